This design comes from an exercise in tuning for small area and a short achievable clock period on the open sky130 flow, not from production work.
RTL that was checked went through simulation tests only; none was proved equivalent to the original.
Runs are listed by start time; runs that overlapped did not see each other's results, and the first one shown may already differ from the original design.
Not every run is shown, and edits may drop behaviour that the tests do not exercise.
For runs 3 to 5 and 7 to 10, only the layout was checked, not whether the RTL still works.

[run.sh]
#!/bin/bash
# synth_recipe.tcl (not shown) runs the flow's synth.tcl, then flattens the netlist and writes it again
# the make line also repeats each setting of config.mk as NAME=value (left out here)
make -C /OpenROAD-flow-scripts/flow DESIGN_CONFIG=/design/flow/config.mk WORK_HOME=/design/flow/orfs CLKGATE_MAP_FILE= SYNTH_SCRIPT=/design/flow/synth_recipe.tcl finish
[constraint.sdc]
create_clock -name core_clock -period 9.0 [get_ports {clk14m}]
set_input_delay 1.8000 -clock core_clock [delete_from_list [all_inputs] [get_ports {clk14m}]]
set_output_delay 1.8000 -clock core_clock [all_outputs]
set_load 0.01 [all_outputs]
[design.v]
package zx128_pkg;
  localparam int ADDR_W = 16;
  localparam int DATA_W = 8;
  localparam int SRAM_AW = 19;
  localparam int ROM_AW = 15;
  localparam int KB_ROWS = 8;
  localparam int KB_COLS = 5;
  localparam logic [7:0] PORT_FE_LO = 8'hfe;
  localparam logic [ADDR_W-1:0] PORT_7FFD = 16'h7ffd;
  localparam logic [ADDR_W-1:0] PORT_HL_DATA = 16'h0dff;
  localparam logic [ADDR_W-1:0] PORT_HL_STATUS = 16'h0eff;
  typedef logic [3:0] bank_t;
  localparam bank_t BANK_AT_4000 = 4'd5;
  localparam bank_t BANK_AT_8000 = 4'd2;
  localparam int FIFO_DEPTH = 512;
  localparam int FIFO_AW = 9;
  localparam int INT_PERIOD = 280000;
  localparam int INT_ON = 256;
  typedef struct packed {
    logic lock;
    logic rom_sel;
    logic shadow;
    logic [2:0] ram_page;
  } page_cfg_t;
endpackage
import zx128_pkg::*;
module cpu_bus_decode
(
  input  logic [ADDR_W-1:0] cpu_addr_i,
  input  logic              cpu_mreq_n_i,
  input  logic              cpu_iorq_n_i,
  input  logic              cpu_rd_n_i,
  input  logic              cpu_wr_n_i,
  input  logic [DATA_W-1:0] rom_data_i,
  input  logic [DATA_W-1:0] sram_data_i,
  input  logic [DATA_W-1:0] kb_data_i,
  input  zx128_pkg::page_cfg_t         page_cfg_i,
  input  logic [DATA_W-1:0] fifo_data_i,
  input  logic              fifo_empty_i,
  input  logic              fifo_full_i,
  output logic              fe_wr_o,
  output logic              p7ffd_wr_o,
  output logic              hreq_wr_o,
  output logic              ram_wr_o,
  output logic              hl_pop_o,
  output logic [DATA_W-1:0] cpu_data_o
);
  logic mem_rd;
  logic mem_wr;
  logic io_rd;
  logic io_wr;
  logic rom_area;
  logic hl_data_rd;
  logic hl_status_rd;
  logic fe_rd;
  logic p7ffd_rd;
  logic [DATA_W-1:0] hl_status;
  assign mem_rd = !cpu_mreq_n_i && !cpu_rd_n_i;
  assign mem_wr = !cpu_mreq_n_i && !cpu_wr_n_i;
  assign io_rd = !cpu_iorq_n_i && !cpu_rd_n_i;
  assign io_wr = !cpu_iorq_n_i && !cpu_wr_n_i;
  assign rom_area = (cpu_addr_i[15:14] == 2'b00);
  assign fe_wr_o = io_wr && !cpu_addr_i[0];
  assign p7ffd_wr_o = io_wr && (cpu_addr_i == PORT_7FFD);
  assign hreq_wr_o = io_wr && (cpu_addr_i == PORT_HL_STATUS);
  assign ram_wr_o = mem_wr && !rom_area;
  assign hl_data_rd = io_rd && (cpu_addr_i == PORT_HL_DATA);
  assign hl_status_rd = io_rd && (cpu_addr_i == PORT_HL_STATUS);
  assign fe_rd = io_rd && (cpu_addr_i[7:0] == PORT_FE_LO);
  assign p7ffd_rd = io_rd && (cpu_addr_i == PORT_7FFD);
  assign hl_pop_o = hl_data_rd && !fifo_empty_i;
  assign hl_status = {6'b000000, fifo_full_i, fifo_empty_i};
  always_comb begin
    if (hl_data_rd) begin
      cpu_data_o = fifo_empty_i ? 8'hff : fifo_data_i;
    end else if (hl_status_rd) begin
      cpu_data_o = hl_status;
    end else if (mem_rd) begin
      cpu_data_o = rom_area ? rom_data_i : sram_data_i;
    end else if (fe_rd) begin
      cpu_data_o = kb_data_i;
    end else if (p7ffd_rd) begin
      cpu_data_o = {2'b00, page_cfg_i};
    end else begin
      cpu_data_o = 8'hff;
    end
  end
endmodule
import zx128_pkg::*;
module io_regs
(
  input  logic              clk14m,
  input  logic              RESET_n,
  input  logic [DATA_W-1:0] cpu_data_i,
  input  logic              fe_wr_i,
  input  logic              p7ffd_wr_i,
  input  logic              hreq_wr_i,
  output logic [2:0]        border_o,
  output logic              mic_o,
  output logic              ear_o,
  output logic              tape_hreq_o,
  output zx128_pkg::page_cfg_t         page_cfg_o
);
  always_ff @(posedge clk14m) begin
    if (!RESET_n) begin
      border_o <= 3'b000;
      mic_o <= 1'b0;
      ear_o <= 1'b0;
    end else if (fe_wr_i) begin
      border_o <= cpu_data_i[2:0];
      mic_o <= cpu_data_i[3];
      ear_o <= cpu_data_i[4];
    end
  end
  always_ff @(posedge clk14m) begin
    if (!RESET_n) begin
      page_cfg_o <= '0;
    end else if (p7ffd_wr_i && !page_cfg_o.lock) begin
      page_cfg_o <= cpu_data_i[5:0];
    end
  end
  always_ff @(posedge clk14m) begin
    if (!RESET_n) begin
      tape_hreq_o <= 1'b0;
    end else if (hreq_wr_i) begin
      tape_hreq_o <= cpu_data_i[0];
    end
  end
endmodule
import zx128_pkg::*;
module mem_mapper
(
  input  logic [ADDR_W-1:0]  cpu_addr_i,
  input  zx128_pkg::page_cfg_t          page_cfg_i,
  input  logic               ram_wr_i,
  output logic [ROM_AW-1:0]  rom_addr_o,
  output logic [SRAM_AW-1:0] sram_addr_o,
  output logic               sram_we_o
);
  zx128_pkg::bank_t bank;
  always_comb begin
    unique case (cpu_addr_i[15:14])
      2'b01: bank = BANK_AT_4000;
      2'b10: bank = BANK_AT_8000;
      2'b11: bank = {1'b0, page_cfg_i.ram_page};
      default: bank = '0;
    endcase
  end
  assign rom_addr_o = {page_cfg_i.rom_sel, cpu_addr_i[13:0]};
  assign sram_addr_o = {1'b0, bank, cpu_addr_i[13:0]};
  assign sram_we_o = ram_wr_i;
endmodule
import zx128_pkg::*;
module keyboard_port
(
  input  logic [KB_ROWS-1:0]         row_sel_i,
  input  logic [KB_ROWS*KB_COLS-1:0] kb_rows_i,
  input  logic                       ear_i,
  output logic [DATA_W-1:0]          kb_data_o
);
  logic [KB_COLS-1:0] keys;
  always_comb begin
    keys = '1;
    for (int r = 0; r < KB_ROWS; r++) begin
      if (!row_sel_i[r]) begin
        keys = keys & kb_rows_i[r*KB_COLS +: KB_COLS];
      end
    end
  end
  assign kb_data_o = {1'b1, ear_i, 1'b1, keys};
endmodule
import zx128_pkg::*;
module frame_interrupt
(
  input  logic clk14m,
  input  logic RESET_n,
  output logic int_o
);
  logic [$clog2(INT_PERIOD)-1:0] cnt;
  logic [$clog2(INT_PERIOD)-1:0] cnt_next;
  assign cnt_next = (cnt == INT_PERIOD - 1) ? '0 : cnt + 1'b1;
  always_ff @(posedge clk14m) begin
    if (!RESET_n) begin
      cnt <= '0;
      int_o <= 1'b0;
    end else begin
      cnt <= cnt_next;
      int_o <= (cnt_next >= 1) && (cnt_next <= INT_ON);
    end
  end
endmodule
import zx128_pkg::*;
module hyperload_fifo
(
  input  logic              clk14m,
  input  logic              RESET_n,
  input  logic [DATA_W-1:0] tape_data_i,
  input  logic              tape_valid_i,
  input  logic              pop_i,
  output logic              tape_ready_o,
  output logic [DATA_W-1:0] data_o,
  output logic              empty_o,
  output logic              full_o
);
  logic [DATA_W-1:0] mem [FIFO_DEPTH];
  logic [FIFO_AW-1:0] wr_ptr;
  logic [FIFO_AW-1:0] rd_ptr;
  logic [FIFO_AW:0] count;
  logic push;
  logic pop;
  assign empty_o = (count == '0);
  assign full_o = (count == (FIFO_AW + 1)'(FIFO_DEPTH));
  assign tape_ready_o = !full_o;
  assign push = tape_valid_i && tape_ready_o;
  assign pop = pop_i && !empty_o;
  assign data_o = mem[rd_ptr];
  always_ff @(posedge clk14m) begin
    if (push) begin
      mem[wr_ptr] <= tape_data_i;
    end
  end
  always_ff @(posedge clk14m) begin
    if (!RESET_n) begin
      wr_ptr <= '0;
      rd_ptr <= '0;
      count <= '0;
    end else begin
      if (push) wr_ptr <= wr_ptr + 1'b1;
      if (pop) rd_ptr <= rd_ptr + 1'b1;
      unique case ({push, pop})
        2'b10: count <= count + 1'b1;
        2'b01: count <= count - 1'b1;
        default: count <= count;
      endcase
    end
  end
endmodule
import zx128_pkg::*;
module zx128_glue
(
  input  logic                       clk14m,
  input  logic                       RESET_n,
  input  logic [ADDR_W-1:0]          cpu_addr_i,
  input  logic [DATA_W-1:0]          cpu_data_i,
  input  logic                       cpu_mreq_n_i,
  input  logic                       cpu_iorq_n_i,
  input  logic                       cpu_rd_n_i,
  input  logic                       cpu_wr_n_i,
  input  logic [DATA_W-1:0]          rom_data_i,
  input  logic [DATA_W-1:0]          sram_data_i,
  input  logic [KB_ROWS*KB_COLS-1:0] kb_rows_i,
  input  logic                       ear_i,
  input  logic [DATA_W-1:0]          tape_data_i,
  input  logic                       tape_valid_i,
  output logic [DATA_W-1:0]          cpu_data_o,
  output logic [ROM_AW-1:0]          rom_addr_o,
  output logic [SRAM_AW-1:0]         sram_addr_o,
  output logic [DATA_W-1:0]          sram_data_o,
  output logic                       sram_we_o,
  output logic [2:0]                 border_o,
  output logic                       mic_o,
  output logic                       ear_o,
  output logic                       tape_hreq_o,
  output logic                       tape_ready_o,
  output logic                       int_o
);
  logic fe_wr;
  logic p7ffd_wr;
  logic hreq_wr;
  logic ram_wr;
  logic hl_pop;
  logic [DATA_W-1:0] kb_data;
  logic [DATA_W-1:0] fifo_data;
  logic fifo_empty;
  logic fifo_full;
  zx128_pkg::page_cfg_t page_cfg;
  assign sram_data_o = cpu_data_i;
  cpu_bus_decode u_decode (
    .cpu_addr_i(cpu_addr_i), .cpu_mreq_n_i(cpu_mreq_n_i), .cpu_iorq_n_i(cpu_iorq_n_i),
    .cpu_rd_n_i(cpu_rd_n_i), .cpu_wr_n_i(cpu_wr_n_i), .rom_data_i(rom_data_i),
    .sram_data_i(sram_data_i), .kb_data_i(kb_data), .page_cfg_i(page_cfg),
    .fifo_data_i(fifo_data), .fifo_empty_i(fifo_empty), .fifo_full_i(fifo_full),
    .fe_wr_o(fe_wr), .p7ffd_wr_o(p7ffd_wr), .hreq_wr_o(hreq_wr), .ram_wr_o(ram_wr),
    .hl_pop_o(hl_pop), .cpu_data_o(cpu_data_o)
  );
  io_regs u_io_regs (
    .clk14m(clk14m), .RESET_n(RESET_n), .cpu_data_i(cpu_data_i), .fe_wr_i(fe_wr),
    .p7ffd_wr_i(p7ffd_wr), .hreq_wr_i(hreq_wr), .border_o(border_o), .mic_o(mic_o),
    .ear_o(ear_o), .tape_hreq_o(tape_hreq_o), .page_cfg_o(page_cfg)
  );
  mem_mapper u_mem_mapper (
    .cpu_addr_i(cpu_addr_i), .page_cfg_i(page_cfg), .ram_wr_i(ram_wr),
    .rom_addr_o(rom_addr_o), .sram_addr_o(sram_addr_o), .sram_we_o(sram_we_o)
  );
  keyboard_port u_keyboard (
    .row_sel_i(cpu_addr_i[15:8]), .kb_rows_i(kb_rows_i), .ear_i(ear_i), .kb_data_o(kb_data)
  );
  frame_interrupt u_frame_int (
    .clk14m(clk14m), .RESET_n(RESET_n), .int_o(int_o)
  );
  hyperload_fifo u_hl_fifo (
    .clk14m(clk14m), .RESET_n(RESET_n), .tape_data_i(tape_data_i),
    .tape_valid_i(tape_valid_i), .pop_i(hl_pop), .tape_ready_o(tape_ready_o),
    .data_o(fifo_data), .empty_o(fifo_empty), .full_o(fifo_full)
  );
endmodule
[config.mk]
export PLATFORM = sky130hd
export DESIGN_NAME = zx128_glue
export DESIGN_NICKNAME = zx128_glue
export VERILOG_FILES = /design/flow/design.v
export SDC_FILE = /design/flow/constraint.sdc
export NUM_CORES = 4
export LEC_CHECK = 0
export CAP_MARGIN = 20
export CORE_MARGIN = 2
export CORE_UTILIZATION = 40
export SLEW_MARGIN = 20
==> results.sh, run 1 <==
export IMPL_grt_pass1_vias=84290
export IMPL_vias=85240
export IMPL_grt_pass1_wl_um=653000
export IMPL_synth_simple_area_share_pct=3.140
export IMPL_slew_headroom_pct=9.102
export IMPL_r2r_slack_ps=4680
export IMPL_die_x_um=643.3
export IMPL_start_util_pct=40.20
export IMPL_yosysUniqueCellTypes=84
export IMPL_finalCritPeriodShare_pct=92.95
export IMPL_dr_pass1_iters=12
export IMPL_arrival_ps=6570
export IMPL_tritoncts="done"
export IMPL_numCtsBuffers=417
export IMPL_ios=155
export IMPL_synth_top_area_share_pct=75.24
export IMPL_synth_edff_count=4096
export IMPL_fmax_mhz=119.5
export IMPL_worstHoldPathType="reg2reg"
export IMPL_finalWirelength_um=468000
export IMPL_cp_required_ps=7200
export IMPL_fillers=33890
export IMPL_ys_warn_count=6
export IMPL_fp_dieH_um=643.3
export IMPL_gp_congestion=0.8711
export IMPL_cp_start_kind="flip-flop"
export IMPL_synth_compound_area_share_pct=3.526
export IMPL_regArea_mm2=0.1244
export IMPL_drt_iter0_markers=12560
export IMPL_cts_htree_levels=5
export IMPL_finClkSkew_ps=39.07
export IMPL_grt_util_all_layers_pct=22.11
export IMPL_cts_setup_buffers=0
export IMPL_clk_path_buf_depth=4
export IMPL_dp_hpwl_um=283700
export IMPL_grt_overflow=0
export IMPL_yosys_area_top_type="edfxtp_1"
export IMPL_crit_path_end_kind="primary output"
export IMPL_synth_yosys_seq_area_share_pct=76.08
export IMPL_clkLatencyLatePin_ps=970
export IMPL_outcome="finished clean"
export IMPL_synth_flop_cell="edfxtp_1"
export IMPL_rsz0062_at_grt="false"
export IMPL_synthTopCellsByArea="edfxtp_1, mux4_2, mux2i_1, nor2_1, dfxtp_1"
export IMPL_tightest_slew_ps=1360
export IMPL_core_area_mm2=0.4067
export IMPL_multi_input_area_mm2=0.03596
export IMPL_crit_path_max_fanout=46
export IMPL_synth_xor_area_share_pct=0.1929
export IMPL_yosysMostFrequentCell="edfxtp_1"
export IMPL_synth_avg_cell_area_um2=20.05
export IMPL_drv_cap=0
export IMPL_routedWlPerCell_um=32.97
export IMPL_synth_mux_area_share_pct=14.82
export IMPL_synth_async_reset_ratio_pct=0
export IMPL_avgViaCountPerCell=6.004
export IMPL_synth_seq_cells=4165
export IMPL_area_growth_pct=12.69
export IMPL_clk_root_buffer_cell="clkbuf_16"
export IMPL_port_buffers=148
export IMPL_dieArea_mm2=0.4138
export IMPL_synth_comb_area_leader="multiplexers"
export IMPL_synth_area_mm2=0.1635
export IMPL_ant_nets=0
export IMPL_synthAdderAreaFrac_pct=0.1270
export IMPL_post_cts_resized=0
export IMPL_worstSetupPathType="reg2out"
export IMPL_finalSetupViolations=0
export IMPL_period_minus_slack_ps=8365
export IMPL_clkTransAtPathRegs_ps=60
export IMPL_grt_max_degree=190
export IMPL_numClockSinks=4165
export IMPL_drive_gt1_share_pct=19.84
export IMPL_rows=234
export IMPL_post_route_drc_count=0
export IMPL_nets=8532
export IMPL_ctsHoldBuffers=0
export IMPL_drv_slew=0
export IMPL_hold_violations=0
export IMPL_antenna_found_initial=38
export IMPL_synth_commonest_cells="edfxtp_1, mux4_2, nor2_1, mux2i_1, nand2_1"
export IMPL_fin_setup_tns_ps=0
export IMPL_synth_cells=8154
-- cell type report --
| cell class | count | share of cell area, % |
|---|---|---|
| sequential | 4165 | 67.52 |
| multi-input combinational | 3426 | 19.52 |
| clock buffer | 517 | 5.941 |
| tap | 5428 | 3.686 |
| timing repair buffer | 387 | 2.114 |
| clock inverter | 233 | 1.142 |
| inverter | 23 | 0.05229 |
| antenna | 17 | 0.02309 |
-- critical path, cell delays in order, from the launching register on --
cell             delay, ps
dfxtp_4                820
buf_12                 420
buf_12                 330
mux4_2                 560
mux4_2                 550
a221oi_1               720
nor3_1                 330
nor3_1                 620
a41oi_1                430
clkdlybuf4s50_1        620
-- sequential cells by signal (all words and copies together), names as in the netlist, named ones only --
name and count:
u_hl_fifo.mem 4096, u_hl_fifo.rd_ptr 9, u_io_regs.mic_o 1, u_io_regs.border_o 3
u_io_regs.tape_hreq_o 1, u_hl_fifo.wr_ptr 9, u_io_regs.page_cfg_o 6, u_hl_fifo.count 10
u_io_regs.ear_o 1, u_frame_int.int_o 1, u_frame_int.cnt 19
-- logic make-up after synthesis --
logic type	after synthesis
flip-flops	4165
AO/OA/AOI/OAI	842
XOR/XNOR	36
AND/OR/NAND/NOR	1193
other	1
adder cells (fa/ha/maj)	16
buffers and inverters	564
multiplexers	1337
-- stage by stage --
step | hold slack (ps) | instances | util (%) | worst slack, ps | instance area [um2]
global placement | 446.3 | 13430 | 42.07 | 582.9 | 171100
finish | 469.5 | 14200 | 45.30 | 634.6 | 184200
CTS | 466.0 | 14180 | 45.29 | 667.3 | 184200
global route | 497.1 | 14180 | 45.29 | 507.0 | 184200
floorplan | 429.8 | 8155 | - | 3614 | 163500
detailed placement | 451.2 | 13430 | 42.08 | 1253 | 171100
-- path summary, 6_finish.rpt --
kind | startpoint | to | cells after the start
worst min register to register | u_frame_int.cnt[0] | u_frame_int.cnt[0] | 1
worst max-delay path | flip-flop | cpu_data_o[4] | 9
worst max register to register | u_hl_fifo.count[0] | u_hl_fifo.mem[233][4] | 8
worst min-delay path | u_frame_int.cnt[0] | u_frame_int.cnt[0] | 1
-- layout by cell type (no fill, tap or decap), types with 88 or more instances in the layout --
cell type        instances
a21oi_1                151
a22oi_1                 99
buf_4                  192
clkbuf_1                91
clkbuf_16              421
clkdlybuf4s50_1        140
clkinv_1                98
edfxtp_1              4096
mux2i_1                468
mux4_2                 846
nand2_1                200
nor2_1                 672
o21ai_0                 88
o221ai_1               110
o22ai_1                155
-- routing by layer --
metal / track usage [%] / wire length (um)
met4: 7.745 / 17380
met1: 30.64 / 185100
met5: 0.05782 / 137
met2: 34.55 / 217600
met3: 4.943 / 47800
Power of run 1 is not shown: the default activity estimate is doubtful for this run.
==> inputs of run 2 (changes only) <==
--- a/design.v
+++ b/design.v
@@ -203,34 +203,112 @@
   output logic              full_o
 );
-  logic [DATA_W-1:0] mem [FIFO_DEPTH];
-  logic [FIFO_AW-1:0] wr_ptr;
-  logic [FIFO_AW-1:0] rd_ptr;
+  localparam int RING_LEN = FIFO_DEPTH;
+  localparam int RING_AW = FIFO_AW;
+  localparam int RING_TAPS = 64;
+  localparam int TAP_GAP = RING_LEN / RING_TAPS;
+  localparam int GAP_W = $clog2(TAP_GAP);
+  localparam int TAP_W = RING_AW - GAP_W;
+  localparam int SUB_W = GAP_W;
+  logic [DATA_W-1:0] ring [RING_LEN];
+  logic [RING_AW-1:0] wr_pos;
+  logic [RING_AW-1:0] rd_pos;
+  logic [DATA_W-1:0] hd_mem [TAP_GAP];
+  logic [SUB_W-1:0] hd_rd;
+  logic [SUB_W-1:0] hd_wr;
+  logic [SUB_W:0] hd_cnt;
+  logic [DATA_W-1:0] st_mem [TAP_GAP];
+  logic [SUB_W-1:0] st_rd;
+  logic [SUB_W-1:0] st_wr;
+  logic [SUB_W:0] st_cnt;
   logic [FIFO_AW:0] count;
   logic push;
   logic pop;
-  assign empty_o = (count == '0);
-  assign full_o = (count == (FIFO_AW + 1)'(FIFO_DEPTH));
+  logic [RING_AW-1:0] rd_pos_inc;
+  logic ring_empty;
+  logic st_empty;
+  logic hd_room;
+  logic wr_align;
+  logic rd_align;
+  logic ring_to_hd;
+  logic st_to_hd;
+  logic push_to_hd;
+  logic st_to_ring;
+  logic push_to_ring;
+  logic ring_wr;
+  logic ring_rd;
+  logic st_push;
+  logic st_pop;
+  logic hd_push;
+  logic [DATA_W-1:0] ring_rdata;
+  logic [DATA_W-1:0] ring_wdata;
+  logic [DATA_W-1:0] hd_wdata;
+  assign full_o = count[FIFO_AW];
+  assign empty_o = (hd_cnt == '0);
   assign tape_ready_o = !full_o;
-  assign push = tape_valid_i && tape_ready_o;
+  assign push = tape_valid_i && !full_o;
   assign pop = pop_i && !empty_o;
-  assign data_o = mem[rd_ptr];
-  always_ff @(posedge clk14m) begin
-    if (push) begin
-      mem[wr_ptr] <= tape_data_i;
+  assign data_o = hd_mem[hd_rd];
+  assign rd_pos_inc = rd_pos + 1'b1;
+  assign ring_empty = (wr_pos == rd_pos_inc);
+  assign st_empty = (st_cnt == '0);
+  assign hd_room = !hd_cnt[SUB_W] || pop;
+  assign wr_align = (wr_pos[GAP_W-1:0] == '0);
+  assign rd_align = (rd_pos[GAP_W-1:0] == '0);
+  assign ring_to_hd = hd_room && !ring_empty && rd_align;
+  assign st_to_hd = hd_room && ring_empty && !st_empty && !wr_align;
+  assign push_to_hd = hd_room && ring_empty && st_empty && push;
+  assign st_to_ring = !st_empty && wr_align;
+  assign push_to_ring = st_empty && push && !push_to_hd && wr_align;
+  assign ring_wr = st_to_ring || push_to_ring;
+  assign ring_rd = ring_to_hd;
+  assign st_pop = st_to_hd || st_to_ring;
+  assign st_push = push && !push_to_hd && !push_to_ring;
+  assign hd_push = ring_to_hd || st_to_hd || push_to_hd;
+  assign ring_rdata = ring[{rd_pos[RING_AW-1:GAP_W], {GAP_W{1'b0}}}];
+  assign ring_wdata = st_empty ? tape_data_i : st_mem[st_rd];
+  assign hd_wdata = !ring_empty ? ring_rdata : (st_empty ? tape_data_i : st_mem[st_rd]);
+  for (genvar p = 0; p < RING_LEN; p++) begin : g_ring
+    if (p % TAP_GAP == 0) begin : g_tap
+      always_ff @(posedge clk14m) begin
+        if (ring_wr && wr_pos[RING_AW-1:GAP_W] == TAP_W'(p / TAP_GAP)) begin
+          ring[p] <= ring_wdata;
+        end else begin
+          ring[p] <= ring[(p + RING_LEN - 1) % RING_LEN];
+        end
+      end
+    end else begin : g_shift
+      always_ff @(posedge clk14m) begin
+        ring[p] <= ring[p - 1];
+      end
     end
   end
   always_ff @(posedge clk14m) begin
+    if (hd_push) hd_mem[hd_wr] <= hd_wdata;
+    if (st_push) st_mem[st_wr] <= tape_data_i;
+  end
+  always_ff @(posedge clk14m) begin
     if (!RESET_n) begin
-      wr_ptr <= '0;
-      rd_ptr <= '0;
+      wr_pos <= '0;
+      rd_pos <= '1;
+      hd_rd <= '0;
+      hd_wr <= '0;
+      hd_cnt <= '0;
+      st_rd <= '0;
+      st_wr <= '0;
+      st_cnt <= '0;
       count <= '0;
     end else begin
-      if (push) wr_ptr <= wr_ptr + 1'b1;
-      if (pop) rd_ptr <= rd_ptr + 1'b1;
-      unique case ({push, pop})
-        2'b10: count <= count + 1'b1;
-        2'b01: count <= count - 1'b1;
-        default: count <= count;
-      endcase
+      if (!ring_wr) wr_pos <= wr_pos + 1'b1;
+      if (!ring_rd) rd_pos <= rd_pos_inc;
+      if (hd_push) hd_wr <= hd_wr + 1'b1;
+      if (pop) hd_rd <= hd_rd + 1'b1;
+      if (hd_push && !pop) hd_cnt <= hd_cnt + 1'b1;
+      else if (!hd_push && pop) hd_cnt <= hd_cnt - 1'b1;
+      if (st_push) st_wr <= st_wr + 1'b1;
+      if (st_pop) st_rd <= st_rd + 1'b1;
+      if (st_push && !st_pop) st_cnt <= st_cnt + 1'b1;
+      else if (!st_push && st_pop) st_cnt <= st_cnt - 1'b1;
+      if (push && !pop) count <= count + 1'b1;
+      else if (!push && pop) count <= count - 1'b1;
     end
   end
==> run 2 against run 1 <==
Still clean; critical path depth unchanged; worst hold slack worse by 210 ps; synthesized cell count down 23%; cell count down 27%; die area down 36%; wire length down 42%; area after synthesis down 36%; critical endpoint is now cpu_data_o[0].
==> results.sh, run 2 <==
export IMPL_layout_common_cells="dfxtp_1, mux2_2, clkbuf_16"
export IMPL_ant_nets=0
export IMPL_drv_cap=0
export IMPL_fin_setup_tns_ps=0
export IMPL_fmax_mhz=145.0
export IMPL_synth_xor_area_share_pct=0.5373
export IMPL_cts_setup_buffers=0
export IMPL_routedWlPerCell_um=25.86
export IMPL_period_minus_slack_ps=6898
export IMPL_vias=48750
export IMPL_dieArea_mm2=0.2643
export IMPL_fp_dieH_um=514.1
export IMPL_synthAdderAreaFrac_pct=0.3462
export IMPL_numClockSinks=4310
export IMPL_tightest_slew_ps=1172
export IMPL_largest_reg_flops=4096
export IMPL_synth_mux_area_share_pct=6.592
export IMPL_synth_cells=6315
export IMPL_synth_async_reset_ratio_pct=0
export IMPL_finalSetupViolations=0
export IMPL_hp_start="u_hl_fifo.ring[485][5]"
export IMPL_clk_path_buf_depth=4
export IMPL_cp_required_ps=7200
export IMPL_nets=6818
export IMPL_clkLatencyLatePin_ps=990
export IMPL_die_x_um=514.1
export IMPL_port_buffers=148
export IMPL_dp_hpwl_um=188600
export IMPL_yosysMostFrequentCell="dfxtp_1"
export IMPL_yosys_area_top_type="dfxtp_1"
export IMPL_critPathLaunch="cpu_addr_i[15]"
export IMPL_post_cts_resized=0
export IMPL_crit_path_max_fanout=13
export IMPL_finalCritPeriodShare_pct=76.64
export IMPL_arrival_ps=5100
export IMPL_slowest_delay_ps=710
export IMPL_ctsHoldBuffers=0
export IMPL_regArea_mm2=0.08756
export IMPL_ys_warn_count=7
export IMPL_post_route_worst_setup_slack_ps=2102
export IMPL_gp_congestion=0.9925
export IMPL_r2r_start="u_hl_fifo.rd_pos[8]"
export IMPL_slew_headroom_pct=21.78
export IMPL_core_area_mm2=0.2592
export IMPL_synth_simple_area_share_pct=3.057
export IMPL_drive_gt1_share_pct=19.52
export IMPL_synth_compound_area_share_pct=4.166
export IMPL_yosysUniqueCellTypes=77
export IMPL_worstSetupPathType="in2out"
export IMPL_start_util_pct=40.15
export IMPL_hold_violations=0
export IMPL_cp_slowest_cell="clkdlybuf4s50_1"
export IMPL_synth_seq_cells=4310
export IMPL_grt_pass1_vias=47860
export IMPL_final_util_pct=47.49
export IMPL_top_register="u_hl_fifo.ring"
export IMPL_synth_flop_cell="dfxtp_1"
export IMPL_synth_comb_area_leader="multiplexers"
export IMPL_ios=155
export IMPL_grt_max_degree=48
export IMPL_dr_pass1_iters=6
export IMPL_pre_cts_ws_ps=2112
export IMPL_area_growth_pct=18.28
export IMPL_rows=187
export IMPL_worstHoldPathType="reg2reg"
export IMPL_cts_htree_levels=5
export IMPL_rsz0062_at_grt="false"
export IMPL_synth_yosys_seq_area_share_pct=84.12
export IMPL_clkTransAtPathRegs_ps=60
export IMPL_synth_edff_count=128
export IMPL_finClkSkew_ps=94.64
export IMPL_avgViaCountPerCell=4.675
export IMPL_grt_pass1_wl_um=367100
export IMPL_outcome="finished clean"
export IMPL_grt_util_all_layers_pct=20.02
export IMPL_crit_path_end_kind="primary output"
export IMPL_fillers=21750
export IMPL_largestRegisters="u_hl_fifo.ring x4096, u_hl_fifo.hd_mem x64, u_hl_fifo.st_mem x64"
export IMPL_tritoncts="done"
export IMPL_synth_top_area_share_pct=80.43
export IMPL_grt_overflow=0
export IMPL_post_route_drc_count=0
export IMPL_drv_slew=0
export IMPL_synth_avg_cell_area_um2=16.48
export IMPL_drt_iter0_markers=4382
export IMPL_synthTopCellsByArea="dfxtp_1, mux2_2, edfxtp_1, a22oi_1, o31ai_4"
export IMPL_synth_commonest_cells="dfxtp_1, mux2_2, a22oi_1, clkbuf_1, nand2_1"
export IMPL_antenna_found_initial=52
export IMPL_cpMostUsedCell="clkdlybuf4s50_1"
export IMPL_multi_input_area_mm2=0.01556
export IMPL_numCtsBuffers=395
export IMPL_hold_slack_ps=263.4
export IMPL_cp_start_kind="input pin"
export IMPL_final_common_cell="dfxtp_1"
export IMPL_clk_root_buffer_cell="clkbuf_16"
export IMPL_synth_area_mm2=0.1041
export IMPL_cp_cell_sequence="clkdlybuf4s50_1 > nor2_4 > nand4_1 > nor4_1 > nand2_1 > o211ai_1 > o21ai_0 > a21oi_1 > clkdlybuf4s50_1"
export IMPL_finalWirelength_um=269600
-- run 2: path summary, 6_finish.rpt --
path / end / slack [ps] / cells past startpoint
setup / recovery: cpu_data_o[0] / 2100 / 9
hold reg to reg: u_hl_fifo.ring[486][5] / 260 / 0
setup reg to reg: u_hl_fifo.hd_mem[5][2] / 3550 / 8
hold / removal: u_hl_fifo.ring[486][5] / 260 / 0
-- run 2: final cells by class --
cell class,instances,area share (%)
Sequential cell,4310,71.12
Antenna cell,19,0.03862
Multi-Input combinational cell,1740,12.64
Clock buffer,565,9.450
Tap cell,3402,3.457
Clock inverter,144,1.528
Timing Repair Buffer,224,1.693
Inverter,24,0.07317
-- run 2: layer usage --
metal	global-route usage, %	vias to the layer above	wire length, um
met5	0	-	27
met4	10.95	4	16120
met3	3.791	580	17700
met2	30.28	1863	116500
met1	27.08	24220	119300
li1	-	22090	-
-- run 2: critical path: cells and delay by family --
kind	cells	cell delay, ps
AND/OR/NAND/NOR	4	1420
buffers and inverters	2	1330
AO/OA/AOI/OAI	3	540
-- run 2: per-stage QoR --
stage               instances  cell area, um2
global route            10410          123100
detailed placement       9700          109500
global placement         9699          109500
floorplan                6316          104100
finish                  10430          123100
CTS                     10410          123100
-- run 2: cells by family after synthesis --
logic type,after synthesis
XOR/XNOR,59
multiplexers,579
adder cells (fa/ha/maj),27
AND/OR/NAND/NOR,604
other,1
buffers and inverters,266
AO/OA/AOI/OAI,469
flip-flops,4310
Power of run 2 is not shown: the default activity estimate is doubtful for this run.
==> inputs of run 3 (changes only) <==
--- a/design.v
+++ b/design.v
@@ -205,5 +205,5 @@
   localparam int RING_LEN = FIFO_DEPTH;
   localparam int RING_AW = FIFO_AW;
-  localparam int RING_TAPS = 64;
+  localparam int RING_TAPS = 32;
   localparam int TAP_GAP = RING_LEN / RING_TAPS;
   localparam int GAP_W = $clog2(TAP_GAP);
--- a/config.mk
+++ b/config.mk
@@ -8,4 +8,6 @@
 export CAP_MARGIN = 20
 export CORE_MARGIN = 2
-export CORE_UTILIZATION = 40
+export CORE_UTILIZATION = 65
+export CTS_BUF_LIST = sky130_fd_sc_hd__clkbuf_4 sky130_fd_sc_hd__clkbuf_8
+export SETUP_SLACK_MARGIN = 4.0
 export SLEW_MARGIN = 20
==> run 3 against run 2 <==
Synthesized cell count is 7.2% lower; sequential cell count is 136 higher; fmax is 32% higher; worst hold slack worse by 5.7 ps; utilization is 29 points higher; register-to-register slack better by 870 ps; via count is 8.5% lower.
==> results.sh, run 3 <==
export IMPL_die_x_um=402.9
export IMPL_pre_cts_ws_ps=1810
export IMPL_outcome="finished clean"
export IMPL_finalSetupViolations=0
export IMPL_dp_cells=7993
export IMPL_synth_top_area_share_pct=81.11
export IMPL_grt_overflow=0
export IMPL_period_minus_slack_ps=5238
export IMPL_post_route_drc_count=0
export IMPL_ant_nets=0
export IMPL_crit_path_end_kind="primary output"
export IMPL_cpMostUsedCell="buf_2"
export IMPL_clkTransAtPathRegs_ps=60
export IMPL_yosysUniqueCellTypes=81
export IMPL_largest_reg_flops=4096
export IMPL_fin_setup_tns_ps=0
export IMPL_grt_pass1_vias=44710
export IMPL_cp_slowest_cell="nor3_4"
export IMPL_clk_root_buffer_cell="clkbuf_8"
export IMPL_numCtsBuffers=627
export IMPL_post_route_worst_setup_slack_ps=3762
export IMPL_grt_util_all_layers_pct=23.77
export IMPL_dr_pass1_iters=5
export IMPL_gp_congestion=0.8920
export IMPL_postPlaceCellArea_mm2=0.1073
export IMPL_tritoncts="done"
export IMPL_final_common_cell="dfxtp_1"
export IMPL_drt_iter0_markers=2948
export IMPL_finalWirelength_um=192600
export IMPL_numClockSinks=4446
export IMPL_path_buf_inv=2
export IMPL_synth_area_mm2=0.1034
export IMPL_postLayoutCellArea_mm2=0.1203
export IMPL_finalCritPeriodShare_pct=58.20
export IMPL_port_buffers=148
export IMPL_tightest_slew_ps=1149
export IMPL_grt_max_degree=59
export IMPL_synth_edff_count=256
export IMPL_worstHoldPathType="reg2reg"
export IMPL_slew_headroom_pct=23.10
export IMPL_cts_htree_levels=6
export IMPL_synth_cells=5858
export IMPL_vias=44610
export IMPL_core_area_mm2=0.1582
export IMPL_synthTopCellsByArea="dfxtp_1, edfxtp_1, mux2_2, mux4_2, a22oi_1"
export IMPL_worstSetupPathType="in2out"
export IMPL_grt_pass1_wl_um=278800
export IMPL_layout_cells_non_filler=9076
export IMPL_cp_cell_sequence="buf_2 > nand4b_1 > nor3_4 > nand2_8 > o221ai_2 > o211ai_1 > o21ai_2 > a21oi_2 > buf_2"
export IMPL_fmax_mhz=190.9
export IMPL_slowest_delay_ps=330
export IMPL_dieArea_mm2=0.1623
export IMPL_avgViaCountPerCell=4.915
export IMPL_ys_warn_count=7
export IMPL_crit_path_max_fanout=12
export IMPL_ios=155
export IMPL_synth_commonest_cells="dfxtp_1, edfxtp_1, mux2_2, nor2_1"
export IMPL_cp_start_kind="input pin"
export IMPL_rows=146
export IMPL_path_delay_family="simple AND/OR/NAND/NOR gates"
export IMPL_rsz0062_at_grt="true"
export IMPL_layout_common_cells="dfxtp_1, clkbuf_8, edfxtp_1"
export IMPL_cp_required_ps=7200
export IMPL_area_growth_pct=16.36
export IMPL_hold_violations=0
export IMPL_nets=6700
export IMPL_synth_avg_cell_area_um2=17.65
export IMPL_synth_async_reset_ratio_pct=0
export IMPL_yosys_area_top_type="dfxtp_1"
export IMPL_clkLatencyLatePin_ps=1060
export IMPL_drive_gt1_share_pct=22.43
export IMPL_clk_path_buf_depth=4
export IMPL_synth_yosys_seq_area_share_pct=88.55
export IMPL_drv_cap=0
export IMPL_routedWlPerCell_um=21.22
export IMPL_r2r_slack_ps=4420
export IMPL_fp_dieH_um=402.9
export IMPL_synth_seq_cells=4446
export IMPL_largestRegisters="u_hl_fifo.ring x4096, u_hl_fifo.hd_mem x128, u_hl_fifo.st_mem x128"
export IMPL_dp_hpwl_um=120200
export IMPL_top_register="u_hl_fifo.ring"
export IMPL_antenna_found_initial=37
export IMPL_drv_slew=0
export IMPL_start_util_pct=65.37
export IMPL_yosysMostFrequentCell="dfxtp_1"
export IMPL_arrival_ps=3440
export IMPL_finClkSkew_ps=88.80
export IMPL_synth_flop_cell="dfxtp_1"
## run 3: metal layers
metal	vias to the layer above	GRT usage (%)	routed length, um
li1	21010	-	-
met1	21730	32.73	87170
met2	1388	35.84	85760
met3	475	5.877	11590
met4	6	11.07	8007
met5	-	0	34
## run 3: stage by stage
step | utilization, % | hold slack (ps)
finish | 76.07 | 257.7
global route | 76.04 | 274.1
floorplan | - | 309.6
CTS | 75.94 | 265.0
detailed placement | 67.84 | 312.1
global placement | 67.81 | 309.5
## run 3: cell families after synthesis
family,after synthesis,share of synthesized area [%]
xor gates and xnor gates,53,0.4755
buffers and inverters,180,0.8542
muxes,376,4.963
AOI/OAI and AO/OA,272,1.815
adders and majority gates,35,0.4452
DFF,4446,88.55
other,1,0.003626
and+or+nand+nor,495,2.898
## run 3: timing repair
item,4_1_cts,5_1_grt
setup buffers,13,4
gates resized for setup,148,36
pin swaps,24,17
endpoints found under the setup margin,285,10
hold buffers,0,0
## run 3: cell type report
cell class,instances,area [um2]
Tap cell,2072,2592
Clock inverter,63,496.7
Antenna cell,22,55.05
Clock buffer,979,12090
Multi-Input combinational cell,1233,11330
Fill cell,9304,37860
Inverter,31,120.1
Sequential cell,4446,91580
Timing Repair Buffer,230,2074
## run 3: path summary, 6_finish.rpt
kind / from / end / cells after the start
worst max-delay path: cpu_addr_i[15] / cpu_data_o[1] / 9
worst min-delay path: u_hl_fifo.ring[26][7] / u_hl_fifo.ring[27][7] / 0
worst max register to register: u_hl_fifo.rd_pos[4] / u_hl_fifo.hd_cnt[4] / 16
worst min register to register: u_hl_fifo.ring[26][7] / u_hl_fifo.ring[27][7] / 0
Power of run 3 is not shown: the default activity estimate is doubtful for this run.
==> inputs of run 4 (changes only) <==
--- a/config.mk
+++ b/config.mk
@@ -9,5 +9,7 @@
 export CORE_MARGIN = 2
 export CORE_UTILIZATION = 65
-export CTS_BUF_LIST = sky130_fd_sc_hd__clkbuf_4 sky130_fd_sc_hd__clkbuf_8
+export CTS_BUF_LIST = sky130_fd_sc_hd__clkbuf_8
+export CTS_CLUSTER_DIAMETER = 60
+export CTS_CLUSTER_SIZE = 20
 export SETUP_SLACK_MARGIN = 4.0
 export SLEW_MARGIN = 20
==> run 4 against run 3 <==
Still clean; count of clock-buffer cells in the layout shrank 694; fmax grew 0.40%; synthesized cell count is the same; setup slack gained 21 ps.
==> results.sh, run 4 <==
export IMPL_outcome="finished clean"
export IMPL_ys_warn_count=7
export IMPL_rr_endpoint="u_hl_fifo.hd_cnt[4]"
export IMPL_grt_pass1_wl_um=261400
export IMPL_synth_commonest_cells="dfxtp_1, edfxtp_1, mux2_2, nor2_1"
export IMPL_die_x_um=402.9
export IMPL_port_buffers=148
export IMPL_worstSetupPathType="in2out"
export IMPL_grt_pass1_vias=40370
export IMPL_synth_cells=5858
export IMPL_grt_max_degree=59
export IMPL_r2r_slack_ps=4420
export IMPL_fp_dieH_um=402.9
export IMPL_synth_edff_count=256
export IMPL_slew_headroom_pct=17.16
export IMPL_synth_yosys_seq_area_share_pct=88.55
export IMPL_finalWirelength_um=182900
export IMPL_routedWlPerCell_um=21.89
export IMPL_grt_util_all_layers_pct=22.46
export IMPL_worstHoldEndpoint="u_hl_fifo.ring[89][2]"
export IMPL_clkTransAtPathRegs_ps=110
export IMPL_grt_overflow=0
export IMPL_clkLatencyLatePin_ps=1040
export IMPL_tritoncts="done"
export IMPL_top_register="u_hl_fifo.ring"
export IMPL_drv_slew=0
export IMPL_area_growth_pct=8.269
export IMPL_tightest_slew_ps=1238
export IMPL_rows=146
export IMPL_synth_top_area_share_pct=81.11
export IMPL_hold_depth=0
export IMPL_numCtsBuffers=278
export IMPL_clk_path_buf_depth=4
export IMPL_period_minus_slack_ps=5217
export IMPL_dp_hpwl_um=120200
export IMPL_r2r_cells=16
export IMPL_synth_async_reset_ratio_pct=0
export IMPL_cp_required_ps=7200
export IMPL_largestRegisters="u_hl_fifo.ring x4096, u_hl_fifo.hd_mem x128, u_hl_fifo.st_mem x128"
export IMPL_dieArea_mm2=0.1623
export IMPL_largest_reg_flops=4096
export IMPL_synth_avg_cell_area_um2=17.65
export IMPL_yosysMostFrequentCell="dfxtp_1"
export IMPL_cts_htree_levels=5
export IMPL_r2r_start="u_hl_fifo.rd_pos[4]"
export IMPL_antenna_found_initial=33
export IMPL_crit_path_max_fanout=8
export IMPL_finalSetupViolations=0
export IMPL_nets=6351
export IMPL_ios=155
export IMPL_drt_iter0_markers=2891
export IMPL_clk_root_buffer_cell="clkbuf_8"
export IMPL_final_common_cell="dfxtp_1"
export IMPL_ant_nets=0
export IMPL_layout_common_cells="dfxtp_1, clkbuf_8, edfxtp_1"
export IMPL_numClockSinks=4446
export IMPL_synth_area_mm2=0.1034
export IMPL_dr_pass1_iters=6
export IMPL_finalCritPeriodShare_pct=57.97
export IMPL_worstHoldPathType="reg2reg"
export IMPL_rsz0062_at_grt="true"
export IMPL_fmax_mhz=191.7
export IMPL_cp_start_kind="input pin"
export IMPL_avgViaCountPerCell=5.007
export IMPL_crit_path_end_kind="primary output"
export IMPL_synth_seq_cells=4446
export IMPL_arrival_ps=3420
export IMPL_start_util_pct=65.37
export IMPL_ctsHoldBuffers=0
export IMPL_post_route_drc_count=0
export IMPL_hold_violations=0
export IMPL_gp_congestion=0.8920
export IMPL_hp_start="u_hl_fifo.ring[88][2]"
export IMPL_yosysUniqueCellTypes=81
export IMPL_synth_flop_cell="dfxtp_1"
export IMPL_finClkSkew_ps=74.41
export IMPL_fin_setup_tns_ps=0
export IMPL_vias=41840
export IMPL_drv_cap=0
export IMPL_core_area_mm2=0.1582
export IMPL_synthTopCellsByArea="dfxtp_1, edfxtp_1, mux2_2, mux4_2, a22oi_1"
export IMPL_yosys_area_top_type="dfxtp_1"
export IMPL_drive_gt1_share_pct=13.53
[run 4: critical path, cell delays in order]
cell,delay [ps]
clkbuf_4,190
nand3_2,130
nor4_4,280
nand4b_1,160
buf_6,160
nor2_4,130
clkinvlp_4,160
buf_6,150
nor2_4,70
a21oi_2,40
buf_2,140
[run 4: cells by family (layout without fill, tap and decap cells)]
kind of cell / after synthesis / after routing / share of synthesized area [%]
other cells: 1 / 25 / 0.003626
mux: 376 / 376 / 4.963
fa+ha+maj: 35 / 35 / 0.4452
xor+xnor: 53 / 53 / 0.4755
compound gates: 272 / 272 / 1.815
buf+inv: 180 / 582 / 0.8542
flops: 4446 / 4446 / 88.55
simple gates: 495 / 495 / 2.898
[run 4: how the worst max path moves through the flow]
| stage | start | endpoint | slack [ps] | cells after the start |
|---|---|---|---|---|
| 2_1_floorplan | cpu_iorq_n_i | u_hl_fifo.st_cnt[4] | 3970 | 17 |
| 3_3_place_gp | cpu_addr_i[14] | cpu_data_o[1] | 1980 | 9 |
| 3_5_place_dp | cpu_addr_i[14] | cpu_data_o[1] | 1810 | 9 |
| 4_1_cts | cpu_rd_n_i | cpu_data_o[1] | 3770 | 10 |
| 5_1_grt | cpu_addr_i[4] | cpu_data_o[1] | 3690 | 11 |
| 6_report | cpu_addr_i[10] | cpu_data_o[1] | 3780 | 11 |
[run 4: routing by layer]
| layer | track usage, % | share of wire, % |
|---|---|---|
| met1 | 32.02 | 46 |
| met2 | 34.12 | 44 |
| met3 | 5.024 | 6.1 |
| met4 | 8.240 | 3.7 |
| met5 | 0 | 0.022 |
[run 4: through the flow]
stage | setup WS, ps | util (%) | hold WS [ps] | cells | area (um2)
after floorplan | 3973 | - | 309.6 | 5859 | 103400
after global placement | 1980 | 67.81 | 309.5 | 7992 | 107300
after detailed placement | 1810 | 67.84 | 312.1 | 7993 | 107300
after CTS | 3774 | 70.64 | 293.2 | 8327 | 111800
after global routing | 3687 | 70.74 | 295.5 | 8336 | 111900
final | 3783 | 70.77 | 290.9 | 8356 | 112000
[run 4: repair_timing]
| action | CTS | global route |
|---|---|---|
| setup endpoints to repair | 285 | 10 |
| setup buffers | 13 | 4 |
| gates resized for setup | 149 | 36 |
| pin swaps | 24 | 16 |
[run 4: area by class of cell]
cell class	instances	area, um2
Sequential cell	4446	91580
Clock buffer	285	3923
Tap cell	2072	2592
Inverter	31	120.1
Multi-Input combinational cell	1233	11340
Antenna cell	23	57.56
Timing Repair Buffer	230	2079
Clock inverter	36	275.3
Fill cell	10300	46230
Power of run 4 is not shown: the default activity estimate is doubtful for this run.
==> inputs of run 5 (changes only) <==
--- a/config.mk
+++ b/config.mk
@@ -9,7 +9,7 @@
 export CORE_MARGIN = 2
 export CORE_UTILIZATION = 65
-export CTS_BUF_LIST = sky130_fd_sc_hd__clkbuf_8
-export CTS_CLUSTER_DIAMETER = 60
-export CTS_CLUSTER_SIZE = 20
+export CTS_BUF_LIST = sky130_fd_sc_hd__clkbuf_16 sky130_fd_sc_hd__clkbuf_8
+export CTS_CLUSTER_DIAMETER = 100
+export CTS_CLUSTER_SIZE = 30
 export SETUP_SLACK_MARGIN = 4.0
 export SLEW_MARGIN = 20
==> run 5 against run 4 <==
Still clean on timing, DRC and antenna; critical path depth down 2; sequential cell count unchanged; first-iteration DRC count up 9.8%; via count down 1.2%; cell area up 0.29%; global-route usage up 0.056 points; fmax down 0.58%; utilization up 0.21 points; synthesized cell count unchanged; cell count down 1.5%; setup slack worse by 30 ps; die area unchanged; critical endpoint unchanged; largest cell class unchanged; highest routed layer unchanged.
==> results.sh, run 5 <==
export IMPL_worstSetupPathType="in2out"
export IMPL_worstHoldPathType="reg2reg"
export IMPL_clkLatencyLatePin_ps=840
export IMPL_regArea_mm2=0.09157
export IMPL_synth_seq_cells=4446
export IMPL_synth_area_mm2=0.1034
export IMPL_synth_edff_count=256
export IMPL_ant_nets=0
export IMPL_vias=41350
export IMPL_synthTopCellsByArea="dfxtp_1, edfxtp_1, mux2_2, mux4_2, a22oi_1"
export IMPL_rsz0062_at_grt="true"
export IMPL_multi_input_area_mm2=0.01135
export IMPL_hold_slack_ps=280.0
export IMPL_area_growth_pct=8.585
export IMPL_numClockSinks=4446
export IMPL_avgViaCountPerCell=5.025
export IMPL_path_buf_inv=2
export IMPL_grt_util_all_layers_pct=22.52
export IMPL_nets=6239
export IMPL_port_buffers=148
export IMPL_drv_slew=0
export IMPL_clkTransAtPathRegs_ps=120
export IMPL_finalWirelength_um=183800
export IMPL_grt_pass1_wl_um=262200
export IMPL_yosysUniqueCellTypes=81
export IMPL_yosysMostFrequentCell="dfxtp_1"
export IMPL_numCtsBuffers=166
export IMPL_worstHoldEndpoint="u_hl_fifo.ring[479][3]"
export IMPL_pre_cts_ws_ps=1810
export IMPL_finClkSkew_ps=57.79
export IMPL_fp_dieH_um=402.9
export IMPL_slew_headroom_pct=21.89
export IMPL_antenna_found_initial=36
export IMPL_dp_hpwl_um=120200
export IMPL_cp_slowest_cell="nor3_4"
export IMPL_hold_depth=0
export IMPL_finalCritPeriodShare_pct=58.31
export IMPL_crit_path_end_kind="primary output"
export IMPL_ios=155
export IMPL_synth_flop_cell="dfxtp_1"
export IMPL_top_register="u_hl_fifo.ring"
export IMPL_path_delay_family="simple AND/OR/NAND/NOR gates"
export IMPL_arrival_ps=3450
export IMPL_slowest_delay_ps=330
export IMPL_r2r_slack_ps=4370
export IMPL_grt_max_degree=59
export IMPL_r2r_start="u_hl_fifo.rd_pos[4]"
export IMPL_cp_cell_sequence="buf_2 > nand4b_1 > nor3_4 > nand2_8 > o221ai_2 > o211ai_1 > o21ai_2 > a21oi_2 > buf_2"
export IMPL_die_x_um=402.9
export IMPL_rows=146
export IMPL_synth_cells=5858
export IMPL_largest_reg_flops=4096
export IMPL_clk_path_buf_depth=3
export IMPL_cts_htree_levels=4
export IMPL_ys_warn_count=7
export IMPL_finalSetupViolations=0
export IMPL_post_route_drc_count=0
export IMPL_largestRegisters="u_hl_fifo.ring x4096, u_hl_fifo.hd_mem x128, u_hl_fifo.st_mem x128"
export IMPL_grt_pass1_vias=39790
export IMPL_clk_root_buffer_cell="clkbuf_16"
export IMPL_crit_path_max_fanout=12
export IMPL_r2r_cells=16
export IMPL_cp_required_ps=7200
export IMPL_drv_cap=0
export IMPL_gp_congestion=0.8920
export IMPL_post_route_worst_setup_slack_ps=3752
export IMPL_grt_overflow=0
export IMPL_outcome="finished clean"
export IMPL_synth_commonest_cells="dfxtp_1, edfxtp_1, mux2_2, nor2_1"
export IMPL_start_util_pct=65.37
export IMPL_core_area_mm2=0.1582
export IMPL_final_common_cell="dfxtp_1"
export IMPL_drt_iter0_markers=3174
export IMPL_tightest_slew_ps=1167
export IMPL_dr_pass1_iters=7
export IMPL_dieArea_mm2=0.1623
export IMPL_cp_start_kind="input pin"
export IMPL_synth_top_area_share_pct=81.11
export IMPL_hp_start="u_hl_fifo.ring[478][3]"
export IMPL_fmax_mhz=190.6
export IMPL_yosys_area_top_type="dfxtp_1"
export IMPL_tritoncts="done"
export IMPL_final_util_pct=70.98
export IMPL_fillers=10200
export IMPL_synth_avg_cell_area_um2=17.65
export IMPL_critPathLaunch="cpu_addr_i[15]"
export IMPL_period_minus_slack_ps=5248
export IMPL_layout_common_cells="dfxtp_1, edfxtp_1, mux2_2"
export IMPL_rr_endpoint="u_hl_fifo.hd_cnt[4]"
export IMPL_hold_violations=0
export IMPL_drive_gt1_share_pct=11.80
export IMPL_synth_yosys_seq_area_share_pct=88.55
export IMPL_synth_async_reset_ratio_pct=0
export IMPL_routedWlPerCell_um=22.34
export IMPL_cpMostUsedCell="buf_2"
export IMPL_fin_setup_tns_ps=0
==> run 5: cell counts after synthesis <==
Identical to the previous run, type by type.
==> run 5: per-layer routing <==
metal,wire length [um],vias to the layer above,track usage (%)
met1,85860,20310,32.66
met2,81310,976,34.76
met3,9976,326,3.898
met4,6621,4,7.602
met5,27,-,0
li1,-,19730,-
==> run 5: metrics by stage <==
step / area, um2 / instances
6_report: 112300 / 8228
5_1_grt: 112200 / 8211
4_1_cts: 112100 / 8203
3_5_place_dp: 107300 / 7993
3_3_place_gp: 107300 / 7992
2_1_floorplan: 103400 / 5859
==> run 5: final cells by class <==
cell class | instances | share of cell area (%)
antenna | 19 | 0.04234
clock buffer | 168 | 3.734
clock inverter | 29 | 0.3142
inverter | 31 | 0.1070
multi-input combinational | 1233 | 10.10
sequential | 4446 | 81.55
tap | 2072 | 2.309
timing repair buffer | 230 | 1.841
==> run 5: logic make-up (layout without fill, tap and decap cells) <==
family / count (synthesis) / after routing / share of synthesized area, %
flip-flops: 4446 / 4446 / 88.55
AND/OR/NAND/NOR: 495 / 495 / 2.898
multiplexers: 376 / 376 / 4.963
AO/OA/AOI/OAI: 272 / 272 / 1.815
buffers and inverters: 180 / 458 / 0.8542
XOR/XNOR: 53 / 53 / 0.4755
adder cells (fa/ha/maj): 35 / 35 / 0.4452
other: 1 / 21 / 0.003626
==> run 5: what timing repair did <==
action                     CTS  global route
hold buffers                 0             0
pin swaps                   24            17
setup buffers               13             4
resized for setup          145            38
setup endpoints to repair  328            11
gates cloned                 0             0
==> run 5: worst max-delay path by stage <==
stage,to,cells past startpoint
after global placement,cpu_data_o[1],9
after detailed placement,cpu_data_o[1],9
after CTS,cpu_data_o[1],10
after global routing,cpu_data_o[0],9
final,cpu_data_o[1],9
after floorplan,u_hl_fifo.st_cnt[4],17
Power of run 5 is not shown: the default activity estimate is doubtful for this run.
==> inputs of run 6 (changes only) <==
--- a/design.v
+++ b/design.v
@@ -205,20 +205,25 @@
   localparam int RING_LEN = FIFO_DEPTH;
   localparam int RING_AW = FIFO_AW;
-  localparam int RING_TAPS = 32;
-  localparam int TAP_GAP = RING_LEN / RING_TAPS;
-  localparam int GAP_W = $clog2(TAP_GAP);
-  localparam int TAP_W = RING_AW - GAP_W;
-  localparam int SUB_W = GAP_W;
+  localparam int WR_TAPS = 32;
+  localparam int RD_TAPS = 32;
+  localparam int WR_GAP = RING_LEN / WR_TAPS;
+  localparam int RD_GAP = RING_LEN / RD_TAPS;
+  localparam int WG_W = $clog2(WR_GAP);
+  localparam int RG_W = $clog2(RD_GAP);
+  localparam int WT_W = RING_AW - WG_W;
+  localparam int RT_W = RING_AW - RG_W;
+  localparam int SUB_W = RG_W;
+  localparam int ST_LEN = WR_GAP - 1;
   logic [DATA_W-1:0] ring [RING_LEN];
   logic [RING_AW-1:0] wr_pos;
   logic [RING_AW-1:0] rd_pos;
-  logic [DATA_W-1:0] hd_mem [TAP_GAP];
+  logic [DATA_W-1:0] hd_mem [RD_GAP];
   logic [SUB_W-1:0] hd_rd;
   logic [SUB_W-1:0] hd_wr;
   logic [SUB_W:0] hd_cnt;
-  logic [DATA_W-1:0] st_mem [TAP_GAP];
-  logic [SUB_W-1:0] st_rd;
-  logic [SUB_W-1:0] st_wr;
-  logic [SUB_W:0] st_cnt;
+  logic [DATA_W-1:0] st_line [ST_LEN];
+  logic [ST_LEN-1:0] st_vld;
+  logic [ST_LEN-1:0] st_head;
+  logic [DATA_W-1:0] st_data;
   logic [FIFO_AW:0] count;
   logic push;
@@ -231,6 +236,7 @@
   logic rd_align;
   logic ring_to_hd;
-  logic st_to_hd;
   logic push_to_hd;
+  logic ring_jump;
+  logic [WT_W-1:0] wr_tap;
   logic st_to_ring;
   logic push_to_ring;
@@ -251,25 +257,36 @@
   assign rd_pos_inc = rd_pos + 1'b1;
   assign ring_empty = (wr_pos == rd_pos_inc);
-  assign st_empty = (st_cnt == '0);
+  assign st_empty = !(|st_vld);
   assign hd_room = !hd_cnt[SUB_W] || pop;
-  assign wr_align = (wr_pos[GAP_W-1:0] == '0);
-  assign rd_align = (rd_pos[GAP_W-1:0] == '0);
+  assign wr_align = (wr_pos[WG_W-1:0] == '0);
+  assign rd_align = (rd_pos[RG_W-1:0] == '0);
   assign ring_to_hd = hd_room && !ring_empty && rd_align;
-  assign st_to_hd = hd_room && ring_empty && !st_empty && !wr_align;
-  assign push_to_hd = hd_room && ring_empty && st_empty && push;
-  assign st_to_ring = !st_empty && wr_align;
-  assign push_to_ring = st_empty && push && !push_to_hd && wr_align;
-  assign ring_wr = st_to_ring || push_to_ring;
+  assign push_to_hd = hd_room && ring_empty && push;
+  assign ring_jump = ring_empty && push && !hd_room;
+  assign st_to_ring = !ring_empty && !st_empty && wr_align;
+  assign push_to_ring = !ring_empty && st_empty && push && wr_align;
+  assign ring_wr = ring_jump || st_to_ring || push_to_ring;
   assign ring_rd = ring_to_hd;
-  assign st_pop = st_to_hd || st_to_ring;
-  assign st_push = push && !push_to_hd && !push_to_ring;
-  assign hd_push = ring_to_hd || st_to_hd || push_to_hd;
-  assign ring_rdata = ring[{rd_pos[RING_AW-1:GAP_W], {GAP_W{1'b0}}}];
-  assign ring_wdata = st_empty ? tape_data_i : st_mem[st_rd];
-  assign hd_wdata = !ring_empty ? ring_rdata : (st_empty ? tape_data_i : st_mem[st_rd]);
+  assign st_pop = st_to_ring;
+  assign st_push = push && !ring_empty && !push_to_ring;
+  assign hd_push = ring_to_hd || push_to_hd;
+  assign wr_tap = ring_empty ? '0 : wr_pos[RING_AW-1:WG_W];
+  always_comb begin
+    st_data = '0;
+    for (int i = 0; i < ST_LEN; i++) begin
+      st_head[i] = st_vld[i];
+      for (int j = i + 1; j < ST_LEN; j++) begin
+        if (st_vld[j]) st_head[i] = 1'b0;
+      end
+      if (st_head[i]) st_data = st_data | st_line[i];
+    end
+  end
+  assign ring_rdata = ring[{rd_pos[RING_AW-1:RG_W], {RG_W{1'b0}}}];
+  assign ring_wdata = st_empty ? tape_data_i : st_data;
+  assign hd_wdata = ring_empty ? tape_data_i : ring_rdata;
   for (genvar p = 0; p < RING_LEN; p++) begin : g_ring
-    if (p % TAP_GAP == 0) begin : g_tap
+    if (p % WR_GAP == 0) begin : g_tap
       always_ff @(posedge clk14m) begin
-        if (ring_wr && wr_pos[RING_AW-1:GAP_W] == TAP_W'(p / TAP_GAP)) begin
+        if (ring_wr && wr_tap == WT_W'(p / WR_GAP)) begin
           ring[p] <= ring_wdata;
         end else begin
@@ -285,5 +302,8 @@
   always_ff @(posedge clk14m) begin
     if (hd_push) hd_mem[hd_wr] <= hd_wdata;
-    if (st_push) st_mem[st_wr] <= tape_data_i;
+  end
+  always_ff @(posedge clk14m) begin
+    st_line[0] <= tape_data_i;
+    for (int i = 1; i < ST_LEN; i++) st_line[i] <= st_line[i - 1];
   end
   always_ff @(posedge clk14m) begin
@@ -294,19 +314,19 @@
       hd_wr <= '0;
       hd_cnt <= '0;
-      st_rd <= '0;
-      st_wr <= '0;
-      st_cnt <= '0;
+      st_vld <= '0;
       count <= '0;
     end else begin
-      if (!ring_wr) wr_pos <= wr_pos + 1'b1;
-      if (!ring_rd) rd_pos <= rd_pos_inc;
+      if (ring_jump) begin
+        wr_pos <= '0;
+        rd_pos <= '0;
+      end else begin
+        if (!ring_wr) wr_pos <= wr_pos + 1'b1;
+        if (!ring_rd) rd_pos <= rd_pos_inc;
+      end
       if (hd_push) hd_wr <= hd_wr + 1'b1;
       if (pop) hd_rd <= hd_rd + 1'b1;
       if (hd_push && !pop) hd_cnt <= hd_cnt + 1'b1;
       else if (!hd_push && pop) hd_cnt <= hd_cnt - 1'b1;
-      if (st_push) st_wr <= st_wr + 1'b1;
-      if (st_pop) st_rd <= st_rd + 1'b1;
-      if (st_push && !st_pop) st_cnt <= st_cnt + 1'b1;
-      else if (!st_push && st_pop) st_cnt <= st_cnt - 1'b1;
+      st_vld <= {st_vld[ST_LEN-2:0] & ~(st_head[ST_LEN-2:0] & {(ST_LEN-1){st_pop}}), st_push};
       if (push && !pop) count <= count + 1'b1;
       else if (!push && pop) count <= count - 1'b1;
--- a/config.mk
+++ b/config.mk
@@ -9,7 +9,7 @@
 export CORE_MARGIN = 2
 export CORE_UTILIZATION = 65
-export CTS_BUF_LIST = sky130_fd_sc_hd__clkbuf_16 sky130_fd_sc_hd__clkbuf_8
-export CTS_CLUSTER_DIAMETER = 100
-export CTS_CLUSTER_SIZE = 30
+export CTS_BUF_LIST = sky130_fd_sc_hd__clkbuf_8
+export CTS_CLUSTER_DIAMETER = 60
+export CTS_CLUSTER_SIZE = 20
 export SETUP_SLACK_MARGIN = 4.0
 export SLEW_MARGIN = 20
==> run 6 against run 5 <==
Cell area shrank 2.4%; sequential share of layout area rose by 0.67 points; die area fell by 2.3%; first-iteration DRC count grew 3.5%; register-to-register slack lost 110 ps; setup slack worse by 2.7 ps; still clean on timing, DRC and antenna; global-route usage rose by 0.25 points; utilization grew 0.061 points; count of clock-buffer cells in the layout grew 118; synthesized cell count hardly changed; sequential cell count down 10; wire length down 1.6%.
==> results.sh, run 6 <==
export IMPL_clkLatencyLatePin_ps=1000
export IMPL_grt_pass1_wl_um=259300
export IMPL_tritoncts="done"
export IMPL_synth_top_area_share_pct=85.36
export IMPL_gp_congestion=0.8828
export IMPL_drt_iter0_markers=3285
export IMPL_antenna_found_initial=34
export IMPL_r2r_slack_ps=4260
export IMPL_largestRegisters="u_hl_fifo.ring x4096, u_hl_fifo.hd_mem x128, u_hl_fifo.st_line x120"
export IMPL_final_common_cell="dfxtp_1"
export IMPL_die_x_um=398.3
export IMPL_routedWlPerCell_um=21.76
export IMPL_tightest_slew_ps=1144
export IMPL_cts_htree_levels=5
export IMPL_outcome="finished clean"
export IMPL_synth_edff_count=128
export IMPL_fin_setup_tns_ps=0
export IMPL_cp_required_ps=7200
export IMPL_path_delay_family="simple AND/OR/NAND/NOR gates"
export IMPL_grt_use_met3_pct=3.981
export IMPL_yosysUniqueCellTypes=85
export IMPL_synth_flop_cell="dfxtp_1"
export IMPL_synth_seq_cells=4436
export IMPL_rr_endpoint="u_hl_fifo.hd_cnt[4]"
export IMPL_ant_nets=0
export IMPL_synth_cells=5859
export IMPL_cp_slowest_cell="or3_4"
export IMPL_clk_root_buffer_cell="clkbuf_8"
export IMPL_area_growth_pct=8.443
export IMPL_worstSetupPathType="in2out"
export IMPL_hp_start="u_hl_fifo.ring[27][0]"
export IMPL_hold_violations=0
export IMPL_slowest_delay_ps=420
export IMPL_cp_start_kind="input pin"
export IMPL_path_buf_inv=3
export IMPL_finalWirelength_um=180800
export IMPL_rows=144
export IMPL_finalCritPeriodShare_pct=58.34
export IMPL_cp_cell_sequence="buf_6 > nand4_1 > buf_6 > nor3_4 > nand4_1 > or3_4 > o211ai_1 > o21ai_1 > a21oi_1 > buf_2"
export IMPL_numCtsBuffers=276
export IMPL_synth_yosys_seq_area_share_pct=89.16
export IMPL_port_buffers=148
export IMPL_regArea_mm2=0.09009
export IMPL_multi_input_area_mm2=0.01053
export IMPL_crit_path_end_kind="primary output"
export IMPL_avgViaCountPerCell=4.968
export IMPL_r2r_start="u_hl_fifo.rd_pos[6]"
export IMPL_yosysMostFrequentCell="dfxtp_1"
export IMPL_finClkSkew_ps=86.00
export IMPL_ctsHoldBuffers=0
export IMPL_nets=6333
export IMPL_ys_warn_count=8
export IMPL_clkTransAtPathRegs_ps=110
export IMPL_r2r_cells=14
export IMPL_largest_reg_flops=4096
export IMPL_yosys_area_top_type="dfxtp_1"
export IMPL_dp_hpwl_um=118600
export IMPL_hold_depth=0
export IMPL_synthTopCellsByArea="dfxtp_1, edfxtp_1, mux2_2, mux4_2, a22oi_1"
export IMPL_drv_slew=0
export IMPL_grt_util_met1_pct=32.54
export IMPL_worstHoldPathType="reg2reg"
export IMPL_synth_async_reset_ratio_pct=0
export IMPL_busiest_layer="met2"
export IMPL_crit_path_max_fanout=7
export IMPL_vias=41270
export IMPL_period_minus_slack_ps=5250
export IMPL_slew_headroom_pct=23.01
export IMPL_grt_overflow=0
export IMPL_layout_common_cells="dfxtp_1, clkbuf_8, mux2_2"
export IMPL_dr_pass1_iters=6
export IMPL_fmax_mhz=190.5
export IMPL_post_route_drc_count=0
export IMPL_core_area_mm2=0.1542
export IMPL_drive_gt1_share_pct=12.67
export IMPL_dieArea_mm2=0.1586
export IMPL_drv_cap=0
export IMPL_finalSetupViolations=0
export IMPL_worstHoldEndpoint="u_hl_fifo.ring[28][0]"
export IMPL_grt_util_all_layers_pct=22.77
export IMPL_start_util_pct=65.51
export IMPL_grt_use_met2_pct=35.45
export IMPL_synth_commonest_cells="dfxtp_1, mux2_2, nor2_1, edfxtp_1, a22oi_1"
export IMPL_synth_avg_cell_area_um2=17.24
export IMPL_synth_area_mm2=0.1010
export IMPL_clk_path_buf_depth=4
export IMPL_fp_dieH_um=398.3
export IMPL_fillers=9954
export IMPL_grt_pass1_vias=40010
export IMPL_numClockSinks=4436
export IMPL_arrival_ps=3450
export IMPL_grt_max_degree=48
export IMPL_ios=155
export IMPL_top_register="u_hl_fifo.ring"
export IMPL_rsz0062_at_grt="true"
## run 6: how the worst max path moves through the flow
stage,from,to,slack (ps),cells after the start
after global placement,cpu_addr_i[14],cpu_data_o[5],2500,7
after floorplan,cpu_addr_i[9],u_hl_fifo.count[9],4000,17
after detailed placement,cpu_addr_i[14],cpu_data_o[3],2530,9
after global routing,cpu_addr_i[2],cpu_data_o[1],3630,10
after CTS,cpu_addr_i[2],cpu_data_o[1],3790,10
final,cpu_addr_i[2],cpu_data_o[1],3750,10
## run 6: cell type report
type	count	share of cell area (%)
flip-flops and latches	4436	82.22
repair buffers	220	1.867
inverters	26	0.09364
clock buffers	286	3.593
clock inverters	25	0.2330
well taps	2044	2.334
diodes	19	0.04339
multi-input cells	1252	9.614
## run 6: through the flow
step                cells  worst slack, ps  cell area (um2)  util (%)  hold slack [ps]
finish               8308             3750           109600     71.04            282.0
detailed placement   7958             2530           104900     68.01            312.1
global placement     7956             2501           104800     67.98            309.5
CTS                  8282             3787           109300     70.88            260.7
global route         8291             3627           109500     71.02            271.8
floorplan            5860             3999           101000         -            309.6
## run 6: logic make-up after synthesis
| kind of cell | after synthesis | share of synthesized area [%] |
|---|---|---|
| other | 1 | 0.003711 |
| muxes | 324 | 4.058 |
| AOI/OAI and AO/OA | 352 | 2.572 |
| DFF | 4436 | 89.16 |
| buffers and inverters | 172 | 0.8421 |
| adders and majority gates | 25 | 0.3245 |
| and+or+nand+nor | 491 | 2.536 |
| xor gates and xnor gates | 58 | 0.5028 |
## run 6: timing repair
action / in CTS / in global routing
setup endpoints to repair: 14 / 9
setup buffers: 13 / 7
resized for setup: 175 / 35
pin swaps: 29 / 12
## run 6: metal layers
metal  routed length, um  vias up
met5                   0        -
met4                5864        0
met3                9476      357
met2               81300     1089
met1               84150    20090
li1                    -    19740
## run 6: worst register-to-register path: stages, from the launching register on
cell and delay [ps]:
dfxtp_2 600, nand4_1 530, xnor2_1 320, nand2_1 70, a22oi_1 530, and2_1 500, a31o_2 370, ha_1 230
inv_1 110, fa_1 480, a21o_1 200, a21oi_1 170, xnor2_1 90, or3_1 290, a21boi_0 150
Power of run 6 is not shown: the default activity estimate is doubtful for this run.
==> inputs of run 7 (changes only) <==
--- a/design.v
+++ b/design.v
@@ -71,19 +71,20 @@
   assign hl_pop_o = hl_data_rd && !fifo_empty_i;
   assign hl_status = {6'b000000, fifo_full_i, fifo_empty_i};
-  always_comb begin
-    if (hl_data_rd) begin
-      cpu_data_o = fifo_empty_i ? 8'hff : fifo_data_i;
-    end else if (hl_status_rd) begin
-      cpu_data_o = hl_status;
-    end else if (mem_rd) begin
-      cpu_data_o = rom_area ? rom_data_i : sram_data_i;
-    end else if (fe_rd) begin
-      cpu_data_o = kb_data_i;
-    end else if (p7ffd_rd) begin
-      cpu_data_o = {2'b00, page_cfg_i};
-    end else begin
-      cpu_data_o = 8'hff;
-    end
-  end
+  logic hl_any_n;
+  logic [DATA_W-1:0] z_fifo;
+  logic [DATA_W-1:0] z_stat;
+  logic [DATA_W-1:0] z_rom;
+  logic [DATA_W-1:0] z_sram;
+  logic [DATA_W-1:0] z_kb;
+  logic [DATA_W-1:0] z_page;
+  assign hl_any_n = !(!cpu_iorq_n_i && (cpu_addr_i[7:0] == 8'hff) &&
+                      ((cpu_addr_i[15:8] == 8'h0d) || (cpu_addr_i[15:8] == 8'h0e)));
+  assign z_fifo = {DATA_W{hl_data_rd && !fifo_empty_i}} & ~fifo_data_i;
+  assign z_stat = {DATA_W{hl_status_rd}} & ~hl_status;
+  assign z_rom = {DATA_W{mem_rd && hl_any_n && rom_area}} & ~rom_data_i;
+  assign z_sram = {DATA_W{mem_rd && hl_any_n && !rom_area}} & ~sram_data_i;
+  assign z_kb = {DATA_W{fe_rd && !mem_rd}} & ~kb_data_i;
+  assign z_page = {DATA_W{p7ffd_rd && !mem_rd}} & ~{2'b00, page_cfg_i};
+  assign cpu_data_o = ~(z_fifo | z_stat | z_rom | z_sram | z_kb | z_page);
 endmodule
 import zx128_pkg::*;
==> run 7 against run 6 <==
Non-clock buffer count is 25 lower; critical endpoint is now cpu_data_o[0]; utilization decreased by 0.69 points; worst hold slack got worse by 4.9 ps; count of clock-buffer cells in the layout is 3 lower; cell count about the same; area after synthesis is 1.4% higher; first-iteration DRC count down 20%; critical path type unchanged; critical path depth unchanged.
==> results.sh, run 7 <==
export IMPL_multi_input_area_mm2=0.01121
export IMPL_grt_pass1_wl_um=260700
export IMPL_core_area_mm2=0.1564
export IMPL_synth_commonest_cells="dfxtp_1, mux2_4, edfxtp_1, nand3_1, nor2_1"
export IMPL_area_growth_pct=7.438
export IMPL_clk_root_buffer_cell="clkbuf_8"
export IMPL_port_buffers=148
export IMPL_fp_dieH_um=400.9
export IMPL_slew_headroom_pct=27.28
export IMPL_hold_slack_ps=277.2
export IMPL_dp_hpwl_um=116600
export IMPL_worstHoldPathType="reg2reg"
export IMPL_numCtsBuffers=277
export IMPL_synth_edff_count=128
export IMPL_synth_flop_cell="dfxtp_1"
export IMPL_post_route_drc_count=0
export IMPL_ctsHoldBuffers=0
export IMPL_final_util_pct=70.35
export IMPL_start_util_pct=65.48
export IMPL_r2r_cells=7
export IMPL_worstSetupPathType="in2out"
export IMPL_yosys_area_top_type="dfxtp_1"
export IMPL_drive_gt1_share_pct=12.22
export IMPL_ant_nets=0
export IMPL_hold_depth=0
export IMPL_gp_congestion=0.8107
export IMPL_clkLatencyLatePin_ps=1020
export IMPL_tritoncts="done"
export IMPL_synth_seq_cells=4436
export IMPL_final_common_cell="dfxtp_1"
export IMPL_synth_area_mm2=0.1024
export IMPL_synth_avg_cell_area_um2=17.27
export IMPL_fillers=10220
export IMPL_layout_common_cells="dfxtp_1, clkbuf_8, mux2_4"
export IMPL_largest_reg_flops=4096
export IMPL_rsz0062_at_grt="true"
export IMPL_top_register="u_hl_fifo.ring"
export IMPL_finalWirelength_um=180900
export IMPL_period_minus_slack_ps=5217
export IMPL_crit_path_max_fanout=6
export IMPL_synth_top_area_share_pct=84.22
export IMPL_dieArea_mm2=0.1607
export IMPL_clkTransAtPathRegs_ps=100
export IMPL_grt_max_degree=43
export IMPL_grt_util_all_layers_pct=22.34
export IMPL_die_x_um=400.9
export IMPL_ys_warn_count=7
export IMPL_yosysUniqueCellTypes=87
export IMPL_grt_overflow=0
export IMPL_arrival_ps=3420
export IMPL_cts_htree_levels=5
export IMPL_rows=145
export IMPL_synthTopCellsByArea="dfxtp_1, edfxtp_1, mux2_4, mux2_2, mux4_2"
export IMPL_synth_async_reset_ratio_pct=0
export IMPL_fin_setup_tns_ps=0
export IMPL_yosysMostFrequentCell="dfxtp_1"
export IMPL_drv_slew=0
export IMPL_drv_cap=0
export IMPL_tightest_slew_ps=1091
export IMPL_drt_iter0_markers=2644
export IMPL_finalCritPeriodShare_pct=57.97
export IMPL_cp_start_kind="input pin"
export IMPL_outcome="finished clean"
export IMPL_vias=41340
export IMPL_grt_pass1_vias=39930
export IMPL_clk_path_buf_depth=4
export IMPL_synth_yosys_seq_area_share_pct=87.97
export IMPL_antenna_found_initial=34
export IMPL_largestRegisters="u_hl_fifo.ring x4096, u_hl_fifo.hd_mem x128, u_hl_fifo.st_line x120"
export IMPL_synth_cells=5929
export IMPL_routedWlPerCell_um=21.79
export IMPL_ios=155
export IMPL_fmax_mhz=191.7
export IMPL_regArea_mm2=0.09009
export IMPL_dr_pass1_iters=7
export IMPL_hold_violations=0
export IMPL_finClkSkew_ps=79.49
export IMPL_cp_required_ps=7200
export IMPL_nets=6323
export IMPL_avgViaCountPerCell=4.977
export IMPL_numClockSinks=4436
export IMPL_crit_path_end_kind="primary output"
export IMPL_finalSetupViolations=0
==> run 7: cell count changes after synthesis, sizes merged, moves of 31 or more <==
| cell | delta |
|---|---|
| a22oi | -64 |
| a32oi | +70 |
| buf | +39 |
| nand2 | -33 |
| nand3 | +86 |
| or4 | +31 |
==> run 7: cell families after synthesis <==
group,share of synthesized area [%]
AOI/OAI and AO/OA,2.346
xor gates and xnor gates,0.4924
adders and majority gates,0.3201
buffers and inverters,1.346
DFF,87.97
muxes,4.715
other,0.003662
and+or+nand+nor,2.806
==> run 7: metal layers <==
layer	track usage [%]	wire length (um)	up-vias
li1	-	-	19860
met1	32.96	87540	20270
met2	34.44	80580	893
met3	3.119	7443	313
met4	7.335	5387	0
met5	0	0	-
==> run 7: final timing paths <==
| path | from | endpoint | slack, ps |
|---|---|---|---|
| setup / recovery | cpu_addr_i[13] | cpu_data_o[0] | 3780 |
| hold / removal | u_hl_fifo.ring[20][7] | u_hl_fifo.ring[21][7] | 280 |
| setup reg to reg | u_hl_fifo.st_vld[13] | u_hl_fifo.ring[272][5] | 4300 |
| hold reg to reg | u_hl_fifo.ring[20][7] | u_hl_fifo.ring[21][7] | 280 |
==> run 7: worst max-delay path: stages <==
cell and delay [ps]:
buf_12 100, nor4b_4 300, nand4bb_4 150, or4_4 500, buf_6 150, nor2_1 90, nor2_1 50, o21ai_1 70
a21oi_1 50, buf_2 150
==> run 7: timing repair <==
item	4_1_cts	5_1_grt
pin swaps	28	3
setup buffers	21	1
setup endpoints to repair	20	26
resized for setup	180	4
==> run 7: cell type report <==
type	count	area share, %
repair buffers	195	1.657
clock inverters	28	0.2775
multi-input cells	1267	10.18
flip-flops and latches	4436	81.88
clock buffers	283	3.540
well taps	2058	2.340
inverters	25	0.08529
diodes	14	0.03184
==> run 7: metrics by stage <==
step                      worst slack, ps  cells  cell area, um2
after detailed placement             2352   7959          105400
final                                3783   8306          110000
after CTS                            3785   8291          110000
after global routing                 3688   8296          110000
after floorplan                      4009   5930          102400
after global placement               2411   7959          105400
Power of run 7 is not shown: the default activity estimate is doubtful for this run.
==> inputs of run 8 (changes only) <==
--- a/design.v
+++ b/design.v
@@ -178,14 +178,16 @@
   output logic int_o
 );
-  logic [$clog2(INT_PERIOD)-1:0] cnt;
-  logic [$clog2(INT_PERIOD)-1:0] cnt_next;
-  assign cnt_next = (cnt == INT_PERIOD - 1) ? '0 : cnt + 1'b1;
+  localparam logic [18:0] POS_INT_OFF = 19'h3583d;   
+  localparam logic [18:0] POS_LAST = 19'h07282;      
+  logic [18:0] pos;
+  logic feedback;
+  assign feedback = !(pos[18] ^ pos[17] ^ pos[16] ^ pos[13]);
   always_ff @(posedge clk14m) begin
     if (!RESET_n) begin
-      cnt <= '0;
+      pos <= '0;
       int_o <= 1'b0;
     end else begin
-      cnt <= cnt_next;
-      int_o <= (cnt_next >= 1) && (cnt_next <= INT_ON);
+      pos <= (pos == POS_LAST) ? '0 : {pos[17:0], feedback};
+      int_o <= (pos == '0) || (int_o && pos != POS_INT_OFF);
     end
   end
==> flow/run.sh (new file) <==
#!/bin/bash
# Own layout flow: the standard flow with a cell set that leaves out the
# slow wide OR/NOR-style cells (flow/dont_use.txt, the platform's list plus those).
set -euo pipefail
WORK=$(pwd)
DU="$(cat $WORK/flow/dont_use.txt)"
bash standard.sh synth DONT_USE_CELLS="$DU" > $WORK/synth.log 2>&1
bash standard.sh finish DONT_USE_CELLS="$DU" > $WORK/finish.log 2>&1
==> flow/dont_use.txt (new file) <==
sky130_fd_sc_hd__probe_p_8 sky130_fd_sc_hd__probec_p_8 sky130_fd_sc_hd__lpflow_bleeder_1 sky130_fd_sc_hd__lpflow_clkbufkapwr_1 sky130_fd_sc_hd__lpflow_clkbufkapwr_16 sky130_fd_sc_hd__lpflow_clkbufkapwr_2 sky130_fd_sc_hd__lpflow_clkbufkapwr_4 sky130_fd_sc_hd__lpflow_clkbufkapwr_8 sky130_fd_sc_hd__lpflow_clkinvkapwr_1 sky130_fd_sc_hd__lpflow_clkinvkapwr_16 sky130_fd_sc_hd__lpflow_clkinvkapwr_2 sky130_fd_sc_hd__lpflow_clkinvkapwr_4 sky130_fd_sc_hd__lpflow_clkinvkapwr_8 sky130_fd_sc_hd__lpflow_decapkapwr_12 sky130_fd_sc_hd__lpflow_decapkapwr_3 sky130_fd_sc_hd__lpflow_decapkapwr_4 sky130_fd_sc_hd__lpflow_decapkapwr_6 sky130_fd_sc_hd__lpflow_decapkapwr_8 sky130_fd_sc_hd__lpflow_inputiso0n_1 sky130_fd_sc_hd__lpflow_inputiso0p_1 sky130_fd_sc_hd__lpflow_inputiso1n_1 sky130_fd_sc_hd__lpflow_inputiso1p_1 sky130_fd_sc_hd__lpflow_inputisolatch_1 sky130_fd_sc_hd__lpflow_isobufsrc_1 sky130_fd_sc_hd__lpflow_isobufsrc_16 sky130_fd_sc_hd__lpflow_isobufsrc_2 sky130_fd_sc_hd__lpflow_isobufsrc_4 sky130_fd_sc_hd__lpflow_isobufsrc_8 sky130_fd_sc_hd__lpflow_isobufsrckapwr_16 sky130_fd_sc_hd__lpflow_lsbuf_lh_hl_isowell_tap_1 sky130_fd_sc_hd__lpflow_lsbuf_lh_hl_isowell_tap_2 sky130_fd_sc_hd__lpflow_lsbuf_lh_hl_isowell_tap_4 sky130_fd_sc_hd__lpflow_lsbuf_lh_isowell_4 sky130_fd_sc_hd__lpflow_lsbuf_lh_isowell_tap_1 sky130_fd_sc_hd__lpflow_lsbuf_lh_isowell_tap_2 sky130_fd_sc_hd__lpflow_lsbuf_lh_isowell_tap_4  sky130_fd_sc_hd__or4_0 sky130_fd_sc_hd__or4_1 sky130_fd_sc_hd__or4_2 sky130_fd_sc_hd__or4_4 sky130_fd_sc_hd__or4b_0 sky130_fd_sc_hd__or4b_1 sky130_fd_sc_hd__or4b_2 sky130_fd_sc_hd__or4b_4 sky130_fd_sc_hd__or4bb_0 sky130_fd_sc_hd__or4bb_1 sky130_fd_sc_hd__or4bb_2 sky130_fd_sc_hd__or4bb_4 sky130_fd_sc_hd__nor4_0 sky130_fd_sc_hd__nor4_1 sky130_fd_sc_hd__nor4_2 sky130_fd_sc_hd__nor4_4 sky130_fd_sc_hd__nor4b_0 sky130_fd_sc_hd__nor4b_1 sky130_fd_sc_hd__nor4b_2 sky130_fd_sc_hd__nor4b_4 sky130_fd_sc_hd__nor4bb_0 sky130_fd_sc_hd__nor4bb_1 sky130_fd_sc_hd__nor4bb_2 sky130_fd_sc_hd__nor4bb_4 sky130_fd_sc_hd__or3_0 sky130_fd_sc_hd__or3_1 sky130_fd_sc_hd__or3_2 sky130_fd_sc_hd__or3_4 sky130_fd_sc_hd__or3b_0 sky130_fd_sc_hd__or3b_1 sky130_fd_sc_hd__or3b_2 sky130_fd_sc_hd__or3b_4 sky130_fd_sc_hd__nor3_0 sky130_fd_sc_hd__nor3_1 sky130_fd_sc_hd__nor3_2 sky130_fd_sc_hd__nor3_4 sky130_fd_sc_hd__nor3b_0 sky130_fd_sc_hd__nor3b_1 sky130_fd_sc_hd__nor3b_2 sky130_fd_sc_hd__nor3b_4 sky130_fd_sc_hd__o41ai_0 sky130_fd_sc_hd__o41ai_1 sky130_fd_sc_hd__o41ai_2 sky130_fd_sc_hd__o41ai_4 sky130_fd_sc_hd__o41a_0 sky130_fd_sc_hd__o41a_1 sky130_fd_sc_hd__o41a_2 sky130_fd_sc_hd__o41a_4 sky130_fd_sc_hd__o311ai_0 sky130_fd_sc_hd__o311ai_1 sky130_fd_sc_hd__o311ai_2 sky130_fd_sc_hd__o311ai_4 sky130_fd_sc_hd__o311a_0 sky130_fd_sc_hd__o311a_1 sky130_fd_sc_hd__o311a_2 sky130_fd_sc_hd__o311a_4 sky130_fd_sc_hd__o2111ai_0 sky130_fd_sc_hd__o2111ai_1 sky130_fd_sc_hd__o2111ai_2 sky130_fd_sc_hd__o2111ai_4 sky130_fd_sc_hd__o2111a_0 sky130_fd_sc_hd__o2111a_1 sky130_fd_sc_hd__o2111a_2 sky130_fd_sc_hd__o2111a_4 sky130_fd_sc_hd__a2111oi_0 sky130_fd_sc_hd__a2111oi_1 sky130_fd_sc_hd__a2111oi_2 sky130_fd_sc_hd__a2111oi_4 sky130_fd_sc_hd__a2111o_0 sky130_fd_sc_hd__a2111o_1 sky130_fd_sc_hd__a2111o_2 sky130_fd_sc_hd__a2111o_4 sky130_fd_sc_hd__o32ai_0 sky130_fd_sc_hd__o32ai_1 sky130_fd_sc_hd__o32ai_2 sky130_fd_sc_hd__o32ai_4 sky130_fd_sc_hd__o32a_0 sky130_fd_sc_hd__o32a_1 sky130_fd_sc_hd__o32a_2 sky130_fd_sc_hd__o32a_4
==> standard.sh (new file) <==
#!/bin/bash
# synth_recipe.tcl (not shown) runs the flow's synth.tcl, then flattens the netlist and writes it again
# the make line also repeats each setting of config.mk as NAME=value (left out here)
make -C /OpenROAD-flow-scripts/flow DESIGN_CONFIG=/design/flow/config.mk WORK_HOME=/design/flow/orfs CLKGATE_MAP_FILE= SYNTH_SCRIPT=/design/flow/synth_recipe.tcl "${@:-finish}"
removed: run.sh
==> run 8 against run 7 <==
Still clean on timing, DRC and antenna; non-clock buffer count down 5; count of clock-buffer cells in the layout up 1; setup slack better by 130 ps; register-to-register slack better by 280 ps; area after synthesis down 0.71%; sequential cell count unchanged; sequential share of layout area up 0.38 points; first-iteration DRC count up 14%; cell area down 0.46%; critical path depth down 1; utilization down 0.078 points; cell count down 0.88%.
==> results.sh, run 8 <==
export IMPL_numCtsBuffers=278
export IMPL_fp_dieH_um=399.5
export IMPL_yosys_area_top_type="dfxtp_1"
export IMPL_yosysUniqueCellTypes=74
export IMPL_synth_async_reset_ratio_pct=0
export IMPL_ant_nets=0
export IMPL_dp_hpwl_um=120700
export IMPL_finalCritPeriodShare_pct=56.56
export IMPL_finClkSkew_ps=84.86
export IMPL_worstHoldPathType="reg2reg"
export IMPL_grt_pass1_wl_um=258800
export IMPL_synth_commonest_cells="dfxtp_1, edfxtp_1, a22oi_1, mux2_4, mux2_2"
export IMPL_cp_required_ps=7200
export IMPL_synth_yosys_seq_area_share_pct=88.60
export IMPL_fillers=10170
export IMPL_synth_area_mm2=0.1017
export IMPL_rows=145
export IMPL_drt_iter0_markers=3015
export IMPL_clkTransAtPathRegs_ps=130
export IMPL_synthTopCellsByArea="dfxtp_1, edfxtp_1, mux2_4, mux2_2, a22oi_1"
export IMPL_drv_slew=0
export IMPL_dr_pass1_iters=5
export IMPL_synth_top_area_share_pct=84.82
export IMPL_numClockSinks=4436
export IMPL_tightest_slew_ps=1092
export IMPL_cp_start_kind="input pin"
export IMPL_final_common_cell="dfxtp_1"
export IMPL_cts_htree_levels=5
export IMPL_routedWlPerCell_um=22.17
export IMPL_largest_reg_flops=4096
export IMPL_clkLatencyLatePin_ps=1040
export IMPL_regArea_mm2=0.09009
export IMPL_antenna_found_initial=36
export IMPL_gp_congestion=0.9344
export IMPL_post_route_drc_count=0
export IMPL_tritoncts="done"
export IMPL_slew_headroom_pct=26.92
export IMPL_clk_root_buffer_cell="clkbuf_8"
export IMPL_core_area_mm2=0.1558
export IMPL_crit_path_end_kind="primary output"
export IMPL_drive_gt1_share_pct=11.52
export IMPL_area_growth_pct=7.715
export IMPL_crit_path_max_fanout=6
export IMPL_synth_cells=5851
export IMPL_hold_violations=0
export IMPL_worstSetupPathType="in2out"
export IMPL_largestRegisters="u_hl_fifo.ring x4096, u_hl_fifo.hd_mem x128, u_hl_fifo.st_line x120"
export IMPL_arrival_ps=3290
export IMPL_synth_seq_cells=4436
export IMPL_grt_util_all_layers_pct=22.85
export IMPL_avgViaCountPerCell=4.976
export IMPL_layout_common_cells="dfxtp_1, clkbuf_8, edfxtp_1"
export IMPL_clk_path_buf_depth=4
export IMPL_grt_pass1_vias=39420
export IMPL_ys_warn_count=7
export IMPL_yosysMostFrequentCell="dfxtp_1"
export IMPL_synth_edff_count=128
export IMPL_finalSetupViolations=0
export IMPL_start_util_pct=65.24
export IMPL_vias=40970
export IMPL_synth_flop_cell="dfxtp_1"
export IMPL_multi_input_area_mm2=0.01079
export IMPL_port_buffers=148
export IMPL_rsz0062_at_grt="true"
export IMPL_ios=155
export IMPL_fin_setup_tns_ps=0
export IMPL_grt_overflow=0
export IMPL_nets=6261
export IMPL_period_minus_slack_ps=5091
export IMPL_top_register="u_hl_fifo.ring"
export IMPL_drv_cap=0
export IMPL_grt_max_degree=64
export IMPL_outcome="finished clean"
export IMPL_finalWirelength_um=182500
export IMPL_synth_avg_cell_area_um2=17.38
export IMPL_die_x_um=399.5
export IMPL_dieArea_mm2=0.1596
export IMPL_fmax_mhz=196.4
run 8: cell families (layout without fill, tap and decap cells):
logic type | Yosys count | in the layout | synth area share (%)
adder cells (fa/ha/maj) | 24 | 24 | 0.3101
other | 1 | 7 | 0.003688
multiplexers | 327 | 327 | 4.458
AND/OR/NAND/NOR | 471 | 471 | 2.732
XOR/XNOR | 39 | 39 | 0.3569
buffers and inverters | 216 | 534 | 1.088
flip-flops | 4436 | 4436 | 88.60
AO/OA/AOI/OAI | 337 | 337 | 2.449
run 8: area by class of cell:
cell class | count | area share, %
flip-flops and latches | 4436 | 82.26
multi-input cells | 1200 | 9.851
clock buffers | 284 | 3.569
well taps | 2058 | 2.351
repair buffers | 190 | 1.605
clock inverters | 25 | 0.2319
inverters | 35 | 0.1200
diodes | 5 | 0.01142
run 8: worst paths after layout:
kind                          from               endpoint  slack, ps  cells after the start
max                  cpu_addr_i[4]          cpu_data_o[0]       3910                      9
max reg2reg    u_hl_fifo.rd_pos[4]    u_hl_fifo.hd_cnt[4]       4580                     16
min reg2reg  u_hl_fifo.ring[12][2]  u_hl_fifo.ring[13][2]        290                      0
min          u_hl_fifo.ring[12][2]  u_hl_fifo.ring[13][2]        290                      0
run 8: metal layers:
layer	part of all wire [%]	up-vias	routed length [um]	global-route usage, %
met1	47	20090	85970	32.41
met2	43	1021	79060	34.54
met3	5.3	365	9591	4.443
met5	0.0071	-	13	0
li1	-	19490	-	-
met4	4.3	2	7916	9.969
run 8: critical path, stage by stage:
cell	delay (ps)
buf_6	90
and4_1	200
and4_4	210
and3b_2	280
o31ai_2	90
o21ai_1	110
a311oi_2	190
o21a_1	170
buf_2	140
run 8: what timing repair did:
item / 4_1_cts / 5_1_grt
resized for setup: 155 / 24
pin swaps: 25 / 17
hold endpoints to repair: 0 / 0
setup buffers: 13 / 3
endpoints found under the setup margin: 12 / 8
hold buffers: 0 / 0
run 8: stage by stage:
stage                     utilization [%]  setup slack [ps]  hold WS [ps]  instance area [um2]  instances
after global placement              67.40              2557         309.5               105000       7902
after floorplan                         -              4021         309.6               101700       5852
final                               70.28              3909         292.0               109500       8233
after global routing                70.27              3860         283.2               109500       8229
after CTS                           70.19              3859         288.1               109400       8224
after detailed placement            67.40              2518         312.1               105000       7902
Power of run 8 is not shown: the default activity estimate is doubtful for this run.
==> inputs of run 9 (changes only) <==
--- a/config.mk
+++ b/config.mk
@@ -10,6 +10,6 @@
 export CORE_UTILIZATION = 65
 export CTS_BUF_LIST = sky130_fd_sc_hd__clkbuf_8
-export CTS_CLUSTER_DIAMETER = 60
-export CTS_CLUSTER_SIZE = 20
+export CTS_CLUSTER_DIAMETER = 50
+export CTS_CLUSTER_SIZE = 16
 export SETUP_SLACK_MARGIN = 4.0
 export SLEW_MARGIN = 20
==> run 9 against run 8 <==
Still clean; sequential share of layout area is 0.63 points lower; first-iteration DRC count is 0.43% higher; utilization is 0.55 points higher; global-route usage is 0.079 points higher; critical endpoint unchanged; highest routed layer is now met4.
==> results.sh, run 9 <==
export IMPL_finalWirelength_um=183100
export IMPL_clk_root_buffer_cell="clkbuf_8"
export IMPL_yosysMostFrequentCell="dfxtp_1"
export IMPL_drv_slew=0
export IMPL_final_common_cell="dfxtp_1"
export IMPL_rr_endpoint="u_hl_fifo.hd_cnt[4]"
export IMPL_post_route_worst_setup_slack_ps=3911
export IMPL_largest_reg_flops=4096
export IMPL_fmax_mhz=196.5
export IMPL_avgViaCountPerCell=4.974
export IMPL_drt_iter0_markers=3028
export IMPL_top_register="u_hl_fifo.ring"
export IMPL_grt_overflow=0
export IMPL_start_util_pct=65.24
export IMPL_drv_cap=0
export IMPL_r2r_slack_ps=4590
export IMPL_hold_depth=0
export IMPL_yosys_area_top_type="dfxtp_1"
export IMPL_crit_path_max_fanout=6
export IMPL_synth_commonest_cells="dfxtp_1, edfxtp_1, a22oi_1, mux2_4, mux2_2"
export IMPL_layout_common_cells="dfxtp_1, clkbuf_8, edfxtp_1"
export IMPL_finClkSkew_ps=88.57
export IMPL_clkTransAtPathRegs_ps=80
export IMPL_die_x_um=399.5
export IMPL_grt_pass1_vias=40020
export IMPL_ys_warn_count=7
export IMPL_tritoncts="done"
export IMPL_hp_start="u_hl_fifo.ring[110][4]"
export IMPL_r2r_start="u_hl_fifo.rd_pos[4]"
export IMPL_crit_path_end_kind="primary output"
export IMPL_port_buffers=148
export IMPL_numClockSinks=4436
export IMPL_synth_flop_cell="dfxtp_1"
export IMPL_yosysUniqueCellTypes=74
export IMPL_nets=6316
export IMPL_largestRegisters="u_hl_fifo.ring x4096, u_hl_fifo.hd_mem x128, u_hl_fifo.st_line x120"
export IMPL_grt_max_degree=64
export IMPL_vias=41270
export IMPL_ant_nets=0
export IMPL_synth_avg_cell_area_um2=17.38
export IMPL_fp_dieH_um=399.5
export IMPL_synth_cells=5851
export IMPL_dieArea_mm2=0.1596
export IMPL_post_route_drc_count=0
export IMPL_rows=145
export IMPL_tightest_slew_ps=1149
export IMPL_fin_setup_tns_ps=0
export IMPL_area_growth_pct=8.550
export IMPL_core_area_mm2=0.1558
export IMPL_antenna_found_initial=39
export IMPL_synth_seq_cells=4436
export IMPL_period_minus_slack_ps=5089
export IMPL_cts_htree_levels=5
export IMPL_r2r_cells=16
export IMPL_numCtsBuffers=333
export IMPL_worstHoldEndpoint="u_hl_fifo.ring[111][4]"
export IMPL_hold_violations=0
export IMPL_synth_yosys_seq_area_share_pct=88.60
export IMPL_rsz0062_at_grt="true"
export IMPL_worstSetupPathType="in2out"
export IMPL_dr_pass1_iters=9
export IMPL_outcome="finished clean"
export IMPL_drive_gt1_share_pct=12.37
export IMPL_grt_pass1_wl_um=260300
export IMPL_synth_edff_count=128
export IMPL_finalSetupViolations=0
export IMPL_routedWlPerCell_um=22.07
export IMPL_fillers=10100
export IMPL_cp_required_ps=7200
export IMPL_pre_cts_ws_ps=2518
export IMPL_worstHoldPathType="reg2reg"
export IMPL_ios=155
export IMPL_slew_headroom_pct=23.40
export IMPL_synth_top_area_share_pct=84.82
export IMPL_ctsHoldBuffers=0
export IMPL_synthTopCellsByArea="dfxtp_1, edfxtp_1, mux2_4, mux2_2, a22oi_1"
export IMPL_synth_async_reset_ratio_pct=0
export IMPL_gp_congestion=0.9344
export IMPL_synth_area_mm2=0.1017
export IMPL_dp_hpwl_um=120700
export IMPL_cp_start_kind="input pin"
export IMPL_finalCritPeriodShare_pct=56.54
export IMPL_clk_path_buf_depth=4
export IMPL_final_util_pct=70.82
export IMPL_arrival_ps=3290
export IMPL_clkLatencyLatePin_ps=1030
export IMPL_grt_util_all_layers_pct=22.93
## run 9: final cells by class
class	instances	area [um2]	area share [%]
well taps	2058	2575	2.333
diodes	7	17.52	0.01587
inverters	35	131.4	0.1190
repair buffers	190	1750	1.586
flip-flops and latches	4436	90090	81.63
clock inverters	30	321.6	0.2914
clock buffers	341	4693	4.252
multi-input cells	1200	10790	9.776
## run 9: worst max path at each step
stage                         from                  to  slack, ps  depth (start not counted)
detailed placement  cpu_addr_i[14]       cpu_data_o[1]       2520                          9
CTS                  cpu_addr_i[5]       cpu_data_o[0]       3860                          9
global placement    cpu_addr_i[14]       cpu_data_o[1]       2560                          9
finish               cpu_addr_i[4]       cpu_data_o[0]       3910                          9
floorplan            cpu_addr_i[9]  u_hl_fifo.count[9]       4020                         15
global route         cpu_addr_i[4]       cpu_data_o[1]       3860                          9
## run 9: stage by stage
| stage | hold slack, ps | instances | cell area, um2 |
|---|---|---|---|
| after floorplan | 309.6 | 5852 | 101700 |
| after global placement | 309.5 | 7902 | 105000 |
| after detailed placement | 312.1 | 7902 | 105000 |
| after CTS | 288.8 | 8287 | 110200 |
| after global routing | 296.2 | 8291 | 110400 |
| final | 289.7 | 8297 | 110400 |
## run 9: cell families after synthesis
| logic type | after synthesis | synth area share, % |
|---|---|---|
| AO/OA/AOI/OAI | 337 | 2.449 |
| XOR/XNOR | 39 | 0.3569 |
| adder cells (fa/ha/maj) | 24 | 0.3101 |
| buffers and inverters | 216 | 1.088 |
| flip-flops | 4436 | 88.60 |
| multiplexers | 327 | 4.458 |
| other | 1 | 0.003688 |
| AND/OR/NAND/NOR | 471 | 2.732 |
## run 9: routing by layer
layer  global-route usage, %  routed length, um  up-vias
met1                   32.38              85690    20210
li1                        -                  -    19650
met4                   10.02               7617        0
met3                   4.720              10020      336
met5                       0                  0        -
met2                   34.61              79800     1079
## run 9: timing repair
item / CTS / global route
setup buffers: 14 / 3
endpoints found under the hold margin: 0 / 0
pin swaps: 25 / 17
gates resized for setup: 155 / 24
endpoints found under the setup margin: 12 / 8
## run 9: critical path, stage by stage
cell,delay [ps]
buf_6,90
and4_1,200
and4_4,210
and3b_2,280
o31ai_2,90
o21ai_1,110
a311oi_2,190
o21a_1,170
buf_2,140
Power of run 9 is not shown: the default activity estimate is doubtful for this run.
==> inputs of run 10 (changes only) <==
--- a/flow/run.sh
+++ b/flow/run.sh
@@ -6,3 +6,3 @@
 DU="$(cat $WORK/flow/dont_use.txt)"
 bash standard.sh synth DONT_USE_CELLS="$DU" > $WORK/synth.log 2>&1
-bash standard.sh finish DONT_USE_CELLS="$DU" > $WORK/finish.log 2>&1
+bash standard.sh finish DONT_USE_CELLS="$DU" BUFFER_PORTS_ARGS="-buffer_cell sky130_fd_sc_hd__buf_1" > $WORK/finish.log 2>&1
--- a/config.mk
+++ b/config.mk
@@ -10,6 +10,6 @@
 export CORE_UTILIZATION = 65
 export CTS_BUF_LIST = sky130_fd_sc_hd__clkbuf_8
-export CTS_CLUSTER_DIAMETER = 50
-export CTS_CLUSTER_SIZE = 16
+export CTS_CLUSTER_DIAMETER = 55
+export CTS_CLUSTER_SIZE = 18
 export SETUP_SLACK_MARGIN = 4.0
 export SLEW_MARGIN = 20
==> run 10 against run 9 <==
Cell count decreased by 0.35%; setup slack worse by 12 ps; first-iteration DRC count shrank 1.9%; critical endpoint is now cpu_data_o[4]; global-route usage fell by 0.17 points; utilization shrank 0.83 points; clock skew fell by 4.0 ps; still clean on timing, DRC and antenna; count of clock-buffer cells in the layout fell by 30; via count decreased by 0.46%; non-clock buffer count decreased by 2; fmax down 0.24%; area after synthesis is the same.
==> results.sh, run 10 <==
export IMPL_slowest_delay_ps=290
export IMPL_avgViaCountPerCell=4.969
export IMPL_antenna_found_initial=33
export IMPL_synth_cells=5851
export IMPL_period_minus_slack_ps=5101
export IMPL_start_util_pct=65.24
export IMPL_outcome="finished clean"
export IMPL_yosysUniqueCellTypes=74
export IMPL_grt_use_met3_pct=3.946
export IMPL_vias=41080
export IMPL_layout_cells_non_filler=8268
export IMPL_regArea_mm2=0.09009
export IMPL_grt_util_met1_pct=32.62
export IMPL_crit_path_max_fanout=6
export IMPL_clk_root_buffer_cell="clkbuf_8"
export IMPL_dieArea_mm2=0.1596
export IMPL_drv_cap=0
export IMPL_rsz0062_at_grt="true"
export IMPL_post_route_worst_setup_slack_ps=3899
export IMPL_nets=6284
export IMPL_synthTopCellsByArea="dfxtp_1, edfxtp_1, mux2_4, mux2_2, a22oi_1"
export IMPL_dr_pass1_iters=5
export IMPL_ys_warn_count=7
export IMPL_hold_violations=0
export IMPL_synth_edff_count=128
export IMPL_synth_area_mm2=0.1017
export IMPL_rows=145
export IMPL_fp_dieH_um=399.5
export IMPL_area_growth_pct=7.283
export IMPL_synth_commonest_cells="dfxtp_1, edfxtp_1, a22oi_1, mux2_4, mux2_2"
export IMPL_grt_pass1_wl_um=258400
export IMPL_synth_top_area_share_pct=84.82
export IMPL_fin_setup_tns_ps=0
export IMPL_slew_headroom_pct=25.41
export IMPL_worstSetupPathType="in2out"
export IMPL_worstHoldEndpoint="u_hl_fifo.ring[387][2]"
export IMPL_fillers=10200
export IMPL_numCtsBuffers=302
export IMPL_synth_flop_cell="dfxtp_1"
export IMPL_hp_start="u_hl_fifo.ring[386][2]"
export IMPL_clkTransAtPathRegs_ps=100
export IMPL_fmax_mhz=196.1
export IMPL_post_route_drc_count=0
export IMPL_finalSetupViolations=0
export IMPL_drive_gt1_share_pct=11.68
export IMPL_dp_hpwl_um=120900
export IMPL_busiest_layer="met2"
export IMPL_grt_max_degree=74
export IMPL_routedWlPerCell_um=22.09
export IMPL_largestRegisters="u_hl_fifo.ring x4096, u_hl_fifo.hd_mem x128, u_hl_fifo.st_line x120"
export IMPL_r2r_start="u_hl_fifo.st_vld[13]"
export IMPL_gp_congestion=0.9106
export IMPL_tritoncts="done"
export IMPL_rr_endpoint="u_hl_fifo.ring[432][6]"
export IMPL_multi_input_area_mm2=0.01073
export IMPL_arrival_ps=3300
export IMPL_cp_required_ps=7200
export IMPL_ant_nets=0
export IMPL_drv_slew=0
export IMPL_hold_depth=0
export IMPL_final_common_cell="dfxtp_1"
export IMPL_grt_util_all_layers_pct=22.76
export IMPL_layout_common_cells="dfxtp_1, clkbuf_8, edfxtp_1"
export IMPL_r2r_slack_ps=4410
export IMPL_ios=155
export IMPL_synth_seq_cells=4436
export IMPL_clk_path_buf_depth=4
export IMPL_ctsHoldBuffers=0
export IMPL_tightest_slew_ps=1115
export IMPL_grt_pass1_vias=39540
export IMPL_yosys_area_top_type="dfxtp_1"
export IMPL_drt_iter0_markers=2971
export IMPL_cp_slowest_cell="and3b_2"
export IMPL_pre_cts_ws_ps=2962
export IMPL_cp_cell_sequence="buf_12 > and4_1 > and4_4 > and3b_2 > o31ai_2 > o211ai_1 > a211oi_2 > buf_2"
export IMPL_finalCritPeriodShare_pct=56.67
export IMPL_grt_overflow=0
export IMPL_finClkSkew_ps=84.54
export IMPL_yosysMostFrequentCell="dfxtp_1"
export IMPL_core_area_mm2=0.1558
export IMPL_numClockSinks=4436
export IMPL_cp_start_kind="input pin"
export IMPL_die_x_um=399.5
export IMPL_top_register="u_hl_fifo.ring"
export IMPL_worstHoldPathType="reg2reg"
export IMPL_crit_path_end_kind="primary output"
export IMPL_grt_use_met2_pct=34.63
export IMPL_path_buf_inv=2
export IMPL_final_util_pct=69.99
export IMPL_r2r_cells=8
export IMPL_synth_yosys_seq_area_share_pct=88.60
export IMPL_cts_htree_levels=5
export IMPL_port_buffers=148
export IMPL_finalWirelength_um=182700
export IMPL_path_delay_family="simple AND/OR/NAND/NOR gates"
export IMPL_dp_cells=7904
export IMPL_synth_avg_cell_area_um2=17.38
export IMPL_largest_reg_flops=4096
export IMPL_synth_async_reset_ratio_pct=0
export IMPL_clkLatencyLatePin_ps=1010
==> run 10: worst max-delay path by stage <==
| stage | start | end | slack (ps) | cells past startpoint |
|---|---|---|---|---|
| finish | cpu_addr_i[5] | cpu_data_o[4] | 3900 | 8 |
| global route | cpu_addr_i[5] | cpu_data_o[4] | 3870 | 8 |
| CTS | cpu_addr_i[2] | cpu_data_o[0] | 3920 | 9 |
| detailed placement | cpu_addr_i[8] | u_hl_fifo.hd_cnt[4] | 2960 | 17 |
| global placement | cpu_addr_i[8] | u_hl_fifo.hd_cnt[4] | 2980 | 17 |
| floorplan | cpu_addr_i[9] | u_hl_fifo.count[9] | 4020 | 15 |
==> run 10: what timing repair did <==
item | in CTS | in global routing
cloned | 1 | 0
endpoints found under the setup margin | 8 | 8
gates resized for setup | 47 | 15
hold endpoints to repair | 0 | 0
pin swaps | 12 | 8
setup buffers | 12 | 1
==> run 10: final cells by class <==
type / count / share of cell area [%]
well taps: 2058 / 2.361
diodes: 12 / 0.02753
flip-flops and latches: 4436 / 82.59
clock buffers: 311 / 3.924
clock inverters: 27 / 0.2764
inverters: 35 / 0.1204
multi-input cells: 1201 / 9.835
repair buffers: 188 / 0.8649
==> run 10: stage by stage <==
stage	hold slack, ps	cell area [um2]
6_report	280.2	109100
5_1_grt	288.4	109100
4_1_cts	277.1	109000
3_5_place_dp	312.1	104100
3_3_place_gp	309.5	104100
2_1_floorplan	309.6	101700
==> run 10: cells by family after synthesis <==
group	share of synthesized area [%]
flops	88.60
other cells	0.003688
simple gates	2.732
fa+ha+maj	0.3101
buf+inv	1.088
xor+xnor	0.3569
compound gates	2.449
mux	4.458
==> run 10: layer usage <==
layer | wire [um] | up-vias
met1 | 86030 | 20090
li1 | - | 19560
met5 | 0 | -
met4 | 7215 | 0
met2 | 80220 | 1052
met3 | 9196 | 381
Power of run 10 is not shown: the default activity estimate is doubtful for this run.

-- separate check: timing with driven ports --
The flow's constraints put no driver on any port. The routed layouts listed below were extracted and timed again, unchanged, in two steps.
Step 1, drivers: a clkbuf_16 drives clk14m and a buf_2 each remaining input, both assumed.
Step 2, shift: input delay + t, output delay - t, t = (earliest + latest rising clock arrival at the registers) / 2. This alone moves slack from input paths to output paths.
Three values: ideal, step 1, step 2; two values: the first two.
run	shift t [ns]	slack for setup (ns)	worst setup path after step 2	pins driven straight from the clock port
run 1	1.069	0.635 / 0.517 / 1.059	input to output	1
run 2	1.042	2.102 / 2.078 / 2.078	input to output	1
run 3	1.100	3.762 / 3.735 / 3.263	input to register	1
run 4	1.081	3.783 / 3.730 / 3.268	input to register	1
run 5	0.895	3.752 / 3.726 / 3.416	input to register	1
run 6	1.030	3.750 / 3.705 / 3.310	input to register	1
run 7	1.049	3.783 / 3.729 / 3.316	input to register	1
run 8	1.079	3.909 / 3.854 / 3.579	input to register	1
run 9	1.063	3.911 / 3.857 / 3.580	input to register	1
run 10	1.044	3.899 / 3.842 / 3.582	input to register	1
After both steps every run listed still meets setup and hold. The setup slack of run 4, which loses most, moves by -0.053 ns with the drivers and by -0.515 ns with both steps.
